Background: an optimization exercise with open tools, aiming at small area, a short achievable clock period and few clock cycles per item. Do not read the settings as production practice. Only simulation tests tie the RTL to the original design; equivalence was not proved. Runs are listed by start time; runs that overlapped did not see each other's results, and the first one shown may already differ from the original design. Not every run is shown, and edits may drop behaviour that the tests do not exercise.

--- design/flow/config.mk ---
export PLATFORM = sky130hd
export DESIGN_NAME = neuron_mac_unit
export DESIGN_NICKNAME = neuron_mac_unit
export VERILOG_FILES = /design/flow/design.v
export SDC_FILE = /design/flow/constraint.sdc
export NUM_CORES = 4
export LEC_CHECK = 0
export CAP_MARGIN = 20
export CORE_MARGIN = 2
export CORE_UTILIZATION = 40
export SLEW_MARGIN = 20
--- design/flow/constraint.sdc ---
create_clock -name core_clock -period 16.0 [get_ports {clk}]
set_input_delay 3.2000 -clock core_clock [delete_from_list [all_inputs] [get_ports {clk}]]
set_output_delay 3.2000 -clock core_clock [all_outputs]
set_load 0.01 [all_outputs]
--- design/flow/design.v ---
module neuron_mac_unit #(
  parameter int N_INPUTS = 4,
  parameter int CNT_W    = $clog2(N_INPUTS + 1)
) (
  input  logic        clk,
  input  logic        rst_n,
  input  logic        start,
  input  logic [63:0] bias,
  input  logic [1:0]  act_sel,
  output logic        busy,
  input  logic        in_valid,
  output logic        in_ready,
  input  logic [63:0] in_x,
  input  logic [63:0] in_w,
  output logic        out_valid,
  input  logic        out_ready,
  output logic [63:0] out_y,
  output logic [63:0] out_sum,
  output logic        sat_flag
);
  localparam logic signed [63:0]  ONE   = 64'sh0000_0001_0000_0000;
  localparam logic signed [63:0]  NEG1  = -64'sh0000_0001_0000_0000;
  localparam logic signed [63:0]  HALF  = 64'sh0000_0000_8000_0000;
  localparam logic signed [63:0]  MAXV  = 64'sh7FFF_FFFF_FFFF_FFFF;
  localparam logic signed [63:0]  MINV  = 64'sh8000_0000_0000_0000;
  localparam logic [CNT_W-1:0]    LAST  = CNT_W'(N_INPUTS - 1);
  typedef enum logic [1:0] {IDLE = 2'd0, ACCUM = 2'd1, ACT = 2'd2, DONE = 2'd3} state_t;
  state_t             state;
  logic signed [63:0] acc;
  logic [1:0]         act_q;
  logic [CNT_W-1:0]   count;
  logic signed [127:0] x_ext;
  logic signed [127:0] w_ext;
  logic signed [127:0] prod_full;
  logic signed [63:0]  prod;
  logic signed [64:0]  sum65;
  function automatic logic signed [63:0] sat64(input logic signed [64:0] s);
    if (s[64] != s[63]) sat64 = s[64] ? MINV : MAXV;
    else                sat64 = s[63:0];
  endfunction
  function automatic logic sat_hit(input logic signed [64:0] s);
    sat_hit = (s[64] != s[63]);
  endfunction
  function automatic logic signed [63:0] activate(input logic signed [63:0] a,
                                                  input logic [1:0] sel);
    logic signed [63:0] sig;
    sig = (a >>> 2) + HALF;
    case (sel)
      2'd0:    activate = (a >= 64'sd0) ? ONE : 64'sd0;
      2'd1:    activate = (sig < 64'sd0) ? 64'sd0 : ((sig > ONE) ? ONE : sig);
      2'd2:    activate = (a < NEG1) ? NEG1 : ((a > ONE) ? ONE : a);
      default: activate = a[63] ? 64'sd0 : a;
    endcase
  endfunction
  always_comb begin
    x_ext     = {{64{in_x[63]}}, in_x};
    w_ext     = {{64{in_w[63]}}, in_w};
    prod_full = x_ext * w_ext;
    prod      = 64'(prod_full >>> 32);
    sum65     = {acc[63], acc} + {prod[63], prod};
  end
  assign busy      = (state != IDLE);
  assign in_ready  = (state == ACCUM);
  assign out_valid = (state == DONE);
  always_ff @(posedge clk or negedge rst_n) begin
    if (!rst_n) begin
      state    <= IDLE;
      acc      <= '0;
      act_q    <= '0;
      count    <= '0;
      out_y    <= '0;
      out_sum  <= '0;
      sat_flag <= 1'b0;
    end else begin
      case (state)
        IDLE: begin
          if (start) begin
            acc      <= bias;
            act_q    <= act_sel;
            count    <= '0;
            sat_flag <= 1'b0;
            state    <= ACCUM;
          end
        end
        ACCUM: begin
          if (in_valid) begin
            acc   <= sat64(sum65);
            count <= count + 1'b1;
            if (sat_hit(sum65)) sat_flag <= 1'b1;
            if (count == LAST) state <= ACT;
          end
        end
        ACT: begin
          out_sum <= acc;
          out_y   <= activate(acc, act_q);
          state   <= DONE;
        end
        DONE: begin
          if (out_ready) state <= IDLE;
        end
        default: state <= IDLE;
      endcase
    end
  end
endmodule
--- design/flow/run.sh ---
#!/bin/bash
# synth_recipe.tcl (not shown) runs the flow's synth.tcl, then flattens the netlist and writes it again
# the make line also repeats each setting of config.mk as NAME=value (left out here)
make -C /OpenROAD-flow-scripts/flow DESIGN_CONFIG=/design/flow/config.mk WORK_HOME=/design/flow/orfs CLKGATE_MAP_FILE= SYNTH_SCRIPT=/design/flow/synth_recipe.tcl finish
==> results.txt, run 1 <==
- CTS Buf Count: 17
- Slowest library cell on the worst path: a2111oi_0
- Fillers: 31270
- Post-synth cell types: 81
- Clock Tree Buf Depth: 2
- Die X: ~570 microns
- Vias in the first global route: ~100k
- Mapped Area: between 100000 and 150000 sq um
- Actual slew at the worst max-slew pin: around 1100 ps
- Core area: 315000 sq um
- Port buffer count: 330
- Clock-pin slew on the worst setup and hold paths: approximately 70 ps
- Fmax: around 65 MHz
- P&R area growth vs syn: 6.59%
- Tcrit/Tclk final: 96.9%
- EDFF count, synth: 0
- Type of the worst setup path: in -> reg
- DR vias: between 90000 and 100k
- Adder-cell share of the synthesized area: between 60% and 70%
- Final setup violation count: 0
- Asr flop ratio synth: 100%
- Initial Util: between 40 and 50%
- Compound-cell area share of the yosys netlist: 3.95%
- Die area: ~320000 sq um
- Clock Latency Late Sink: roughly 450 ps
- Setup ws final: roughly 500 ps
- Final net count: about 18000
- First-pass GRT wire length: 621000 microns
- Worst Path Arrival: roughly 16000 ps
- Area of the multi-input gates: around 110000 sq um
- Clk_skew: between 10 and 15 ps
- Hold Slack: a little over 500 ps
- Vias/cell: between 5 and 6
- Largest family of logic cells by synthesized area: adder cells
- Ratio of cells with drive above 1 in the final layout: ~4.4%
- Pre-CTS WS: -24.6 ps
- Max-slew headroom: between 20% and 30%
- Post-CTS Setup Inserts: 0
- Top post-synthesis cells by area: fa_1 (56%), inv_1 (10%), and2_1 (8.1%)
- Detailed Route Iter0 Violations: 6089
- Simple-gate area share of the yosys netlist: 16.3%
- Crit path top cell by count: fa_1
- Die height: 567 microns
- CTS tree: done
- Largest net degree at the start of global routing: between 80 and 90
- Wirelength per Cell: 22.4 microns
- FF+latch count, synth: 200
- Commonest non-fill, non-tap cell in the layout: fa_1
- First-pass iteration count of the detailed router: 5
- Crit path capture type: flip-flop
- RSZ-0062 raised after global routing: no
- Synth Area per Inst: approximately 9.1 sq um
- Outcome: timing/DRC/antenna clean
- I/O pin count: around 330
- CTS Hold Bufs: 0
- Post-DP HPWL: approximately 340000 microns
- Placer Congestion: 0.912
- Final Max Tran Viols: 0
- Placed cells: roughly 18000
- Startpoint types: primary input
- # rows: 206
- Initial antenna violation count: 55
- Final worst path period need: 15500 ps
- Post-layout instance area: 135000 sq um
- Sequential-to-total area share from yosys stat: between 3 and 4%
- Synth area leader: fa_1
- Final Non-Filler Cells: roughly 18000
- Syn Inst Count: approximately 14000
- Reg area: 5000 sq um
- Final WL: slightly above 400000 microns
- Residual DRC count: 0
- Commonest cells after routing, fill and taps aside: fa_1 (3537), inv_1 (3528), nand2_1 (2155)
- Total of max-cap violations: 0
- CTS Sinks: 200
- Placed cell areas: 134000 sq um
- CP required: between 15000 and 20000 ps
- Mux cell area share after synthesis: 0.661%
- Post-synthesis xor/xnor area fraction: ~1.4%
- Hold Crit Class: reg -> reg
- Total gr overflow: 0
- Final Hold Viols: 0
- Root Buffer: clkbuf_16
- H-Tree Depth: 4
- Top FF cell, synth: dfrtp_1
- CP max stage delay: 560 ps
- Top cell type's share of synthesized area: a little under three fifths
- Yosys warnings: 1
- Total track usage: around a quarter
- Crit path max fanout: 25
- Routed Antenna Nets: 0
-- cell type report --
class / count / area share [%]
Tap cell: 4160 / 3.85
Sequential cell: 200 / 3.70
Multi-Input combinational cell: 9337 / 77.8
Inverter: 3528 / 9.80
Timing Repair Buffer: 690 / 4.30
Clock buffer: 18 / 0.318
Antenna cell: 49 / 0.0907
Clock inverter: 14 / 0.103
-- sequential cells by signal, summed over array words and instances (netlist names) --
signal,cells
act_q,2
state,2
sat_flag,1
acc,64
out_sum,64
count,3
out_y,64
-- critical path: cells and delay by family --
| family | cells | cell delay, ps |
|---|---|---|
| simple gates | 4 | 1070 |
| compound gates | 17 | 4090 |
| buf+inv | 10 | 1840 |
| xor+xnor | 1 | 160 |
| fa+ha+maj | 12 | 5460 |
-- per-layer routing --
metal | global-route usage (%) | vias to the layer above | routed length [microns]
li1 | - | 39284 | -
met5 | 0 | - | 25
met1 | 29.0 | 49380 | 140000
met3 | 1.77 | 1062 | 16200
met2 | 45.8 | 3065 | 211000
met4 | 18.6 | 4 | 35600
-- synthesized netlist by cell type, drive strengths merged, types with 21 or more instances --
| master | number |
|---|---|
| a22oi | 39 |
| o21ai | 150 |
| nor3 | 41 |
| nor2b | 37 |
| fa | 3537 |
| nand2b | 27 |
| a21oi | 282 |
| ha | 479 |
| xnor2 | 141 |
| dfrtp | 200 |
| buf | 27 |
| mux2 | 70 |
| clkbuf | 878 |
| o21bai | 33 |
| nor4 | 21 |
| a31oi | 80 |
| nor2 | 151 |
| and2 | 1633 |
| nand2 | 2155 |
| a21o | 103 |
| nand3 | 46 |
| nand4 | 51 |
| inv | 3528 |
| xor2 | 60 |
-- per-stage QoR --
stage / setup TNS, ps / utilization (%)
finish: 0 / 42.9
global route: 0 / 42.9
CTS: 0 / 42.8
detailed placement: -52.1 / 42.7
global placement: -4650 / 42.7
floorplan: 0 / -
-- kinds of logic (layout without fill, tap and decap cells) --
logic type	after synthesis	in the layout
compound gates	808	808
xor+xnor	201	201
fa+ha+maj	4017	4017
buf+inv	4433	4250
flops	200	200
mux	75	75
other cells	0	49
simple gates	4236	4236
-- final timing paths --
check,start,to,slack [ps],cells past startpoint
max,in_w[10],acc[47],500,44
min,out_sum[53],out_sum[53],510,1
max reg2reg,acc[0],acc[57],11880,15
min reg2reg,out_sum[53],out_sum[53],510,1
max in group asynchronous,rst_n,out_sum[37],11290,3
min in group asynchronous,rst_n,out_sum[56],2690,1
-- repair_timing --
action	4_1_cts	5_1_grt
resized for setup	0	3
setup endpoints to repair	0	65
endpoints found under the hold margin	0	0
Testbench counts, summed over its fixed seeds: cycles 11,200, items 1,600.
Power of run 1 is left out: the tool's default activity adds up to more than one toggle a clock period on the data nets, which glitch-free logic cannot reach.
## Run 2: large edit since run 1, in outline
design/flow/design.v: 105 -> 2067 lines; modules unchanged: 0
  neuron_mac_unit: edited, 105 -> 2067 lines, shown in part
==> module neuron_mac_unit, changes in run 2, first 44 of 2103 lines <==
@@ -23,24 +23,7 @@
   localparam logic signed [63:0]  HALF  = 64'sh0000_0000_8000_0000;
   localparam logic signed [63:0]  MAXV  = 64'sh7FFF_FFFF_FFFF_FFFF;
   localparam logic signed [63:0]  MINV  = 64'sh8000_0000_0000_0000;
-  localparam logic [CNT_W-1:0]    LAST  = CNT_W'(N_INPUTS - 1);
-  typedef enum logic [1:0] {IDLE = 2'd0, ACCUM = 2'd1, ACT = 2'd2, DONE = 2'd3} state_t;
-  state_t             state;
-  logic signed [63:0] acc;
-  logic [1:0]         act_q;
-  logic [CNT_W-1:0]   count;
-  logic signed [127:0] x_ext;
-  logic signed [127:0] w_ext;
-  logic signed [127:0] prod_full;
-  logic signed [63:0]  prod;
-  logic signed [64:0]  sum65;
-  function automatic logic signed [63:0] sat64(input logic signed [64:0] s);
-    if (s[64] != s[63]) sat64 = s[64] ? MINV : MAXV;
-    else                sat64 = s[63:0];
-  endfunction
-  function automatic logic sat_hit(input logic signed [64:0] s);
-    sat_hit = (s[64] != s[63]);
-  endfunction
+  localparam logic [CNT_W-1:0]    LAST  = CNT_W'(N_INPUTS);
   function automatic logic signed [63:0] activate(input logic signed [63:0] a,
                                                   input logic [1:0] sel);
     logic signed [63:0] sig;
@@ -52,54 +35,2033 @@
       default: activate = a[63] ? 64'sd0 : a;
     endcase
   endfunction
-  always_comb begin
-    x_ext     = {{64{in_x[63]}}, in_x};
-    w_ext     = {{64{in_w[63]}}, in_w};
-    prod_full = x_ext * w_ext;
-    prod      = 64'(prod_full >>> 32);
-    sum65     = {acc[63], acc} + {prod[63], prod};
-  end
-  assign busy      = (state != IDLE);
-  assign in_ready  = (state == ACCUM);
-  assign out_valid = (state == DONE);
+  logic             busy_q;
+  logic             outv_q;
+  logic [CNT_W-1:0] cnt;
+  logic             take_start;
removed: design/flow/run.sh
==> design/flow/flow/run.sh (new file) <==
#!/bin/bash
# Standard ORFS layout, with timing repair aiming at a tighter setup margin
# than the 16 ns clock needs, so the achieved period shrinks.
set -euo pipefail
MARGIN=$(cat flow/margin.txt)
bash standard.sh SETUP_SLACK_MARGIN=$MARGIN finish > standard_make.log 2>&1
==> design/flow/flow/margin.txt (new file) <==
8
==> design/flow/standard.sh (new file) <==
#!/bin/bash
# synth_recipe.tcl (not shown) runs the flow's synth.tcl, then flattens the netlist and writes it again
# the make line also repeats each setting of config.mk as NAME=value (left out here)
make -C /OpenROAD-flow-scripts/flow DESIGN_CONFIG=/design/flow/config.mk WORK_HOME=/design/flow/orfs CLKGATE_MAP_FILE= SYNTH_SCRIPT=/design/flow/synth_recipe.tcl "${@:-finish}"
--- a/design/flow/config.mk
+++ b/design/flow/config.mk
@@ -5,6 +5,7 @@
 export SDC_FILE = /design/flow/constraint.sdc
 export NUM_CORES = 4
 export LEC_CHECK = 0
+export ABC_AREA = 1
 export CAP_MARGIN = 20
 export CORE_MARGIN = 2
 export CORE_UTILIZATION = 40
==> results.txt, run 2 <==
- Mapped Area: 85100 sq um (-33%)
- Most common cell in the synthesized netlist: xor2_1
- Top cell type's share of synthesized area: 40.0% (-16 points)
- Synth area leader: fa_1
- # rows: 169 (-18%)
- EDFF count, synth: 2 (+2)
- Yosys warnings: 1 (unchanged)
- CTS Sinks: 201 (+0.50%)
- Placed cells: 12354 (-31%)
- Sequential-to-total area share from yosys stat: 4.78% (+0.84 points)
- Failed at: global routing (5_1_grt)
- Largest net degree at the start of global routing: 68
- Synth Area per Inst: 8.62 sq um (-5.1%)
- Top FF cell, synth: dfxtp_1
- Log Error: [ERROR GRT-0232] Routing congestion too high. Check the congestion heatmap in the GUI.
- Initial Util: 40.2% (-0.042 points)
- CTS Hold Bufs: 0 (unchanged)
- FF+latch count, synth: 201 (+0.50%)
- Post-synth top cells: xor2_1 (1824), o22ai_1 (1775), fa_1 (1701), nand2_1 (1187), inv_1 (850)
- Root Buffer: clkbuf_16
- H-Tree Depth: 1 (-3)
- CTS Buf Count: 28 (+11)
- Placer Congestion: 1.05 (+16%)
- Die X: 465 microns (-18%)
- Top post-synthesis cells by area: fa_1 (40%), xor2_1 (19%), o22ai_1 (13%)
- Outcome: stopped before the end
- Syn Inst Count: 9871 (-29%)
- I/O pin count: 331 (unchanged)
- Die height: 465 microns (-18%)
- Port buffer count: 330 (unchanged)
- Post-DP HPWL: 303000 microns (-11%)
- Post-synth cell types: 47 (-42%)
- Asr flop ratio synth: 2.49% (-98 points)
- Clock Tree Buf Depth: 3 (+1)
==> run 2: changes by cell type after synthesis, sizes merged, moves of 256 or more <==
cell / delta
fa: -1836
nand2: -961
xor2: +1765
and2: -1632
inv: -2610
nor2: +256
o22ai: +1769
==> run 2: kinds of logic after synthesis <==
group,after synthesis,synth area share (%)
DFF,201,4.78
xor gates and xnor gates,1853,19.1
adders and majority gates,1949,43.7
buffers and inverters,1902,8.46
and+or+nand+nor,1858,8.76
AOI/OAI and AO/OA,2108,15.2
==> run 2: timing repair <==
action / CTS
setup buffers: 400
pin swaps: 282
cloned: 164
gates resized for setup: 1790
setup endpoints to repair: 258
hold endpoints to repair: 0
==> run 2: how the worst max path moves through the flow <==
stage | start | to | slack [ps] | cells after the start
3_5_place_dp | in_w[19] | pc_q[33] | 5300 | 16
3_3_place_gp | in_w[41] | pc_q[63] | 5360 | 23
2_1_floorplan | in_w[27] | pc_q[35] | 7980 | 16
4_1_cts | ps_q[44] | out_sum[33] | 7920 | 21
==> run 2: through the flow <==
| step | worst slack (ps) | instance area, sq um | util [%] | hold WS, ps |
|---|---|---|---|---|
| floorplan | 7980 | 86200 | - | 436 |
| global placement | 5360 | 91100 | 43.0 | 446 |
| CTS | 7920 | 107000 | 50.4 | 461 |
| detailed placement | 5300 | 91100 | 43.0 | 452 |
Testbench counts for the RTL of run 2, summed over its fixed seeds: cycles 8,000, items 1,600.
==> run 3: changes to the inputs <==
==> design/flow/flow/run.sh (replaced) <==
#!/bin/bash
# Standard ORFS layout with two changes to how it is made:
#  - timing repair aims at a setup margin (flow/margin.txt, ns) beyond the
#    16 ns clock, so the achieved period shrinks;
#  - the port buffers that the standard flow inserts use buf_4 (which the
#    repair may resize) instead of the default delay buffer.
set -euo pipefail
MARGIN=$(cat flow/margin.txt)
bash standard.sh SETUP_SLACK_MARGIN=$MARGIN \
  "BUFFER_PORTS_ARGS=-buffer_cell sky130_fd_sc_hd__buf_4" finish > standard_make.log 2>&1
==> design/flow/flow/margin.txt (replaced) <==
7
--- a/design/flow/config.mk
+++ b/design/flow/config.mk
@@ -8,5 +8,5 @@
 export ABC_AREA = 1
 export CAP_MARGIN = 20
 export CORE_MARGIN = 2
-export CORE_UTILIZATION = 40
+export CORE_UTILIZATION = 35
 export SLEW_MARGIN = 20
==> results.txt, run 3 <==
- Outcome: timing/DRC/antenna clean
- Final WL: approximately 470000 microns
- Residual DRC count: 0
- Fillers: approximately 24000
- Startpoint types: primary input
- Total track usage: between 30% and 40%
- Mapped Area: 85100 sq um (unchanged)
- Placer Congestion: 1.06 (+0.40%)
- Crit path capture type: flip-flop
- Core area: 241000 sq um
- Final worst path period need: just over 9000 ps
- Clock Tree Buf Depth: 3 (unchanged)
- Ratio of cells with drive above 1 in the final layout: 8.86%
- Yosys warnings: 1 (unchanged)
- Vias in the first global route: about 88000
- Final Max Tran Viols: 0
- Routed Antenna Nets: 0
- Largest net degree at the start of global routing: 91
- First-pass GRT wire length: 651000 microns
- I/O pin count: 331 (unchanged)
- Asr flop ratio synth: 2.49% (unchanged)
- M3 GR Usage: 22.1%
- Critical-path cell list: buf_4 > clkinv_4 > buf_4 > o21ai_1 > fa_1 > fa_1 > fa_1 > fa_1 > fa_1 > fa_1 > fa_1 > nor2_1
- Synth Area per Inst: 8.62 sq um (unchanged)
- Total gr overflow: 0
- Die height: 497 microns (+6.8%)
- Vias/cell: between 6 and 7
- CP required: 16560 ps
- Commonest non-fill, non-tap cell in the layout: xor2_1
- Post-synth cell types: 47 (unchanged)
- RSZ-0062 raised after global routing: yes
- Reg area: slightly above 4000 sq um
- CP max stage delay: 1110 ps
- Tcrit/Tclk final: a little under three fifths
- M1 GR Usage: a little over two fifths
- Fmax: around 110 MHz
- EDFF count, synth: 2 (unchanged)
- Wirelength per Cell: about 37 microns
- Commonest cells after routing, fill and taps aside: xor2_1 (1824), o22ai_1 (1775), fa_1 (1700)
- Root Buffer: clkbuf_16
- Biggest regs: acc: 64 flops, pc_q: 64 flops, ps_q: 64 flops
- Crit path top cell by count: fa_1
- Top cell type's share of synthesized area: 40.0% (unchanged)
- Post-synth top cells: xor2_1 (1824), o22ai_1 (1775), fa_1 (1701), nand2_1 (1187), inv_1 (850)
- Final net count: approximately 12000
- Setup TNS: 0 ps
- Die X: 497 microns (+6.8%)
- # rows: 180 (+6.5%)
- Top Usage Layer GRT: met2
- Worst Path Arrival: about 10000 ps
- Sequential-to-total area share from yosys stat: 4.78% (unchanged)
- Syn Inst Count: 9871 (unchanged)
- Port buffer count: 330 (unchanged)
- GR Layer Usage met2: between 40% and 50%
- Initial antenna violation count: 24
- Crit path max fanout: 37
- Clk_skew: between 90 and 100 ps
- Detailed Route Iter0 Violations: around 16000
- CTS Buf Count: 29 (+3.6%)
- H-Tree Depth: 1 (unchanged)
- CTS Sinks: 201 (unchanged)
- FF+latch count, synth: 201 (unchanged)
- Total of max-cap violations: 0
- Die area: 247000 sq um
- Top FF cell, synth: dfxtp_1
- Most common cell in the synthesized netlist: xor2_1
- Final setup violation count: 0
- Type of the worst setup path: in -> reg
- Actual slew at the worst max-slew pin: approximately 1300 ps
- Slowest library cell on the worst path: o21ai_1
- First-pass iteration count of the detailed router: 15
- Initial Util: 35.3% (-4.9 points)
- Top post-synthesis cells by area: fa_1 (40%), xor2_1 (19%), o22ai_1 (13%)
- DR vias: between 80000 and 90000
- P&R area growth vs syn: 7.94%
- Clock Latency Late Sink: around 740 ps
- Max-slew headroom: between 10% and 20%
- Post-DP HPWL: 306000 microns (+1.0%)
- CTS tree: done
- Synth area leader: fa_1
- Final Hold Viols: 0
- Clock-pin slew on the worst setup and hold paths: roughly 70 ps
- Hold Crit Class: reg -> reg
- Area of the multi-input gates: between 70000 and 80000 sq um
## run 3: cell counts after synthesis
Identical to the previous run, type by type.
## run 3: final cells by class
class / instances / share of cell area [%]
multi-input cells: 7774 / 81.0
repair buffers: 581 / 5.13
flip-flops and latches: 201 / 4.45
well taps: 3185 / 4.34
inverters: 934 / 3.90
clock buffers: 30 / 0.805
clock inverters: 24 / 0.262
diodes: 30 / 0.0818
repair inverters: 2 / 0.0164
## run 3: path summary, 6_finish.rpt
check / to / slack (ps) / depth (start not counted) / from
setup / recovery: pc_q[51] / 6840 / 12 / in_w[19]
hold / removal: sat_q / 460 / 2 / sat_q
setup reg to reg: acc[10] / 10810 / 20 / pc_q[43]
hold reg to reg: sat_q / 460 / 2 / sat_q
max in group asynchronous: cnt[1] / 13560 / 1 / rst_n
min in group asynchronous: outv_q / 2330 / 1 / rst_n
## run 3: logic make-up (layout without fill, tap and decap cells)
logic type | after synthesis | after routing | share of synthesized area (%)
AOI/OAI and AO/OA | 2108 | 2111 | 15.2
xor gates and xnor gates | 1853 | 1853 | 19.1
adders and majority gates | 1949 | 1949 | 43.7
buffers and inverters | 1902 | 1571 | 8.46
DFF | 201 | 201 | 4.78
other | 0 | 30 | 0
and+or+nand+nor | 1858 | 1861 | 8.76
## run 3: timing repair
action	CTS	global route
endpoints found under the setup margin	193	172
pin swaps	2	3
setup buffers	0	7
hold buffers	0	0
gates cloned	4	4
gates resized for setup	57	104
## run 3: worst max-delay path: cells and delay by family
kind | cells | cell delay (ps)
AO/OA/AOI/OAI | 1 | 1110
adder cells (fa/ha/maj) | 7 | 3870
buffers and inverters | 3 | 1440
AND/OR/NAND/NOR | 1 | 70
## run 3: per-layer routing
metal | vias to the layer above | wire length [microns] | share of wire (%)
li1 | 31813 | - | -
met1 | 42208 | 161000 | 34
met2 | 9627 | 176000 | 37
met3 | 3118 | 87900 | 19
met4 | 58 | 42400 | 9.0
met5 | - | 2210 | 0.47
## run 3: metrics by stage
stage | util [%] | instance area, sq um | worst slack (ps) | std cells | hold slack [ps]
after detailed placement | 37.3 | 90100 | 5670 | 12661 | 452
after global routing | 38.0 | 91700 | 6900 | 12734 | 487
after global placement | 37.3 | 90100 | 5700 | 12661 | 446
final | 38.1 | 91800 | 6840 | 12761 | 459
after CTS | 37.8 | 91300 | 6790 | 12719 | 462
after floorplan | - | 85100 | 7360 | 9871 | 436
Power of run 3 is left out for the same reason.
==> run 4: changes to the inputs <==
==> design/flow/flow/margin.txt (replaced) <==
8.5
==> results.txt, run 4 <==
- H-Tree Depth: 1 (unchanged)
- Post-synth cell types: 47 (unchanged)
- Top post-synthesis cells by area: fa_1 (40%), xor2_1 (19%), o22ai_1 (13%)
- Synth Area per Inst: 8.62 sq um (unchanged)
- Synth area leader: fa_1
- Initial Util: 35.3% (unchanged)
- Log Error: [ERROR GRT-0232] Routing congestion too high. Check the congestion heatmap in the GUI.
- Port buffer count: 330 (unchanged)
- Top FF cell, synth: dfxtp_1
- Placer Congestion: 1.05 (-0.72%)
- Die X: 497 microns (unchanged)
- Sequential-to-total area share from yosys stat: 4.78% (unchanged)
- Yosys warnings: 1 (unchanged)
- Clock Tree Buf Depth: 3 (unchanged)
- Die height: 497 microns (unchanged)
- Root Buffer: clkbuf_16
- Top cell type's share of synthesized area: 40.0% (unchanged)
- Syn Inst Count: 9871 (unchanged)
- Most common cell in the synthesized netlist: xor2_1
- Outcome: stopped before the end
- CTS Buf Count: 27 (-6.9%)
- I/O pin count: 331 (unchanged)
- Mapped Area: 85100 sq um (unchanged)
- Placed cell areas: 91400 sq um (+1.5%)
- Failed at: global routing (5_1_grt)
- Asr flop ratio synth: 2.49% (unchanged)
- EDFF count, synth: 2 (unchanged)
- FF+latch count, synth: 201 (unchanged)
- Post-synth top cells: xor2_1 (1824), o22ai_1 (1775), fa_1 (1701), nand2_1 (1187), inv_1 (850)
- # rows: 180 (unchanged)
- Post-DP HPWL: 303000 microns (-1.1%)
- Largest net degree at the start of global routing: 68
- CTS Sinks: 201 (unchanged)
-- run 4: cell counts after synthesis --
Identical to the previous run, type by type.
-- run 4: logic make-up after synthesis --
| kind of cell | count (synthesis) | synth area share (%) |
|---|---|---|
| and+or+nand+nor | 1858 | 8.76 |
| DFF | 201 | 4.78 |
| AOI/OAI and AO/OA | 2108 | 15.2 |
| buffers and inverters | 1902 | 8.46 |
| adders and majority gates | 1949 | 43.7 |
| xor gates and xnor gates | 1853 | 19.1 |
-- run 4: worst max path at each step --
stage,cells past startpoint,startpoint,slack (ps),to
global placement,19,in_w[25],5530,pc_q[31]
CTS,24,ps_q[40],8330,out_y[10]
floorplan,17,in_w[3],8120,pc_q[32]
detailed placement,19,in_w[25],5570,pc_q[31]
-- run 4: metrics by stage --
step                worst slack (ps)  std cells
floorplan                       8120       9871
global placement                5530      12632
detailed placement              5570      12632
CTS                             8330      13220
-- run 4: timing repair --
item | CTS
pin swaps | 341
hold buffers | 0
endpoints found under the setup margin | 258
resized for setup | 1894
cloned | 191
setup buffers | 347
==> run 5: changes to the inputs <==
--- a/design/flow/design.v
+++ b/design/flow/design.v
@@ -2008,26 +2008,28 @@
   logic [95:0] ps, pc;
   assign ps = {fc[1664], fc[1663], fc[1662], fc[1661], fc[1660], fc[1659], fc[1658], fc[1657], fc[1656], fc[1655], fc[1654], fc[1653], fc[1652], fc[1651], fc[1650], fc[1649], fc[1648], fc[1647], fc[1646], fc[1645], fc[1644], fc[1643], fc[1642], fc[1641], fc[1640], fc[1639], fc[1638], fc[1637], fc[1636], fc[1635], fc[1634], fc[1633], fc[1632], fc[1631], fc[1630], fc[1629], fc[1628], fc[1627], fc[1626], fc[1625], fc[1624], fc[1623], fc[1622], fc[1621], fc[1620], fc[1619], fc[1618], fc[1617], fc[1616], fc[1615], fc[1614], fc[1613], fc[1612], fc[1611], fc[1610], fc[1609], fc[1608], fc[1607], fc[1606], fc[1605], fc[1604], fc[1603], fc[1602], fc[1601], fc[1600], fc[1599], fc[1598], fc[1597], fc[1596], fc[1595], fc[1594], fc[1593], fc[1592], fc[1591], fc[1590], fc[1589], fc[1588], fc[1587], fc[1586], fc[1585], fc[1584], fc[1583], fc[1582], fc[1581], fc[1580], fc[1579], fc[1578], fc[1577], fc[1576], fc[1575], fc[1574], hc[77], hc[76], hs[76], pp0[1], ng[0]};
   assign pc = {fs[1665], fs[1664], fs[1663], fs[1662], fs[1661], fs[1660], fs[1659], fs[1658], fs[1657], fs[1656], fs[1655], fs[1654], fs[1653], fs[1652], fs[1651], fs[1650], fs[1649], fs[1648], fs[1647], fs[1646], fs[1645], fs[1644], fs[1643], fs[1642], fs[1641], fs[1640], fs[1639], fs[1638], fs[1637], fs[1636], fs[1635], fs[1634], fs[1633], fs[1632], fs[1631], fs[1630], fs[1629], fs[1628], fs[1627], fs[1626], fs[1625], fs[1624], fs[1623], fs[1622], fs[1621], fs[1620], fs[1619], fs[1618], fs[1617], fs[1616], fs[1615], fs[1614], fs[1613], fs[1612], fs[1611], fs[1610], fs[1609], fs[1608], fs[1607], fs[1606], fs[1605], fs[1604], fs[1603], fs[1602], fs[1601], fs[1600], fs[1599], fs[1598], fs[1597], fs[1596], fs[1595], fs[1594], fs[1593], fs[1592], fs[1591], fs[1590], fs[1589], fs[1588], fs[1587], fs[1586], fs[1585], fs[1584], fs[1583], fs[1582], fs[1581], fs[1580], fs[1579], fs[1578], fs[1577], fs[1576], fs[1575], fs[1574], hs[77], pp1[0], 1'b0, pp0[0]};
-  logic [32:0] plo;
-  logic [63:0] ps_q, pc_q;
+  logic [24:0] plo;
+  logic [71:0] ps_q, pc_q;
   logic        pci_q;
-  assign plo = {1'b0, ps[31:0]} + {1'b0, pc[31:0]};
+  assign plo = {1'b0, ps[23:0]} + {1'b0, pc[23:0]};
   always_ff @(posedge clk) begin
-    ps_q  <= take_beat ? ps[95:32] : 64'd0;
-    pc_q  <= take_beat ? pc[95:32] : 64'd0;
-    pci_q <= take_beat & plo[32];
+    ps_q  <= take_beat ? ps[95:24] : 72'd0;
+    pc_q  <= take_beat ? pc[95:24] : 72'd0;
+    pci_q <= take_beat & plo[24];
   end
   logic [63:0] ua, uc;
+  logic [71:0] fsum;
   logic [63:0] s;
-  logic [63:0] psum;
+  logic [71:0] psum;
   logic        p63;
   logic        ovf;
   logic signed [63:0] cur;
-  assign ua   = ps_q ^ pc_q ^ acc;
-  assign uc   = (ps_q & pc_q) | (ps_q & acc) | (pc_q & acc);
-  assign s    = ua + {uc[62:0], pci_q};
-  assign psum = ps_q + pc_q + {63'd0, pci_q};
-  assign p63  = psum[63];
+  assign ua   = ps_q[71:8] ^ pc_q[71:8] ^ acc;
+  assign uc   = (ps_q[71:8] & pc_q[71:8]) | (ps_q[71:8] & acc) | (pc_q[71:8] & acc);
+  assign fsum = {ua, ps_q[7:0]} + {uc[62:0], 1'b0, pc_q[7:0]} + {71'd0, pci_q};
+  assign s    = fsum[71:8];
+  assign psum = ps_q + pc_q + {71'd0, pci_q};
+  assign p63  = psum[71];
   assign ovf  = (acc[63] == p63) && (s[63] != acc[63]);
   assign cur  = ovf ? (acc[63] ? MINV : MAXV) : s;
   always_ff @(posedge clk) begin
==> design/flow/flow/run.sh (replaced) <==
#!/bin/bash
# Standard ORFS layout (standard.sh) with these changes to how it is
# made, read from flow/args.txt as extra make variables:
#  - SETUP_SLACK_MARGIN: timing repair aims at a setup margin beyond the
#    16 ns clock, so the achieved period shrinks;
#  - BUFFER_PORTS_ARGS: the port buffers that the standard flow inserts use
#    buf_4 (which the repair may resize) instead of a delay buffer;
#  - REMOVE_ABC_BUFFERS: drop synthesis's fanout buffers at floorplan and let
#    the placement-aware repair buffer instead.
# make's full output goes to standard_make.log; each ORFS step also keeps
# its own log under orfs/logs/.
set -euo pipefail
mapfile -t ARGS < flow/args.txt
bash standard.sh "${ARGS[@]}" finish > standard_make.log 2>&1
==> design/flow/flow/args.txt (new file) <==
SETUP_SLACK_MARGIN=7.5
BUFFER_PORTS_ARGS=-buffer_cell sky130_fd_sc_hd__buf_4
REMOVE_ABC_BUFFERS=1
removed: design/flow/flow/margin.txt
==> results.txt, run 5 <==
- Commonest non-fill, non-tap cell in the layout: xor2_1
- First-pass GRT wire length: 665000 microns
- First-pass iteration count of the detailed router: 13
- Largest net degree at the start of global routing: 69
- Post-DP HPWL: 310000 microns (+2.3%)
- Commonest cells after routing, fill and taps aside: xor2_1 (1781), o22ai_1 (1715), fa_1 (1699)
- Final Max Tran Viols: 0
- Vias/cell: between 6 and 7
- Total of max-cap violations: 0
- Setup TNS: 0 ps
- Biggest regs: pc_q: 72 flops, ps_q: 72 flops, acc: 64 flops
- Placer Congestion: 1.09 (+3.6%)
- RSZ-0062 raised after global routing: yes
- Clock-pin slew on the worst setup and hold paths: 70 ps
- CP startpoint: in_x[11]
- Type of the worst setup path: in -> reg
- Hold path start: sat_q
- Slowest library cell on the worst path: buf_4
- Max-slew headroom: between 10% and 20%
- Sequential-to-total area share from yosys stat: 5.09% (+0.31 points)
- Residual DRC count: 0
- Top post-synthesis cells by area: fa_1 (39%), xor2_1 (18%), o22ai_1 (12%)
- Most common cell in the synthesized netlist: xor2_1
- FF+latch count, synth: 217 (+8.0%)
- Clock Latency Late Sink: 700 ps
- Port buffer count: 330 (unchanged)
- Root Buffer: clkbuf_16
- Wirelength per Cell: approximately 37 microns
- Final Hold Viols: 0
- Final worst path period need: between 8000 and 9000 ps
- Buf/Inv on CP: 3
- Routed Antenna Nets: 0
- Vias in the first global route: just under 90000
- P&R area growth vs syn: 9.77%
- Crit path max fanout: 44
- CTS tree: done
- Yosys warnings: 1 (unchanged)
- Worst Path Arrival: about 9200 ps
- Final WL: around 480000 microns
- CTS Buf Count: 31 (+15%)
- Outcome: timing/DRC/antenna clean
- Post-synth top cells: xor2_1 (1783), o22ai_1 (1715), fa_1 (1700), nand2_1 (1288), inv_1 (784)
- CTS Hold Bufs: 0 (unchanged)
- Die height: 500 microns (+0.66%)
- Clock Tree Buf Depth: 3 (unchanged)
- Fmax: approximately 120 MHz
- Synth area leader: fa_1
- CP required: 16540 ps
- Top FF cell, synth: dfxtp_1
- Crit path max-delay family: adder cells
- Actual slew at the worst max-slew pin: 1230 ps
- Synth Area per Inst: 8.56 sq um (-0.62%)
- Hold Crit Class: reg -> reg
- EDFF count, synth: 2 (unchanged)
- Startpoint types: primary input
- Asr flop ratio synth: 2.30% (-0.18 points)
- Core area: between 200000 and 250000 sq um
- Crit path capture type: flip-flop
- Die area: 250000 sq um
- Detailed Route Iter0 Violations: 15207
- Die X: 500 microns (+0.66%)
- CP max stage delay: between 800 and 900 ps
- Critical-path cell list: buf_4 > inv_2 > buf_4 > o22ai_1 > xor2_1 > fa_1 > fa_1 > fa_1 > fa_1 > fa_1 > fa_1 > fa_1 > nor2_1
- Tcrit/Tclk final: 53.9%
- I/O pin count: 331 (unchanged)
- Final setup violation count: 0
- H-Tree Depth: 1 (unchanged)
- Syn Inst Count: 10065 (+2.0%)
- CTS Sinks: 217 (+8.0%)
- Final net count: 11885
- Crit Reg-Reg Startpoint: ps_q[40]
- DR vias: roughly 88000
- Ratio of cells with drive above 1 in the final layout: between 10 and 15%
- Post-synth cell types: 51 (+8.5%)
- Total gr overflow: 0
- Top cell type's share of synthesized area: 39.5% (-0.55 points)
- Total track usage: roughly 37%
- Initial Util: 35.1% (-0.15 points)
- Initial antenna violation count: 22
- Clk_skew: roughly 43 ps
- Crit path top cell by count: fa_1
- # rows: 182 (+1.1%)
- Mapped Area: 86200 sq um (+1.3%)
run 5: changes by cell type after synthesis, sizes merged, moves of 12 or more:
cell	change
nand3	+31
inv	-61
clkbuf	+12
a21oi	+53
nor2	+49
o211ai	+35
dfxtp	+16
nand4	-26
o21ai	+75
xor2	-40
nand2	+103
o22ai	-60
run 5: layer usage:
layer	track usage [%]	vias to the layer above	share of wire [%]
met2	51.0	9537	38
met3	21.2	3427	18
met5	4.19	-	0.45
met4	27.0	65	11
met1	42.3	42443	33
li1	-	32556	-
run 5: tightest hold or removal path: stages, from the launching register on:
cell	delay [ps]
dfxtp_1	300
inv_1	60
a21oi_1	60
run 5: worst paths after layout:
path                                 end  slack (ps)  cells after the start
worst max-delay path            pc_q[49]        7380                     13
worst min-delay path               sat_q         470                      2
worst max register to register   acc[25]       11360                     19
worst min register to register     sat_q         470                      2
max in group asynchronous         busy_q       13570                      1
min in group asynchronous         cnt[0]        2320                      1
run 5: per-stage QoR:
step / instance area, sq um / cells / hold slack [ps] / setup WS, ps / util (%)
after floorplan: 82400 / 9092 / 436 / 4050 / -
after detailed placement: 90900 / 12852 / 453 / 5230 / 37.0
after CTS: 93300 / 12943 / 463 / 7470 / 38.0
after global placement: 90900 / 12852 / 448 / 5240 / 37.0
after global routing: 94600 / 12984 / 494 / 7430 / 38.5
final: 94600 / 12998 / 469 / 7380 / 38.5
run 5: area by class of cell:
class | instances | area, sq um
Fill cell | 24695 | 151000
Inverter | 877 | 3590
Timing Repair Buffer | 596 | 5540
Antenna cell | 14 | 35.0
Clock inverter | 25 | 303
Sequential cell | 217 | 4440
Multi-Input combinational cell | 8011 | 75800
Clock buffer | 33 | 793
Timing Repair inverter | 5 | 37.5
Tap cell | 3220 | 4030
run 5: cell families (layout without fill, tap and decap cells):
group / count (synthesis) / count (layout) / share of synthesized area [%]
AOI/OAI and AO/OA: 2211 / 2216 / 15.7
and+or+nand+nor: 2026 / 2032 / 9.45
adders and majority gates: 1947 / 1947 / 43.1
buffers and inverters: 1850 / 1536 / 8.20
xor gates and xnor gates: 1814 / 1816 / 18.5
DFF: 217 / 217 / 5.09
other: 0 / 14 / 0
run 5: what timing repair did:
action                                  CTS  global route
cloned                                   14            16
setup buffers                            19            23
pin swaps                                14            13
hold endpoints to repair                  0             0
endpoints found under the setup margin  271           191
gates resized for setup                 223           213
Testbench counts for the RTL of run 5, summed over its fixed seeds: cycles 8,000, items 1,600.
Power of run 5 is left out for the same reason.
==> run 6: changes to the inputs <==
==> design/flow/flow/run.sh (replaced) <==
#!/bin/bash
# Own layout flow: the standard ORFS flow (standard.sh) with these changes
# to how the layout is made:
#  1. after the standard synthesis, flow/polarity.py removes inverters around
#     full adders by flipping adders to their complemented form (a full adder
#     is self-dual), then the standard flow continues from that netlist;
#     registers are untouched;
#  2. extra make variables from flow/args.txt:
#     SETUP_SLACK_MARGIN - timing repair aims at a setup margin beyond the
#       16 ns clock, so the achieved period shrinks;
#     BUFFER_PORTS_ARGS - the port buffers the standard flow inserts use a
#       plain buffer cell (which repair may resize) instead of a delay buffer;
#     REMOVE_ABC_BUFFERS - drop synthesis's fanout buffers at floorplan and
#       let the placement-aware repair buffer instead.
# Logs: standard_synth.log, polarity.log, standard_make.log here, and each
# ORFS step's own log under orfs/logs/.
set -euo pipefail
mapfile -t ARGS < flow/args.txt
R=orfs/results/sky130hd/neuron_mac_unit/base
bash standard.sh "${ARGS[@]}" synth > standard_synth.log 2>&1
python3 flow/polarity.py "$R/1_2_yosys.v" "$R/1_2_yosys.pol.v" > polarity.log 2>&1
cp "$R/1_2_yosys.v" "$R/1_2_yosys.std.v"
mv "$R/1_2_yosys.pol.v" "$R/1_2_yosys.v"
touch "$R/1_2_yosys.v"
bash standard.sh "${ARGS[@]}" finish > standard_make.log 2>&1
==> design/flow/flow/args.txt (replaced) <==
SETUP_SLACK_MARGIN=7.5
BUFFER_PORTS_ARGS=-buffer_cell sky130_fd_sc_hd__buf_2
REMOVE_ABC_BUFFERS=1
==> design/flow/flow/polarity.py (new file) <==
#!/usr/bin/env python3
"""Remove inverters around full adders in a mapped sky130 netlist.

A full adder is self-dual: FA(~a,~b,~c) = (~sum, ~cout).  Each fa cell may
therefore be "flipped" (its inputs and outputs taken in complemented form)
without changing the circuit's function.  This script collapses the
inverters that touch full adders, picks a polarity per adder by local search
to need as few inverters as possible, and writes the netlist back with the
inverters that remain.

usage: polarity.py IN.v OUT.v
"""
import re
import sys
from collections import defaultdict

src = open(sys.argv[1]).read()

cell_re = re.compile(r'^  (sky130_fd_sc_hd__\w+) (\S+) \((.*?)\n  \);\n', re.S | re.M)
pin_re = re.compile(r'\.(\w+)\(([^()]*)\)')

OUTPINS = {'X', 'Y', 'SUM', 'COUT', 'Q', 'Q_N', 'HI', 'LO'}

cells = []          # [type, name, [(pin, net)]]
spans = []
for m in cell_re.finditer(src):
    pins = [(p, n.strip()) for p, n in pin_re.findall(m.group(3))]
    cells.append([m.group(1), m.group(2), pins])
    spans.append((m.start(), m.end()))

header = src[:spans[0][0]]
footer = src[spans[-1][1]:]
# sanity: nothing but whitespace between cells
for (a, b), (c, d) in zip(spans, spans[1:]):
    assert src[b:c].strip() == '', src[b:c][:200]

ports = set()
for m in re.finditer(r'^\s*(input|output)\s+(\[(\d+):(\d+)\]\s+)?(\S+);', header, re.M):
    if m.group(2):
        hi, lo = int(m.group(3)), int(m.group(4))
        for i in range(min(hi, lo), max(hi, lo) + 1):
            ports.add(f"{m.group(5)}[{i}]")
    ports.add(m.group(5))

driver = {}
loads = defaultdict(list)
for ci, (typ, name, pins) in enumerate(cells):
    for pi, (p, n) in enumerate(pins):
        if p in OUTPINS:
            driver[n] = (ci, pi)
        else:
            loads[n].append((ci, pi))


def is_inv(ci):
    t = cells[ci][0]
    return re.match(r'sky130_fd_sc_hd__(clk)?inv_\d+$', t) is not None


def is_fa(ci):
    return re.match(r'sky130_fd_sc_hd__fa_\d+$', cells[ci][0]) is not None


# In-scope inverters: touch a full adder (input driven by an FA, an FA
# input among the loads, or chained to such an inverter), output not a port.
def inv_pins(ci):
    d = dict(cells[ci][2])
    return d['A'], d['Y']


scope = set()
changed = True
while changed:
    changed = False
    for ci in range(len(cells)):
        if ci in scope or not is_inv(ci):
            continue
        a, y = inv_pins(ci)
        if y in ports or a in ports and False:
            continue
        ok = False
        dv = driver.get(a)
        if dv and (is_fa(dv[0]) or dv[0] in scope):
            ok = True
        for (lc, lp) in loads[y]:
            if is_fa(lc) or lc in scope:
                ok = True
        if ok:
            scope.add(ci)
            changed = True


# Root of a net through in-scope inverters: (root_net, inversion)
def root(n):
    inv = 0
    seen = 0
    while True:
        dv = driver.get(n)
        if dv and dv[0] in scope:
            n = inv_pins(dv[0])[0]
            inv ^= 1
            seen += 1
            assert seen < 100
        else:
            return n, inv


# Consumers per root: list of (cell, pinindex, inversion)
cons = defaultdict(list)
roots = set()
for ci, (typ, name, pins) in enumerate(cells):
    if ci in scope:
        continue
    for pi, (p, n) in enumerate(pins):
        if p in OUTPINS:
            continue
        r, q = root(n)
        cons[r].append((ci, pi, q, r != n))
# ports driven by nets (outputs): the net itself is the port; treat as
# consumer with fixed polarity 0 if the root is different (cannot happen
# because in-scope inverters never drive ports).

fa_ids = [ci for ci in range(len(cells)) if is_fa(ci)]
pol = defaultdict(int)

# Which roots matter: roots driven by an FA output, or with an FA consumer,
# or reached through an in-scope inverter.
rel = set()
for r, lst in cons.items():
    dv = driver.get(r)
    if dv and is_fa(dv[0]):
        rel.add(r)
    for (ci, pi, q, via) in lst:
        if q or via or is_fa(ci):
            rel.add(r)


def phys(r):
    dv = driver.get(r)
    if dv and is_fa(dv[0]):
        return pol[dv[0]]
    return 0


def need(ci, q):
    return q ^ (pol[ci] if is_fa(ci) else 0)


def cost(r):
    pr = phys(r)
    for (ci, pi, q, via) in cons[r]:
        if need(ci, q) != pr:
            return 1
    return 0


# roots touched by each FA: its output nets and its input roots
fa_roots = {}
for ci in fa_ids:
    rs = set()
    for p, n in cells[ci][2]:
        if p in OUTPINS:
            rs.add(n)
        else:
            rs.add(root(n)[0])
    fa_roots[ci] = [r for r in rs if r in rel]

total = sum(cost(r) for r in rel)
print(f"in-scope inverters {len(scope)}, needed before {total}", file=sys.stderr)
for it in range(20):
    improved = 0
    for ci in fa_ids:
        rs = fa_roots[ci]
        before = sum(cost(r) for r in rs)
        pol[ci] ^= 1
        after = sum(cost(r) for r in rs)
        if after < before:
            improved += before - after
        else:
            pol[ci] ^= 1
    total = sum(cost(r) for r in rel)
    print(f"pass {it}: needed {total}", file=sys.stderr)
    if not improved:
        break

# Rewrite
newnets = []
newcells = []
inv_of = {}
k = 0
for r in sorted(rel):
    pr = phys(r)
    for (ci, pi, q, via) in cons[r]:
        p, n = cells[ci][2][pi]
        if need(ci, q) == pr:
            cells[ci][2][pi] = (p, r)
        else:
            if r not in inv_of:
                nn = f"pol_n{k}"
                k += 1
                inv_of[r] = nn
                newnets.append(nn)
                newcells.append(['sky130_fd_sc_hd__inv_1', f"pol_i{k}", [('A', r), ('Y', nn)]])
            cells[ci][2][pi] = (p, inv_of[r])
# roots not in rel keep their consumers as they were: any consumer reached
# through an in-scope inverter makes the root relevant, so nothing to do.

out = [header.rstrip('\n') + '\n']
for nn in newnets:
    out.append(f"  wire {nn};\n")


def emit(c):
    typ, name, pins = c
    s = f"  {typ} {name} (\n"
    s += ",\n".join(f"    .{p}({n} )" if n.startswith("\\") else f"    .{p}({n})" for p, n in pins)
    s += "\n  );\n"
    return s


for ci, c in enumerate(cells):
    if ci in scope:
        continue
    out.append(emit(c))
for c in newcells:
    out.append(emit(c))
out.append(footer)
open(sys.argv[2], 'w').write(''.join(out))
print(f"removed {len(scope)} inverters, added {len(newcells)}, flipped {sum(pol[c] for c in fa_ids)} adders",
      file=sys.stderr)
==> results.txt, run 6 <==
- CTS Hold Bufs: 0 (unchanged)
- Startpoint types: primary input
- Finished Core Util: 38.5% (about the same)
- DR vias: 86032 (-2.3%)
- Post-DP HPWL: 315000 microns (+1.7%)
- Reg2Reg Depth: 19 (unchanged)
- Setup TNS: 0 ps (unchanged)
- Root Buffer: clkbuf_16
- Clk_skew: 64.4 ps (+21.0 ps)
- Fillers: 24396 (-1.2%)
- Crit path capture type: flip-flop
- Worst Path Arrival: 9090 ps (-70 ps)
- Synth Area per Inst: 8.62 sq um (+0.61%)
- Placed cell areas: 89900 sq um (-1.2%)
- Tcrit/Tclk final: 53.7% (-0.19 points)
- Hold path start: sat_q
- Residual DRC count: 0 (unchanged)
- Actual slew at the worst max-slew pin: 1280 ps (+45.6 ps)
- Routed Antenna Nets: 0 (unchanged)
- Port buffer count: 330 (unchanged)
- CP required: 16500 ps (-40 ps)
- Largest net degree at the start of global routing: 70 (+1.4%)
- CP max stage delay: 800 ps (about the same)
- # rows: 181 (-0.55%)
- Final setup violation count: 0 (unchanged)
- Final WL: 484000 microns (+0.19%)
- Final Max Tran Viols: 0 (unchanged)
- First-pass iteration count of the detailed router: 14 (+1)
- Vias/cell: 6.67 (-1.5%)
- Detailed Route Iter0 Violations: 13821 (-9.1%)
- First-pass GRT wire length: 657000 microns (-1.2%)
- Initial antenna violation count: 34 (+55%)
- P&R area growth vs syn: 9.40%
- Syn Inst Count: 9956 (-1.1%)
- Initial Util: 35.2% (+0.12 points)
- Max-slew headroom: 15.0% (-3.0 points)
- Clock-pin slew on the worst setup and hold paths: 70 ps (about the same)
- Buf/Inv on CP: 3 (unchanged)
- Commonest non-fill, non-tap cell in the layout: xor2_1
- Flop-to-flop setup slack: 11080 ps (-280 ps)
- Crit path max fanout: 39 (-11%)
- Die area: 249000 sq um (-0.47%)
- CTS tree: done
- Crit path max-delay family: adder cells
- Outcome: timing/DRC/antenna clean
- CTS Buf Count: 30 (-3.2%)
- Final worst path period need: 8590 ps (-30.3 ps)
- I/O pin count: 331 (unchanged)
- Commonest cells after routing, fill and taps aside: xor2_1 (1778), o22ai_1 (1714), fa_1 (1698)
- Slowest library cell on the worst path: buf_4
- Placer Congestion: 1.06 (-2.8%)
- Total of max-cap violations: 0 (unchanged)
- Clock Tree Buf Depth: 3 (unchanged)
- Final Hold Viols: 0 (unchanged)
- Total track usage: 37.0% (-0.10 points)
- Critical-path cell list: buf_2 > clkinv_2 > buf_4 > o22ai_1 > xor2_1 > fa_1 > fa_1 > fa_1 > fa_1 > fa_1 > xnor2_1 > xnor2_1 > xor2_1 > xor2_1 > xor2_2 > nor2_1
- Hold EP: sat_q
- Crit path top cell by count: fa_1
- Final net count: 11806 (-0.66%)
- Biggest regs: pc_q: 72 flops, ps_q: 72 flops, acc: 64 flops
- Die X: 499 microns (-0.23%)
- Clock Latency Late Sink: 700 ps (about the same)
- Total gr overflow: 0 (unchanged)
- Hold Crit Class: reg -> reg
- Wirelength per Cell: 37.5 microns (+0.94%)
- Mapped Area: 85800 sq um (-0.47%)
- Die height: 499 microns (-0.23%)
- Type of the worst setup path: in -> reg
- Core area: 243000 sq um (-0.83%)
- Hold Slack: 461 ps (-8.04 ps)
- RSZ-0062 raised after global routing: yes
- RR Endpoint: acc[27]
- Fmax: 116 MHz (+0.35%)
- Crit Reg-Reg Startpoint: pc_q[46]
- Post-layout instance area: 93800 sq um (-0.81%)
- H-Tree Depth: 1 (unchanged)
- Hold Crit Depth: 2 (unchanged)
- CTS Sinks: 217 (unchanged)
- Vias in the first global route: 86763 (-2.7%)
- Ratio of cells with drive above 1 in the final layout: 10.8% (+0.54 points)
- Yosys warnings: 1 (unchanged)
## run 6: worst max path at each step
| stage | depth (start not counted) | startpoint | slack (ps) | endpoint |
|---|---|---|---|---|
| 6_report | 16 | in_x[46] | 7410 | pc_q[71] |
| 5_1_grt | 20 | pc_q[45] | 7430 | out_sum[52] |
| 4_1_cts | 19 | ps_q[44] | 7460 | out_y[37] |
| 3_5_place_dp | 17 | in_w[15] | 5080 | pc_q[45] |
| 3_3_place_gp | 17 | in_w[15] | 5120 | pc_q[43] |
| 2_1_floorplan | 13 | in_w[5] | 4050 | pc_q[41] |
## run 6: tightest hold or removal path: stages (launching register included)
cell and delay, ps:
dfxtp_1 300, inv_1 50, a21oi_1 60
## run 6: area by class of cell
| cell class | count | area, sq um | area share, % |
|---|---|---|---|
| Antenna cell | 17 | 42.5 | 0.0453 |
| Clock buffer | 33 | 762 | 0.812 |
| Clock inverter | 22 | 238 | 0.253 |
| Inverter | 768 | 3170 | 3.38 |
| Multi-Input combinational cell | 8015 | 76000 | 81.0 |
| Sequential cell | 217 | 4460 | 4.75 |
| Tap cell | 3202 | 4010 | 4.27 |
| Timing Repair Buffer | 622 | 5120 | 5.46 |
| Timing Repair inverter | 6 | 46.3 | 0.0493 |
## run 6: timing repair
action | in CTS | in global routing
gates cloned | 15 | 20
setup buffers | 21 | 23
pin swaps | 17 | 18
endpoints found under the setup margin | 272 | 205
gates resized for setup | 287 | 238
## run 6: metrics by stage
step                cells  worst slack (ps)
finish              12902              7410
global route        12889              7430
CTS                 12841              7460
detailed placement  12750              5080
global placement    12750              5120
floorplan            8983              4050
## run 6: metal layers
| layer | GRT usage (%) | routed length [microns] | vias up |
|---|---|---|---|
| met5 | 1.12 | 1080 | - |
| met4 | 27.4 | 50400 | 58 |
| met3 | 20.4 | 81600 | 2928 |
| met2 | 51.6 | 188000 | 8715 |
| met1 | 42.1 | 163000 | 41933 |
| li1 | - | - | 32398 |
Power of run 6 is left out for the same reason.
==> run 7: changes to the inputs <==
--- a/design/flow/config.mk
+++ b/design/flow/config.mk
@@ -9,4 +9,5 @@
 export CAP_MARGIN = 20
 export CORE_MARGIN = 2
 export CORE_UTILIZATION = 35
+export PLACE_DENSITY = 0.7
 export SLEW_MARGIN = 20
==> results.txt, run 7 <==
- Final Max Tran Viols: 0 (unchanged)
- Largest net degree at the start of global routing: 92 (+31%)
- Clock Latency Late Sink: 660 ps (-40 ps)
- Die X: 499 microns (unchanged)
- Clock-pin slew on the worst setup and hold paths: 70 ps (about the same)
- Placer Congestion: 1.10 (+3.9%)
- Setup TNS: 0 ps (unchanged)
- I/O pin count: 331 (unchanged)
- Clk_skew: 30.2 ps (-34.2 ps)
- Final WL: 441000 microns (-8.9%)
- RSZ-0062 raised after global routing: yes
- CP required: 16520 ps (+20 ps)
- Crit path capture type: flip-flop
- First-pass GRT wire length: 617000 microns (-6.2%)
- Hold Crit Class: reg -> reg
- CTS Buf Count: 30 (unchanged)
- DR vias: 86799 (+0.89%)
- Actual slew at the worst max-slew pin: 1330 ps (+57.8 ps)
- Finished Core Util: 38.3% (-0.21 points)
- Synth Area per Inst: 8.62 sq um (unchanged)
- Total track usage: 34.1% (-3.0 points)
- Commonest non-fill, non-tap cell in the layout: xor2_1
- Port buffer count: 330 (unchanged)
- Residual DRC count: 0 (unchanged)
- Crit path max fanout: 37 (-5.1%)
- H-Tree Depth: 1 (unchanged)
- Wirelength per Cell: 34.2 microns (-8.9%)
- Vias/cell: 6.73 (+0.91%)
- Final setup violation count: 0 (unchanged)
- Detailed Route Iter0 Violations: 16404 (+19%)
- Tcrit/Tclk final: 53.6% (-0.090 points)
- Mapped Area: 85800 sq um (unchanged)
- Initial antenna violation count: 75 (+120%)
- Die height: 499 microns (unchanged)
- Final worst path period need: 8570 ps (-14.4 ps)
- Post-DP HPWL: 287000 microns (-9.0%)
- # rows: 181 (unchanged)
- Reg2Reg Depth: 20 (+1)
- Core area: 243000 sq um (unchanged)
- CTS tree: done
- Commonest cells after routing, fill and taps aside: xor2_1 (1782), o22ai_1 (1715), fa_1 (1700)
- Routed Antenna Nets: 0 (unchanged)
- First-pass iteration count of the detailed router: 17 (+3)
- Final net count: 11773 (-0.28%)
- Hold Crit Depth: 2 (unchanged)
- Clock Tree Buf Depth: 3 (unchanged)
- Outcome: timing/DRC/antenna clean
- Fmax: 117 MHz (+0.17%)
- CTS Sinks: 217 (unchanged)
- Worst Path Arrival: 9090 ps (about the same)
- Die area: 249000 sq um (unchanged)
- Ratio of cells with drive above 1 in the final layout: 10.1% (-0.68 points)
- Total gr overflow: 0 (unchanged)
- Syn Inst Count: 9956 (unchanged)
- Yosys warnings: 1 (unchanged)
- Startpoint types: primary input
- Vias in the first global route: 85882 (-1.0%)
- Initial Util: 35.2% (unchanged)
- Total of max-cap violations: 0 (unchanged)
- Max-slew headroom: 11.1% (-3.9 points)
- Root Buffer: clkbuf_16
- Type of the worst setup path: in -> reg
- Biggest regs: pc_q: 72 flops, ps_q: 72 flops, acc: 64 flops
- CTS Hold Bufs: 0 (unchanged)
- Final Hold Viols: 0 (unchanged)
- P&R area growth vs syn: 8.79%
[run 7: cell type report]
| type | count | area (sq um) |
|---|---|---|
| clock buffers | 35 | 842 |
| well taps | 3202 | 4010 |
| repair buffers | 596 | 4800 |
| inverters | 768 | 3100 |
| diodes | 46 | 115 |
| flip-flops and latches | 217 | 4470 |
| multi-input cells | 8013 | 75700 |
| clock inverters | 21 | 238 |
| repair inverters | 1 | 7.51 |
| fillers | 24430 | 150000 |
[run 7: metal layers]
metal	share of wire, %	wire, microns	vias up	track usage (%)
met5	0.46	2030	-	5.04
met4	11	47000	118	24.8
met3	19	85900	3434	21.7
met2	37	165000	9771	45.7
met1	32	141000	41068	38.2
li1	-	-	32408	-
[run 7: path summary, 6_finish.rpt]
kind,startpoint,end,slack [ps]
min reg2reg,sat_q,sat_q,460
min in group asynchronous,rst_n,cnt[0],2370
min,sat_q,sat_q,460
max,in_x[17],pc_q[44],7430
max reg2reg,pc_q[40],acc[31],11130
max in group asynchronous,rst_n,cnt[2],13490
[run 7: per-stage QoR]
step	setup WS, ps	cell area [sq um]	std cells	hold slack, ps
3_3_place_gp	5460	89700	12734	450
6_report	7430	93300	12899	459
4_1_cts	7500	92200	12827	458
2_1_floorplan	4050	82000	8983	436
5_1_grt	7460	93300	12877	482
3_5_place_dp	5450	89700	12734	448
[run 7: worst max-delay path, cell delays in order]
cell,delay [ps]
buf_2,110
inv_2,890
buf_4,690
o22ai_1,200
xor2_1,230
fa_1,470
fa_1,580
fa_1,520
fa_1,520
fa_1,460
fa_1,520
fa_1,530
nor2_1,50
[run 7: repair_timing]
item | in CTS | in global routing
pin swaps | 16 | 11
gates cloned | 15 | 13
setup buffers | 22 | 13
endpoints found under the setup margin | 269 | 210
resized for setup | 233 | 198
Power of run 7 is left out for the same reason.
==> run 8: changes to the inputs <==
--- a/design/flow/config.mk
+++ b/design/flow/config.mk
@@ -8,6 +8,5 @@
 export ABC_AREA = 1
 export CAP_MARGIN = 20
 export CORE_MARGIN = 2
-export CORE_UTILIZATION = 35
-export PLACE_DENSITY = 0.7
+export CORE_UTILIZATION = 45
 export SLEW_MARGIN = 20
==> results.txt, run 8 <==
- Outcome: timing/DRC/antenna clean
- Hold Slack: 476 ps (+16.3 ps)
- Actual slew at the worst max-slew pin: 1320 ps (-14.2 ps)
- Detailed Route Iter0 Violations: 14334 (-13%)
- Area of the multi-input gates: 75900 sq um (+0.22%)
- Placer Congestion: 1.06 (-3.8%)
- Synth Area per Inst: 8.62 sq um (unchanged)
- I/O pin count: 331 (unchanged)
- Clock Tree Buf Depth: 3 (unchanged)
- Biggest regs: pc_q: 72 flops, ps_q: 72 flops, acc: 64 flops
- P&R area growth vs syn: 8.87% (about the same)
- CTS Sinks: 217 (unchanged)
- Vias in the first global route: 87215 (+1.6%)
- First-pass GRT wire length: 657000 microns (+6.5%)
- Final setup violation count: 0 (unchanged)
- Routed Antenna Nets: 0 (unchanged)
- Final Max Tran Viols: 0 (unchanged)
- Reg area: 4490 sq um (+0.39%)
- Syn Inst Count: 9956 (unchanged)
- Total track usage: 47.9% (+14 points)
- Total gr overflow: 0 (unchanged)
- Final worst path period need: 8630 ps (+57.9 ps)
- Wirelength per Cell: 39.2 microns (+15%)
- Ratio of cells with drive above 1 in the final layout: 11.0% (+0.86 points)
- Worst Path Arrival: 9130 ps (+40 ps)
- Placed cell areas: 89000 sq um (-0.82%)
- H-Tree Depth: 2 (+1)
- Final WL: 479000 microns (+8.7%)
- Root Buffer: clkbuf_16
- Final Hold Viols: 0 (unchanged)
- Commonest cells after routing, fill and taps aside: xor2_1 (1780), o22ai_1 (1715), fa_1 (1698)
- Die area: 194000 sq um (-22%)
- Port buffer count: 330 (unchanged)
- Mapped Area: 85800 sq um (unchanged)
- First-pass iteration count of the detailed router: 13 (-4)
- Setup TNS: 0 ps (unchanged)
- Clk_skew: 50.7 ps (+20.5 ps)
- Crit path max fanout: 28 (-24%)
- Yosys warnings: 1 (unchanged)
- Clock Latency Late Sink: 670 ps (about the same)
- Tcrit/Tclk final: 54.0% (+0.36 points)
- RSZ-0062 raised after global routing: yes
- Initial Util: 45.2% (+10 points)
- Max-slew headroom: 11.9% (+0.82 points)
- Die height: 441 microns (-12%)
- Startpoint types: primary input
- CTS Hold Bufs: 0 (unchanged)
- Final net count: 11818 (+0.38%)
- # rows: 160 (-12%)
- CTS tree: done
- Residual DRC count: 0 (unchanged)
- Commonest non-fill, non-tap cell in the layout: xor2_1
- Die X: 441 microns (-12%)
- Largest net degree at the start of global routing: 77 (-16%)
- Finished Core Util: 49.2% (+11 points)
- Initial antenna violation count: 18 (-76%)
- Type of the worst setup path: in -> reg
- Vias/cell: 7.13 (+6.0%)
- Clock-pin slew on the worst setup and hold paths: 70 ps (about the same)
- Total of max-cap violations: 0 (unchanged)
- CTS Buf Count: 35 (+17%)
- Hold Crit Class: reg -> reg
- Crit path capture type: flip-flop
- Fillers: 18032 (-26%)
- DR vias: 87239 (+0.51%)
- Fmax: 116 MHz (-0.67%)
- Post-layout instance area: 93400 sq um (about the same)
- Core area: 190000 sq um (-22%)
- Post-DP HPWL: 305000 microns (+6.5%)
- CP required: 16490 ps (-30 ps)
==> run 8: critical path: stages <==
cell      delay, ps
buf_8           250
clkinv_4        230
buf_16          250
buf_4           360
o21ai_0         940
fa_1            590
fa_1            470
fa_1            500
fa_1            530
fa_1            430
fa_1            610
fa_1            570
nor2_1           50
==> run 8: path summary, 6_finish.rpt <==
| kind | from | endpoint | slack [ps] | cells past startpoint |
|---|---|---|---|---|
| hold reg to reg | sat_q | sat_q | 480 | 2 |
| max in group asynchronous | rst_n | cnt[0] | 13490 | 1 |
| hold / removal | sat_q | sat_q | 480 | 2 |
| setup / recovery | in_w[21] | pc_q[62] | 7370 | 13 |
| setup reg to reg | pc_q[64] | acc[25] | 11000 | 15 |
| min in group asynchronous | rst_n | cnt[2] | 2380 | 1 |
==> run 8: cell type report <==
class,instances,area share [%]
multi-input cells,8012,81.3
flip-flops and latches,217,4.80
repair inverters,4,0.0322
clock buffers,44,1.04
repair buffers,634,5.87
diodes,18,0.0482
clock inverters,19,0.249
inverters,768,3.30
well taps,2511,3.36
==> run 8: metal layers <==
| metal | part of all wire, % | routed length, microns | global-route usage [%] |
|---|---|---|---|
| met5 | 0.21 | 1000 | 3.28 |
| met4 | 11 | 53500 | 37.6 |
| met3 | 17 | 82100 | 26.2 |
| met2 | 39 | 186000 | 66.1 |
| met1 | 33 | 157000 | 54.4 |
==> run 8: what timing repair did <==
action / in CTS / in global routing
cloned: 18 / 19
setup buffers: 28 / 23
endpoints found under the hold margin: 0 / 0
pin swaps: 19 / 15
setup endpoints to repair: 269 / 224
resized for setup: 275 / 255
==> run 8: through the flow <==
step / setup slack (ps) / std cells
6_report: 7370 / 12227
5_1_grt: 7420 / 12212
2_1_floorplan: 4050 / 8983
3_5_place_dp: 5290 / 12057
3_3_place_gp: 5330 / 12057
4_1_cts: 7430 / 12166
Power of run 8 is left out for the same reason.
==> run 9: changes to the inputs <==
--- a/design/flow/config.mk
+++ b/design/flow/config.mk
@@ -9,4 +9,5 @@
 export CAP_MARGIN = 20
 export CORE_MARGIN = 2
 export CORE_UTILIZATION = 45
+export PLACE_DENSITY = 0.7
 export SLEW_MARGIN = 20
==> results.txt, run 9 <==
- Outcome: timing/DRC/antenna clean
- Total track usage: 45.7% (-2.2 points)
- Initial antenna violation count: 26 (+8)
- Placer Congestion: 1.12 (+6.6%)
- First-pass iteration count of the detailed router: 17 (+4)
- CP required: 16510 ps (+20 ps)
- Detailed Route Iter0 Violations: 15611 (+8.9%)
- CTS Buf Count: 30 (-14%)
- Type of the worst setup path: in -> reg
- Clock-pin slew on the worst setup and hold paths: 70 ps (about the same)
- Total gr overflow: 0 (unchanged)
- Vias/cell: 7.25 (+1.6%)
- CTS tree: done
- Max-slew headroom: 12.3% (+0.41 points)
- H-Tree Depth: 1 (-1)
- Critical-path cell list: buf_2 > inv_2 > buf_4 > o22ai_1 > xor2_1 > fa_1 > fa_1 > fa_1 > fa_1 > fa_1 > xnor2_2 > xnor2_1 > xor2_1 > xor2_1 > xor2_2 > nor2_1
- Commonest cells after routing, fill and taps aside: xor2_1 (1778), o22ai_1 (1714), fa_1 (1699)
- Ratio of cells with drive above 1 in the final layout: 10.2% (-0.72 points)
- Setup TNS: 0 ps (unchanged)
- P&R area growth vs syn: 7.76%
- Clock Latency Late Sink: 730 ps (+60 ps)
- Crit path capture type: flip-flop
- DR vias: 88395 (+1.3%)
- Clock Tree Buf Depth: 3 (unchanged)
- Fillers: 17930 (-0.57%)
- Port buffer count: 330 (unchanged)
- Residual DRC count: 0 (unchanged)
- First-pass GRT wire length: 636000 microns (-3.2%)
- Finished Core Util: 48.7% (-0.50 points)
- CP max stage delay: 830 ps (-110 ps)
- CTS Sinks: 217 (unchanged)
- RSZ-0062 raised after global routing: yes
- Final WL: 455000 microns (-5.0%)
- Final Max Tran Viols: 0 (unchanged)
- Vias in the first global route: 89281 (+2.4%)
- Final net count: 11777 (-0.35%)
- Die area: 194000 sq um (unchanged)
- Crit path max fanout: 41 (+46%)
- Final worst path period need: 8650 ps (+17.5 ps)
- Final setup violation count: 0 (unchanged)
- Commonest non-fill, non-tap cell in the layout: xor2_1
- Total of max-cap violations: 0 (unchanged)
- Biggest regs: pc_q: 72 flops, ps_q: 72 flops, acc: 64 flops
- Clk_skew: 70.7 ps (+20.0 ps)
- Wirelength per Cell: 37.3 microns (-4.7%)
- CTS Hold Bufs: 0 (unchanged)
- Core area: 190000 sq um (unchanged)
- Largest net degree at the start of global routing: 80 (+3.9%)
- Syn Inst Count: 9956 (unchanged)
- Routed Antenna Nets: 0 (unchanged)
- Root Buffer: clkbuf_16
- I/O pin count: 331 (unchanged)
- Slowest library cell on the worst path: buf_4
- Actual slew at the worst max-slew pin: 1310 ps (-4.42 ps)
- Tcrit/Tclk final: 54.1% (+0.11 points)
- Fmax: 116 MHz (-0.20%)
- Initial Util: 45.2% (unchanged)
- Post-DP HPWL: 294000 microns (-3.7%)
- Worst Path Arrival: 9160 ps (+30 ps)
- Die height: 441 microns (unchanged)
- Mapped Area: 85800 sq um (unchanged)
- Synth Area per Inst: 8.62 sq um (unchanged)
- Hold Crit Class: reg -> reg
- Final Hold Viols: 0 (unchanged)
- # rows: 160 (unchanged)
- Crit path top cell by count: fa_1
- Die X: 441 microns (unchanged)
- Startpoint types: primary input
- Yosys warnings: 1 (unchanged)
[run 9: cell count changes in the layout (fill, tap and decap cells not counted), sizes merged]
cell and change:
bufbuf -2, clkbuf -18, clkinv -10, nand2 -2, o21ai -4, diode +10
inv +12, buf -19
[run 9: worst paths after layout]
| path | from | to | slack, ps | depth (start not counted) |
|---|---|---|---|---|
| min reg2reg | sat_q | sat_q | 470 | 2 |
| max reg2reg | ps_q[44] | acc[23] | 11250 | 21 |
| max in group asynchronous | rst_n | cnt[1] | 13540 | 1 |
| min | sat_q | sat_q | 470 | 2 |
| max | in_x[41] | pc_q[71] | 7350 | 16 |
| min in group asynchronous | rst_n | outv_q | 2330 | 1 |
[run 9: per-stage QoR]
step | setup WS, ps | hold WS, ps | area [sq um] | std cells
6_report | 7350 | 470 | 92400 | 12194
4_1_cts | 7440 | 473 | 91200 | 12135
3_3_place_gp | 5620 | 446 | 88900 | 12048
3_5_place_dp | 5480 | 462 | 88900 | 12048
5_1_grt | 7450 | 486 | 92400 | 12168
2_1_floorplan | 4050 | 436 | 82000 | 8983
[run 9: final cells by class]
type	count	area [sq um]	area share (%)
inverter	768	3100	3.35
multi-input combinational	8006	75800	82.0
timing repair buffer	605	4820	5.22
sequential	217	4450	4.82
antenna	28	70.1	0.0758
tap	2511	3140	3.40
clock buffer	34	797	0.862
timing repair inverter	3	22.5	0.0244
clock inverter	22	255	0.276
[run 9: worst max-delay path: cells and delay by family]
family / cells / cell delay (ps)
AND/OR/NAND/NOR: 1 / 80
adder cells (fa/ha/maj): 5 / 2540
AO/OA/AOI/OAI: 1 / 220
XOR/XNOR: 6 / 1580
buffers and inverters: 3 / 1370
[run 9: what timing repair did]
item / CTS / global route
gates resized for setup: 219 / 229
hold endpoints to repair: 0 / 0
cloned: 11 / 12
setup buffers: 20 / 19
pin swaps: 13 / 10
endpoints found under the setup margin: 264 / 212
[run 9: metal layers]
layer  track usage, %  vias up  part of all wire (%)
met5             7.20        -                  0.47
met4             37.9       52                    12
met2             61.8    10027                    38
met1             49.4    41997                    31
li1                 -    32384                     -
met3             28.7     3935                    19
Power of run 9 is left out for the same reason.

[what the ideal ports hide]
In the flow no input, the clock included, has a driving cell. The finished layouts below were timed again as built, in two steps. Step 1 sets driving cells, clkbuf_16 on the clock port and buf_2 on the other inputs (assumed; they add their load-dependent delay and slew). Step 2, shift: input delay + t, output delay - t, t = (earliest + latest rising clock arrival at the registers) / 2. This alone moves slack from input paths to output paths. Slacks: ideal ports / drivers / drivers and shift; pairs: ideal ports / drivers.
run | shift t [ns] | slack for setup (ns) | worst setup path at the end | worst slew at a driven data input, ns
run 1 | 0.499 | 0.499 / 0.508 / 0.008 | input to register | 0.33
run 3 | 0.773 | 6.839 / 6.837 / 6.064 | input to register | 0.12
run 5 | 0.766 | 7.381 / 7.364 / 6.598 | input to register | 0.14
run 6 | 0.756 | 7.411 / 7.414 / 6.678 | input to register | 0.12
run 7 | 0.726 | 7.426 / 7.429 / 6.709 | input to register | 0.29
run 8 | 0.730 | 7.368 / 7.394 / 6.664 | input to register | 0.08
run 9 | 0.776 | 7.350 / 7.408 / 6.632 | input to register | 0.10
After both steps setup and hold are still met in every run listed. For run 5, which loses most, drivers alone change the setup slack by -0.017 ns; drivers and shift together by -0.783 ns.
